Source: an optimization exercise on an open RTL-to-GDS flow (aim: small area, a short achievable clock period and few clock cycles per item). Production flows keep margins and buffers that such runs may drop.
Only simulation tests tie the RTL to the original design; equivalence was not proved.
The runs stand in the order in which they began. Some may have run side by side, so a run need not build on the results above it, and the first need not be the original design.
The series may have gaps, and a smaller design here may also do less where the tests do not look.
Power and IR drop assume default switching activity.

<file path="flow/constraint.sdc">
create_clock -name core_clock -period 8.0 [get_ports {clock_i}]
set_input_delay 1.6000 -clock core_clock [delete_from_list [all_inputs] [get_ports {clock_i}]]
set_output_delay 1.6000 -clock core_clock [all_outputs]
set_load 0.01 [all_outputs]
</file>
<file path="flow/run.sh">
#!/bin/bash
# synth_recipe.tcl (not shown) runs the flow's synth.tcl, then flattens the netlist and writes it again
# the make line also repeats each setting of config.mk as NAME=value (left out here)
make -C /OpenROAD-flow-scripts/flow DESIGN_CONFIG=/design/flow/config.mk WORK_HOME=/design/flow/orfs CLKGATE_MAP_FILE= SYNTH_SCRIPT=/design/flow/synth_recipe.tcl finish
</file>
<file path="flow/config.mk">
export PLATFORM = sky130hd
export DESIGN_NAME = seq_alu
export DESIGN_NICKNAME = seq_alu
export VERILOG_FILES = /design/flow/design.v
export SDC_FILE = /design/flow/constraint.sdc
export NUM_CORES = 4
export LEC_CHECK = 0
export ABC_AREA = 1
export CAP_MARGIN = 20
export CORE_MARGIN = 2
export CORE_UTILIZATION = 40
export SETUP_SLACK_MARGIN = 4
export SLEW_MARGIN = 20
</file>
<file path="flow/design.v">
module seq_alu #(
    parameter int WIDTH   = 32,
    parameter int SHAMT_W = $clog2(WIDTH)
) (
    input  logic               clock_i,
    input  logic               reset_n_i,
    input  logic               start_i,
    input  logic [4:0]         opcode_i,
    input  logic [WIDTH-1:0]   a_i,
    input  logic [WIDTH-1:0]   b_i,
    output logic               ready_o,
    output logic               valid_o,
    output logic [2*WIDTH-1:0] result_o,
    output logic               zero_o,
    output logic               negative_o,
    output logic               div_by_zero_o,
    output logic               illegal_op_o
);
    localparam logic [4:0] OP_ADD  = 5'b00011, OP_SUB  = 5'b00100, OP_SHR  = 5'b00101,
                           OP_SHRA = 5'b00110, OP_SHL  = 5'b00111, OP_ROR  = 5'b01000,
                           OP_ROL  = 5'b01001, OP_AND  = 5'b01010, OP_OR   = 5'b01011,
                           OP_ADDI = 5'b01100, OP_ANDI = 5'b01101, OP_ORI  = 5'b01110,
                           OP_MUL  = 5'b01111, OP_DIV  = 5'b10000, OP_NEG  = 5'b10001,
                           OP_NOT  = 5'b10010;
    logic        s1_q;
    logic [31:0] a_q, b_q;             
    logic        f_add, f_sub, f_neg, f_shr, f_shra, f_shl, f_rot, f_and, f_or, f_not;
    logic        f_mul, f_divn, f_dbz, f_ill;
    logic [4:0]  ra_q;                 
    logic [5:0]  sh_q;                 
    logic [4:0]  za_q, zb_q;           
    logic        st_idle, st_mul, st_al1, st_al2, st_norm, st_div, st_fxq, st_fxr;
    logic [31:0] h_q, l_q;             
    logic [4:0]  cnt_q;                
    logic        last_q, rz_q, negq_q, negr_q;
    logic        bd_one, bd_two, bd_neg;  
    logic        valid_q, wide_q, dbz_q, ill_q;
    function automatic logic [4:0] lzc32(input logic [31:0] v);
        logic [15:0] v1; logic [15:0] c1;
        logic [7:0]  v2; logic [15:0] c2;
        logic [3:0]  v3; logic [11:0] c3;
        logic [1:0]  v4; logic [7:0]  c4;
        for (int i = 0; i < 16; i++) begin
            v1[i] = v[2*i+1] | v[2*i];
            c1[i] = ~v[2*i+1];
        end
        for (int i = 0; i < 8; i++) begin
            v2[i] = v1[2*i+1] | v1[2*i];
            c2[2*i+:2] = v1[2*i+1] ? {1'b0, c1[2*i+1]} : {1'b1, c1[2*i]};
        end
        for (int i = 0; i < 4; i++) begin
            v3[i] = v2[2*i+1] | v2[2*i];
            c3[3*i+:3] = v2[2*i+1] ? {1'b0, c2[2*(2*i+1)+:2]} : {1'b1, c2[2*(2*i)+:2]};
        end
        for (int i = 0; i < 2; i++) begin
            v4[i] = v3[2*i+1] | v3[2*i];
            c4[4*i+:4] = v3[2*i+1] ? {1'b0, c3[3*(2*i+1)+:3]} : {1'b1, c3[3*(2*i)+:3]};
        end
        lzc32 = v4[1] ? {1'b0, c4[7:4]} : {1'b1, c4[3:0]};
    endfunction
    function automatic logic [4:0] lsm1(input logic [31:0] x);
        lsm1 = lzc32({x[30:0] ^ {31{x[31]}}, 1'b1});
    endfunction
    function automatic logic [31:0] lowmask(input logic [5:0] n);
        for (int i = 0; i < 32; i++) lowmask[i] = (6'(i) < n);
    endfunction
    logic        xa, xh, xd, y1, y2, yb, yl, yh, inv;
    logic [33:0] ax, ay, sum;
    logic        fit;
    always_comb begin
        xa  = st_idle & (f_add | f_sub);
        xh  = st_mul;
        xd  = st_div;
        y1  = (st_mul & bd_one) | (st_idle & f_divn);
        y2  = st_mul & bd_two;
        yb  = (st_idle & (f_add | f_sub | f_neg)) | st_div;
        yl  = st_fxq;
        yh  = st_fxr;
        inv = (st_mul & bd_neg) | (st_div & ~b_q[31]) | (st_idle & (f_sub | f_neg | f_divn)) |
              st_fxq | st_fxr;
        ax  = ({34{xa}} & {{2{a_q[31]}}, a_q}) | ({34{xh}} & {{2{h_q[31]}}, h_q}) |
              ({34{xd}} & {1'b0, h_q, l_q[31]});
        ay  = ({34{y1}} & {{2{a_q[31]}}, a_q}) | ({34{y2}} & {a_q[31], a_q, 1'b0}) |
              ({34{yb}} & {{2{b_q[31]}}, b_q}) | ({34{yl}} & {2'b00, l_q}) |
              ({34{yh}} & {2'b00, h_q});
        sum = ax + (ay ^ {34{inv}}) + {33'd0, inv};
        fit = ~sum[33];
    end
    logic [31:0] rot_in, rot_out, lowm, topm, msk, sh_out;
    logic        fill, use_top, use_low;
    assign lowm = lowmask(sh_q);
    always_comb for (int i = 0; i < 32; i++) topm[i] = lowm[31-i];
    always_comb begin
        rot_in  = st_al1 ? ((h_q & lowm) | (l_q & ~lowm)) : st_al2 ? h_q : a_q;
        use_top = (st_idle & (f_shr | f_shra)) | st_al2;
        use_low = (st_idle & f_shl) | st_norm;
        fill    = (st_idle & f_shra & a_q[31]) | (st_al2 & h_q[31]);
    end
    logic [63:0] rot_w;
    assign rot_w   = {rot_in, rot_in} >> ra_q;
    assign rot_out = rot_w[31:0];
    assign msk     = ({32{use_top}} & topm) | ({32{use_low}} & lowm);
    assign sh_out  = (rot_out & ~msk) | ({32{fill}} & msk);
    logic        sel_sum, sel_sh;
    logic [31:0] res_l;
    always_comb begin
        sel_sum = (st_idle & (f_add | f_sub | f_neg)) | st_fxq;
        sel_sh  = (st_idle & (f_shr | f_shra | f_shl | f_rot)) | st_norm | st_al1;
        res_l   = ({32{sel_sum}} & sum[31:0]) | ({32{sel_sh}} & sh_out) |
                  ({32{st_idle & f_and}} & (a_q & b_q)) | ({32{st_idle & f_or}} & (a_q | b_q)) |
                  ({32{st_idle & f_not}} & ~b_q) | {32{st_idle & f_dbz}};
    end
    logic [4:0]  za, zb, zm;           
    logic        swap, mrz, dlo, dhi;
    logic [4:0]  kd;                   
    logic [4:0]  mr;                   
    logic [6:0]  s_raw;
    logic [4:0]  s_neg;
    logic [5:0]  s_div;
    logic [4:0]  ra_div;
    logic [31:0] mplier;
    always_comb begin
        za     = za_q;
        zb     = zb_q;
        swap   = za > zb;              
        zm     = swap ? za : zb;
        mplier = swap ? a_q : b_q;
        mrz    = zm[4:1] <= 4'd2;
        kd     = mrz ? 5'd15 : {1'b0, ~zm[4:1]};
        mr     = mrz ? 5'd0 : {zm[4:1], 1'b0};
        s_raw  = {2'b00, za} - {2'b00, zb} - {6'd0, a_q[31]} + 7'd31;
        s_neg  = zb - za + {4'd0, a_q[31]} + 5'd1;           
        dlo    = s_raw[6];
        dhi    = ~s_raw[6] & (s_raw[5] & (s_raw[4:0] != 5'd0));
        s_div  = dlo ? 6'd0 : dhi ? 6'd32 : s_raw[5:0];
        ra_div = (dlo | dhi) ? 5'd0 : s_neg;
    end
    logic setup, done, s1_free, accept;
    assign setup   = st_idle & s1_q;
    assign done    = (setup & ~f_mul & ~f_divn) | (st_mul & last_q & rz_q) | st_al2 |
                     (st_norm & sh_q[5] & ~negq_q & ~negr_q) | (st_div & last_q & ~negq_q & ~negr_q) |
                     (st_fxq & ~negr_q) | st_fxr;
    assign s1_free = ~s1_q | done;
    assign ready_o = s1_free;
    assign accept  = start_i & s1_free;
    always_ff @(posedge clock_i or negedge reset_n_i) begin
        if (!reset_n_i) begin
            s1_q    <= 1'b0;
            valid_q <= 1'b0;
            st_idle <= 1'b1;
            st_mul  <= 1'b0;
            st_al1  <= 1'b0;
            st_al2  <= 1'b0;
            st_norm <= 1'b0;
            st_div  <= 1'b0;
            st_fxq  <= 1'b0;
            st_fxr  <= 1'b0;
        end else begin
            valid_q <= done;
            if (accept)    s1_q <= 1'b1;
            else if (done) s1_q <= 1'b0;
            st_idle <= done | (st_idle & ~s1_q);
            st_mul  <= (setup & f_mul) | (st_mul & ~last_q);
            st_al1  <= st_mul & last_q & ~rz_q;
            st_al2  <= st_al1;
            st_norm <= setup & f_divn;
            st_div  <= (st_norm & ~sh_q[5]) | (st_div & ~last_q);
            st_fxq  <= ((st_norm & sh_q[5]) | (st_div & last_q)) & negq_q;
            st_fxr  <= (((st_norm & sh_q[5]) | (st_div & last_q)) & ~negq_q & negr_q) |
                       (st_fxq & negr_q);
        end
    end
    always_ff @(posedge clock_i) begin
        if (accept) begin
            a_q    <= a_i;
            b_q    <= b_i;
            f_add  <= (opcode_i == OP_ADD) | (opcode_i == OP_ADDI);
            f_sub  <= opcode_i == OP_SUB;
            f_neg  <= opcode_i == OP_NEG;
            f_shr  <= opcode_i == OP_SHR;
            f_shra <= opcode_i == OP_SHRA;
            f_shl  <= opcode_i == OP_SHL;
            f_rot  <= (opcode_i == OP_ROR) | (opcode_i == OP_ROL);
            f_and  <= (opcode_i == OP_AND) | (opcode_i == OP_ANDI);
            f_or   <= (opcode_i == OP_OR) | (opcode_i == OP_ORI);
            f_not  <= opcode_i == OP_NOT;
            f_mul  <= opcode_i == OP_MUL;
            f_divn <= (opcode_i == OP_DIV) & (b_i != 32'd0);
            f_dbz  <= (opcode_i == OP_DIV) & (b_i == 32'd0);
            f_ill  <= !((opcode_i >= OP_ADD) && (opcode_i <= OP_NOT));
            ra_q   <= ((opcode_i == OP_SHL) | (opcode_i == OP_ROL)) ? 5'(-b_i[4:0]) : b_i[4:0];
            sh_q   <= {1'b0, b_i[4:0]};
            za_q   <= lsm1(a_i);
            zb_q   <= lsm1(b_i);
        end else if (setup) begin
            if (f_mul) begin
                if (swap) a_q <= b_q;
                ra_q <= mr;
                sh_q <= {1'b0, mr};
            end else begin
                if (a_q[31]) a_q <= sum[31:0];         
                ra_q <= ra_div;
                sh_q <= s_div;
            end
        end
        if (setup) begin
            wide_q <= f_mul;
            dbz_q  <= f_dbz;
            ill_q  <= f_ill;
            negq_q <= a_q[31] ^ b_q[31];
            negr_q <= a_q[31];
            cnt_q  <= f_mul ? kd : ~s_div[4:0];
            last_q <= kd == 5'd0;
            rz_q   <= mrz;
            bd_one <= mplier[0];
            bd_two <= mplier[1] & ~mplier[0];
            bd_neg <= mplier[1];
        end else if (st_norm) begin
            last_q <= cnt_q == 5'd0;
        end else if (st_mul | st_div) begin
            cnt_q  <= cnt_q - 5'd1;
            last_q <= cnt_q == 5'd1;
            bd_one <= l_q[2] ^ l_q[1];
            bd_two <= (l_q[3] & ~l_q[2] & ~l_q[1]) | (~l_q[3] & l_q[2] & l_q[1]);
            bd_neg <= l_q[3];
        end
        if (st_idle)      h_q <= {32{f_dbz}} & a_q;
        else if (st_mul)  h_q <= sum[33:2];
        else if (st_div)  h_q <= fit ? sum[31:0] : {h_q[30:0], l_q[31]};
        else if (st_fxr)  h_q <= sum[31:0];
        else if (st_norm) h_q <= rot_out & msk;
        else if (st_al2)  h_q <= sh_out;
        if (st_idle & f_mul)       l_q <= mplier;
        else if (st_mul)           l_q <= {sum[1:0], l_q[31:2]};
        else if (st_div)           l_q <= {l_q[30:0], fit};
        else if (~(st_al2 | st_fxr)) l_q <= res_l;
    end
    assign valid_o       = valid_q;
    assign result_o      = {h_q, l_q};
    assign zero_o        = (l_q == 32'd0) & (~wide_q | (h_q == 32'd0));
    assign negative_o    = wide_q ? h_q[31] : l_q[31];
    assign div_by_zero_o = dbz_q;
    assign illegal_op_o  = ill_q;
endmodule
</file>
==> impl_metrics.py, run 1 <==
metrics = {
    "floorplanning": {
        "die_y_um": 242.0,
        "coreArea_mm2": 0.05617,
        "start_util_pct": 40.35,
        "chipWidth_um": 242.0,
        "io_pins": 142,
        "dieArea_mm2": 0.05858,
        "placementRows": 87,
    },
    "critical_path": {
        "reg2reg_from": "st_idle",
        "critPathRequiredTime_ps": 6400,
        "cp_cell_sequence": "nor4_4 > nand4_1 > o21ai_2 > nor4b_4 > buf_2",
        "critical-path-slowest-cell": "edfxtp_1",
        "crit_path_max_incr_delay_ps": 460,
        "setup.worst_path.class": "register to primary output",
        "crit_fanout": 2,
        "r2r_slack_ps": 3810,
        "r2r-end": "l_q[17]",
        "crit_arrival_ps": 2660,
        "worst_r2r_path_depth": 25,
        "end_kind": "primary output",
        "start_kind": "register",
    },
    "layout": {
        "fin_util_pct": 51.59,
        "final_cell_mix": "nand2_1 (923), nand3_1 (664), inv_1 (390)",
        "layout-drive-gt1-share_pct": 15.72,
        "syn2layout_area_growth_pct": 27.85,
        "layout_commonest_cell": "nand2_1",
        "layout.nets": 4058,
    },
    "sta": {
        "setup_tns_ps": 0,
        "period_share_pct": 53.22,
        "rsz0062_at_grt": "true",
        "worstMarginPinSlew_ps": 1110,
        "fmax_mhz": 234.9,
        "relSlewSlack_pct": 25.92,
        "setup_violations": 0,
        "hold_violations": 0,
        "slew_viol_final": 0,
        "finClkSkew_ps": 12.01,
        "period_minus_slack_ps": 4258,
    },
    "yosys": {
        "synthTopCellsByArea": "edfxtp_1 (23%), nand2_1 (17%), nand3_1 (15%)",
        "syn_area_mm2": 0.02267,
        "yosys_warnings": 1,
        "avgSynthCellArea_um2": 6.068,
        "yosysTopAreaCellShare_pct": 23.45,
        "yosysTopAreaCell": "edfxtp_1",
        "ys_seq_elements": 188,
        "async_flop_share_pct": 5.319,
        "synth-edff-count": 177,
        "synth_nets": 3868,
        "synth_ff_type": "edfxtp_1",
        "ys_seq_area_share_pct": 24.65,
        "synth_cell_type_count": 67,
        "netlist_instances": 3735,
    },
    "global_route": {
        "grt.overflow.total": 0,
        "antenna_found_initial": 3,
        "grt_pass1_vias": 26480,
        "grt_pass1_wl_um": 180000,
        "grt_use_total_pct": 41.30,
        "grt_max_degree": 74,
    },
    "routing": {
        "vias": 29530,
        "drt_iter0_markers": 4497,
        "routed_wl_um": 126900,
        "ant_nets": 0,
        "viasPerCell": 6.288,
        "drcViolationCount": 0,
        "wl_per_cell_um": 27.01,
        "first_pass_iters": 8,
    },
    "clock_tree": {
        "clock_latency_ps": 490,
        "cts_made_buffers": 17,
        "cts.path.max_buffers": 2,
        "cts_tree": "built",
        "cts_root_buf": "clkbuf_16",
        "cts.clk_slew.worst_paths_ps": 80,
        "cts_max_level": 4,
        "cts_sinks": 188,
    },
    "worst_hold_path": {
        "worstHoldStart": "f_ill",
        "hold_depth": 0,
        "hold_class": "register to register",
        "min_to": "ill_q",
    },
    "outcome": {
        "outcome": "no timing/DRC/antenna violations",
    },
    "place": {
        "portBuffers": 141,
        "place.gp.congestion": 1.055,
        "dp_hpwl_um": 93570,
    },
    "run": {
        "maxCapViolCount": 0,
    },
}
[metal layers]
metal  GRT usage [%]  wire length [µm]  up-vias
met4           25.44              9349        4
met3           9.682             15680      465
li1                -                 -    13170
met1           53.72             48070    13720
met2           61.90             53740     2166
met5               0                24        -
[kinds of logic after synthesis]
kind of cell | synth area share, %
simple gates | 38.72
compound gates | 19.43
buf+inv | 11.32
fa+ha+maj | 3.533
xor+xnor | 2.352
flops | 24.65
[worst max-delay path by stage]
stage                     startpoint       to  slack [ps]  cells past startpoint
after floorplan              st_idle  h_q[24]        4250                     25
after global placement         f_sub  h_q[14]        2820                     23
after detailed placement       f_sub  h_q[14]        2770                     23
after CTS                    h_q[30]   zero_o        3830                      5
after global routing           f_sub  l_q[17]        3680                     23
final                        h_q[30]   zero_o        3740                      5
[cell usage after synthesis (all sizes together) (2+ instances only)]
master / n
o211ai: 25
nor3: 13
o31ai: 3
o2111ai: 2
or3: 15
nor3b: 3
inv: 447
a221oi: 3
clkinv: 5
o221ai: 60
a221o: 2
a211oi: 2
o22a: 2
o32ai: 2
nand3b: 19
edfxtp: 177
xnor2: 11
a21o: 6
a22oi: 15
clkbuf: 126
a2111oi: 27
nand4: 21
a21oi: 268
nand2: 1008
buf: 84
o21a: 5
dfrtp: 9
a32o: 3
o21bai: 4
o22ai: 70
a31oi: 32
fa: 5
o21ai: 201
nor4: 19
a21boi: 2
nand3: 675
or2: 9
ha: 56
nor2: 238
xor2: 49
and3: 3
[sequential cells by signal (all words and copies together), names as in the netlist, 5 cells and up]
name	count
ra_q	5
cnt_q	5
sh_q	6
b_q	32
h_q	32
za_q	5
l_q	32
zb_q	5
a_q	32
[through the flow]
step	cell area [µm²]	hold slack (ps)	instances	worst slack (ps)
after floorplan	22670	387.3	3735	4250
after global placement	24550	403.6	4471	2823
after detailed placement	24570	407.5	4472	2771
after CTS	27370	426.6	4625	3834
after global routing	28970	440.1	4694	3678
final	28980	423.1	4696	3742
[critical path: cells and delay by family (launching register included)]
family                 cells  cell delay [ps]
AND/OR/NAND/NOR            3             1210
buffers and inverters      1              200
AO/OA/AOI/OAI              1              300
flip-flops                 1              460
[what timing repair did]
action / CTS / global route
gates resized for setup: 279 / 247
pin swaps: 75 / 114
cloned: 18 / 2
hold buffers: 0 / 0
endpoints found under the setup margin: 185 / 90
setup buffers: 103 / 67
[final cells by class]
type,count,area (µm²)
fill,5792,27190
clock buffer,17,425.4
inverter,452,1828
antenna,2,5.005
timing repair inverter,3,36.28
multi-input combinational,2887,16140
timing repair buffer,376,3825
sequential,188,5600
clock inverter,15,175.2
tap,756,945.9
Testbench counts, summed over its fixed seeds: cycles 22,060, ops 4,800.
Power of run 1 is not shown: the default activity estimate is doubtful for this run.
==> run 2: changes to the inputs <==
==> flow/design.v (replaced) <==
module seq_alu #(
    parameter int WIDTH   = 32,
    parameter int SHAMT_W = $clog2(WIDTH)
) (
    input  logic               clock_i,
    input  logic               reset_n_i,
    input  logic               start_i,
    input  logic [4:0]         opcode_i,
    input  logic [WIDTH-1:0]   a_i,
    input  logic [WIDTH-1:0]   b_i,
    output logic               ready_o,
    output logic               valid_o,
    output logic [2*WIDTH-1:0] result_o,
    output logic               zero_o,
    output logic               negative_o,
    output logic               div_by_zero_o,
    output logic               illegal_op_o
);
    localparam logic [4:0] OP_ADD  = 5'b00011, OP_SUB  = 5'b00100, OP_SHR  = 5'b00101,
                           OP_SHRA = 5'b00110, OP_SHL  = 5'b00111, OP_ROR  = 5'b01000,
                           OP_ROL  = 5'b01001, OP_AND  = 5'b01010, OP_OR   = 5'b01011,
                           OP_ADDI = 5'b01100, OP_ANDI = 5'b01101, OP_ORI  = 5'b01110,
                           OP_MUL  = 5'b01111, OP_DIV  = 5'b10000, OP_NEG  = 5'b10001,
                           OP_NOT  = 5'b10010;
    function automatic logic [4:0] lzc32(input logic [31:0] v);
        logic [15:0] v1; logic [15:0] c1;
        logic [7:0]  v2; logic [15:0] c2;
        logic [3:0]  v3; logic [11:0] c3;
        logic [1:0]  v4; logic [7:0]  c4;
        for (int i = 0; i < 16; i++) begin
            v1[i] = v[2*i+1] | v[2*i];
            c1[i] = ~v[2*i+1];
        end
        for (int i = 0; i < 8; i++) begin
            v2[i] = v1[2*i+1] | v1[2*i];
            c2[2*i+:2] = v1[2*i+1] ? {1'b0, c1[2*i+1]} : {1'b1, c1[2*i]};
        end
        for (int i = 0; i < 4; i++) begin
            v3[i] = v2[2*i+1] | v2[2*i];
            c3[3*i+:3] = v2[2*i+1] ? {1'b0, c2[2*(2*i+1)+:2]} : {1'b1, c2[2*(2*i)+:2]};
        end
        for (int i = 0; i < 2; i++) begin
            v4[i] = v3[2*i+1] | v3[2*i];
            c4[4*i+:4] = v3[2*i+1] ? {1'b0, c3[3*(2*i+1)+:3]} : {1'b1, c3[3*(2*i)+:3]};
        end
        lzc32 = v4[1] ? {1'b0, c4[7:4]} : {1'b1, c4[3:0]};
    endfunction
    function automatic logic [4:0] lsm1(input logic [31:0] x);
        lsm1 = lzc32({x[30:0] ^ {31{x[31]}}, 1'b1});
    endfunction
    function automatic logic [31:0] lowmask(input logic [5:0] n);    
        logic [1:0]  t1; logic [3:0] t2; logic [7:0] t3; logic [15:0] t4; logic [31:0] t5;
        t1 = {1'b0, n[0]};
        t2 = {{2{n[1]}} & t1, {2{n[1]}} | t1};
        t3 = {{4{n[2]}} & t2, {4{n[2]}} | t2};
        t4 = {{8{n[3]}} & t3, {8{n[3]}} | t3};
        t5 = {{16{n[4]}} & t4, {16{n[4]}} | t4};
        lowmask = {32{n[5]}} | t5;
    endfunction
    logic        s1_q;                 
    logic [31:0] a_q, b_q;             
    logic [4:0]  za_q, zb_q;           
    logic [4:0]  ra_q;                 
    logic [5:0]  sh_q;                 
    logic        g_xa, g_arith, g_inv, g_top, g_low, g_shra, g_sh, g_and, g_or, g_not;
    logic        g_mul, g_divn, g_dbz, g_ill, g_done;
    logic        st_mul, st_al1, st_al2, st_norm, st_div, st_cor, st_fxq, st_fxr;
    logic [31:0] h_q, l_q;             
    logic [4:0]  cnt_q;                
    logic        last_q, rz_q, negq_q, negr_q, rneg_q;
    logic        b1_q, b2_q, bn_q;     
    logic        valid_q, wide_q, dbz_q, ill_q, zh_q;
    logic        xh, yb, xinv, yinv;
    logic [33:0] ax, ay, sum;
    always_comb begin
        xh   = st_mul | st_cor | st_fxr;
        yb   = g_arith | st_div | st_cor;
        xinv = g_divn | st_fxq | st_fxr;
        yinv = bn_q | g_inv | (st_div & (rneg_q ~^ b_q[31])) | (st_cor & b_q[31]);
        ax   = ({34{g_xa}} & {{2{a_q[31]}}, a_q}) | ({34{xh}} & {{2{h_q[31]}}, h_q}) |
               ({34{st_div}} & {h_q[31], h_q, l_q[31]}) | ({34{st_fxq}} & {2'b00, l_q});
        ay   = ({34{b1_q}} & {{2{a_q[31]}}, a_q}) | ({34{b2_q}} & {a_q[31], a_q, 1'b0}) |
               ({34{yb}} & {{2{b_q[31]}}, b_q});
        sum  = (ax ^ {34{xinv}}) + (ay ^ {34{yinv}}) + {33'd0, xinv | yinv};
    end
    logic [31:0] rot_in, rot_out, lowm, topm, msk, sh_out;
    logic        fill, use_top, use_low;
    assign lowm = lowmask(sh_q);
    always_comb for (int i = 0; i < 32; i++) topm[i] = lowm[31-i];
    always_comb begin
        rot_in  = st_al1 ? ((h_q & lowm) | (l_q & ~lowm)) : st_al2 ? h_q : a_q;
        use_top = g_top | st_al2;
        use_low = g_low | st_norm;
        fill    = (g_shra & a_q[31]) | (st_al2 & h_q[31]);
    end
    logic [31:0] r1, r2, r3, r4;
    assign r1      = ra_q[0] ? {rot_in[0], rot_in[31:1]} : rot_in;
    assign r2      = ra_q[1] ? {r1[1:0], r1[31:2]} : r1;
    assign r3      = ra_q[2] ? {r2[3:0], r2[31:4]} : r2;
    assign r4      = ra_q[3] ? {r3[7:0], r3[31:8]} : r3;
    assign rot_out = ra_q[4] ? {r4[15:0], r4[31:16]} : r4;
    assign msk     = ({32{use_top}} & topm) | ({32{use_low}} & lowm);
    assign sh_out  = (rot_out & ~msk) | ({32{fill}} & msk);
    logic        sel_sum, sel_sh;
    logic [31:0] res_l;
    always_comb begin
        sel_sum = g_arith | st_fxq;
        sel_sh  = g_sh | st_norm | st_al1;
        res_l   = ({32{sel_sum}} & sum[31:0]) | ({32{sel_sh}} & sh_out) |
                  ({32{g_and}} & (a_q & b_q)) | ({32{g_or}} & (a_q | b_q)) |
                  ({32{g_not}} & ~b_q) | {32{g_dbz}};
    end
    logic [4:0]  zm;
    logic        swap, mrz, dlo, dhi;
    logic [4:0]  kd;                   
    logic [4:0]  mr;                   
    logic [6:0]  s_raw;
    logic [4:0]  s_neg;
    logic [5:0]  s_div;
    logic [4:0]  ra_div;
    logic [31:0] mplier;
    always_comb begin
        swap   = za_q > zb_q;          
        zm     = swap ? za_q : zb_q;
        mplier = swap ? a_q : b_q;
        mrz    = zm[4:1] <= 4'd2;
        kd     = mrz ? 5'd15 : {1'b0, ~zm[4:1]};
        mr     = mrz ? 5'd0 : {zm[4:1], 1'b0};
        s_raw  = {2'b00, za_q} - {2'b00, zb_q} - {6'd0, a_q[31]} + 7'd31;
        s_neg  = zb_q - za_q + {4'd0, a_q[31]} + 5'd1;         
        dlo    = s_raw[6];
        dhi    = ~s_raw[6] & (s_raw[5] & (s_raw[4:0] != 5'd0));
        s_div  = dlo ? 6'd0 : dhi ? 6'd32 : s_raw[5:0];
        ra_div = (dlo | dhi) ? 5'd0 : s_neg;
    end
    logic done, done_rdy, s1_free, accept, mul_next, last_mul;
    assign last_mul = st_mul & last_q;
    logic div_rneg;                    
    assign div_rneg = sum[33];
    assign done_rdy = g_done | st_al2 | (st_norm & sh_q[5] & ~negq_q & ~negr_q) |
                      (st_cor & ~negq_q & ~negr_q) | (st_fxq & ~negr_q) | st_fxr;
    assign done     = done_rdy | (st_div & last_q & ~div_rneg & ~negq_q & ~negr_q);
    assign s1_free  = ~s1_q | done_rdy;
    assign ready_o  = s1_free;
    assign accept   = start_i & s1_free;
    assign mul_next = g_mul | (st_mul & ~last_q);
    logic d_add, d_sub, d_neg, d_shr, d_shra, d_shl, d_rot, d_and, d_or, d_not, d_mul, d_div, d_bz;
    always_comb begin
        d_add  = (opcode_i == OP_ADD) | (opcode_i == OP_ADDI);
        d_sub  = opcode_i == OP_SUB;
        d_neg  = opcode_i == OP_NEG;
        d_shr  = opcode_i == OP_SHR;
        d_shra = opcode_i == OP_SHRA;
        d_shl  = opcode_i == OP_SHL;
        d_rot  = (opcode_i == OP_ROR) | (opcode_i == OP_ROL);
        d_and  = (opcode_i == OP_AND) | (opcode_i == OP_ANDI);
        d_or   = (opcode_i == OP_OR) | (opcode_i == OP_ORI);
        d_not  = opcode_i == OP_NOT;
        d_mul  = opcode_i == OP_MUL;
        d_div  = opcode_i == OP_DIV;
        d_bz   = b_i == 32'd0;
    end
    always_ff @(posedge clock_i or negedge reset_n_i) begin
        if (!reset_n_i) begin
            s1_q    <= 1'b0;
            valid_q <= 1'b0;
            g_mul   <= 1'b0;
            g_divn  <= 1'b0;
            g_done  <= 1'b0;
            st_mul  <= 1'b0;
            st_al1  <= 1'b0;
            st_al2  <= 1'b0;
            st_norm <= 1'b0;
            st_div  <= 1'b0;
            st_cor  <= 1'b0;
            st_fxq  <= 1'b0;
            st_fxr  <= 1'b0;
        end else begin
            valid_q <= done;
            if (accept)    s1_q <= 1'b1;
            else if (done) s1_q <= 1'b0;
            g_mul   <= accept & d_mul;
            g_divn  <= accept & d_div & ~d_bz;
            g_done  <= accept & ~d_mul & ~(d_div & ~d_bz);
            st_mul  <= mul_next;
            st_al1  <= last_mul & ~rz_q;
            st_al2  <= st_al1 | (last_mul & rz_q);
            st_norm <= g_divn;
            st_div  <= (st_norm & ~sh_q[5]) | (st_div & ~last_q);
            st_cor  <= st_div & last_q & div_rneg;
            st_fxq  <= (((st_norm & sh_q[5]) | (st_div & last_q & ~div_rneg)) | st_cor) & negq_q;
            st_fxr  <= ((((st_norm & sh_q[5]) | (st_div & last_q & ~div_rneg)) | st_cor) & ~negq_q & negr_q) |
                       (st_fxq & negr_q);
        end
    end
    always_ff @(posedge clock_i) begin
        g_xa    <= accept & (d_add | d_sub | (d_div & ~d_bz));
        g_arith <= accept & (d_add | d_sub | d_neg);
        g_inv   <= accept & (d_sub | d_neg);
        g_top   <= accept & (d_shr | d_shra);
        g_low   <= accept & d_shl;
        g_shra  <= accept & d_shra;
        g_sh    <= accept & (d_shr | d_shra | d_shl | d_rot);
        g_and   <= accept & d_and;
        g_or    <= accept & d_or;
        g_not   <= accept & d_not;
        g_dbz   <= accept & d_div & d_bz;
        g_ill   <= accept & ((opcode_i < OP_ADD) | (opcode_i > OP_NOT));
        if (accept) begin
            a_q  <= a_i;
            b_q  <= b_i;
            za_q <= lsm1(a_i);
            zb_q <= lsm1(b_i);
            ra_q <= ((opcode_i == OP_SHL) | (opcode_i == OP_ROL)) ? 5'(-b_i[4:0]) : b_i[4:0];
            sh_q <= {1'b0, b_i[4:0]};
        end else if (g_mul) begin
            if (swap) a_q <= b_q;
            ra_q <= mr;
            sh_q <= {1'b0, mr};
        end else if (g_divn) begin
            if (a_q[31]) a_q <= sum[31:0];             
            ra_q <= ra_div;
            sh_q <= s_div;
        end
        if (g_mul | g_divn | g_done) begin
            wide_q <= g_mul;
            dbz_q  <= g_dbz;
            ill_q  <= g_ill;
            zh_q   <= 1'b1;
            negq_q <= a_q[31] ^ b_q[31];
            negr_q <= a_q[31];
            cnt_q  <= g_mul ? kd : ~s_div[4:0];
            last_q <= kd == 5'd0;
            rz_q   <= mrz;
        end else if (st_norm) begin
            last_q <= cnt_q == 5'd0;
            rneg_q <= 1'b0;
        end else if (st_mul | st_div) begin
            cnt_q  <= cnt_q - 5'd1;
            last_q <= cnt_q == 5'd1;
            rneg_q <= div_rneg;
        end else if (st_al2) begin
            zh_q   <= sh_out == 32'd0;
        end
        if (g_mul) begin
            b1_q <= mplier[0];
            b2_q <= mplier[1] & ~mplier[0];
            bn_q <= mplier[1];
        end else begin
            b1_q <= mul_next & (l_q[2] ^ l_q[1]);
            b2_q <= mul_next & ((l_q[3] & ~l_q[2] & ~l_q[1]) | (~l_q[3] & l_q[2] & l_q[1]));
            bn_q <= mul_next & l_q[3];
        end
        if (g_mul | g_divn | g_done) h_q <= {32{g_dbz}} & a_q;
        else if (st_mul)  h_q <= sum[33:2];
        else if (st_div | st_cor | st_fxr) h_q <= sum[31:0];
        else if (st_norm) h_q <= rot_out & msk;
        else if (st_al2)  h_q <= sh_out;
        if (g_mul)       l_q <= mplier;
        else if (st_mul) l_q <= {sum[1:0], l_q[31:2]};
        else if (st_div) l_q <= {l_q[30:0], ~div_rneg};
        else if (g_done | st_fxq | st_norm | st_al1) l_q <= res_l;
    end
    assign valid_o       = valid_q;
    assign result_o      = {h_q, l_q};
    assign zero_o        = (l_q == 32'd0) & zh_q;
    assign negative_o    = wide_q ? h_q[31] : l_q[31];
    assign div_by_zero_o = dbz_q;
    assign illegal_op_o  = ill_q;
endmodule
==> run 2 against run 1 <==
- still clean
- register-to-register slack better by 150 ps
- count of clock-buffer cells in the layout stayed put
- synthesized cell count is 13% lower
- fmax is 5.5% higher
- cell area is 14% lower
- critical path depth is 12 higher
- sequential share of layout area is 2.9 points higher
- final cell count is 14% lower
- clock skew is 8.0 ps higher
- hold slack worse by 15 ps
- first-iteration DRC count is 17% lower
==> impl_metrics.py, run 2 <==
metrics = {
    "yosys": {
        "synthTopCellsByArea": "edfxtp_1 (23%), nand2_1 (13%), nand3_1 (12%)",
        "syn_area_mm2": 0.02075,
        "netlist_instances": 3252,
        "synth_most_common_cell": "nand2_1",
        "synth_ff_type": "edfxtp_1",
        "async_flop_share_pct": 6.806,
        "ys_seq_area_share_pct": 26.51,
        "avgSynthCellArea_um2": 6.381,
        "synth_nets": 3386,
        "yosys_warnings": 1,
        "yosysTopAreaCell": "edfxtp_1",
        "synth_cell_type_count": 55,
        "ys_seq_elements": 191,
        "synth-edff-count": 161,
        "synthTopCellsByCount": "nand2_1 (745), nand3_1 (504), inv_1 (327)",
        "yosysTopAreaCellShare_pct": 23.30,
    },
    "sta": {
        "slew_viol_final": 0,
        "relSlewSlack_pct": 16.72,
        "hold_violations": 0,
        "period_minus_slack_ps": 4037,
        "fmax_mhz": 247.7,
        "setup_violations": 0,
        "setup_tns_ps": 0,
        "rsz0062_at_grt": "true",
        "worstMarginPinSlew_ps": 1248,
        "period_share_pct": 50.46,
        "finClkSkew_ps": 20.05,
    },
    "global_route": {
        "busiest_layer": "met2",
        "grt_util_met2_pct": 61.14,
        "grt_pass1_vias": 23650,
        "antenna_found_initial": 4,
        "grt_pass1_wl_um": 161100,
        "grt_use_total_pct": 41.26,
        "grt.overflow.total": 0,
        "use_met1_pct": 53.67,
        "grt_max_degree": 80,
        "grt_util_met3_pct": 10.39,
    },
    "floorplanning": {
        "coreArea_mm2": 0.05130,
        "die_y_um": 231.8,
        "dieArea_mm2": 0.05371,
        "start_util_pct": 40.45,
        "chipWidth_um": 231.8,
        "io_pins": 142,
        "placementRows": 83,
    },
    "layout": {
        "nFillCells": 5291,
        "layout-drive-gt1-share_pct": 11.38,
        "layout_commonest_cell": "nand2_1",
        "layout.nets": 3477,
        "fin_util_pct": 48.38,
        "syn2layout_area_growth_pct": 19.60,
        "antennaDiodeCount": 0,
        "final_cell_mix": "nand2_1 (711), nand3_1 (489), inv_1 (304)",
    },
    "clock_tree": {
        "clock_latency_ps": 490,
        "cts_made_buffers": 17,
        "cts.clk_slew.worst_paths_ps": 80,
        "cts_tree": "built",
        "cts_sinks": 191,
        "ctsHoldBuffers": 0,
        "cts.path.max_buffers": 2,
        "cts_max_level": 4,
        "cts_root_buf": "clkbuf_16",
    },
    "routing": {
        "drt_iter0_markers": 3718,
        "ant_nets": 0,
        "first_pass_iters": 6,
        "drcViolationCount": 0,
        "vias": 25980,
        "viasPerCell": 6.436,
        "wl_per_cell_um": 28.33,
        "routed_wl_um": 114300,
    },
    "place": {
        "dp_hpwl_um": 87450,
        "portBuffers": 141,
        "place.gp.congestion": 1.025,
    },
    "critical_path": {
        "crit_arrival_ps": 4280,
        "start_kind": "register",
        "crit_fanout": 8,
        "reg2reg_from": "sh_q[1]",
        "end_kind": "register",
        "critPathRequiredTime_ps": 8240,
        "r2r_slack_ps": 3960,
        "worst_r2r_path_depth": 17,
        "r2r-end": "h_q[18]",
        "setup.worst_path.class": "register to register",
    },
    "outcome": {
        "outcome": "no timing/DRC/antenna violations",
    },
    "worst_hold_path": {
        "hold_depth": 0,
        "worstHoldStart": "g_ill",
        "min_to": "ill_q",
        "hold_class": "register to register",
    },
    "run": {
        "maxCapViolCount": 0,
    },
}
-- run 2: cell count changes after synthesis, moves of 26 or more --
cell	previous run	this run
a2111oi_0	26	0
inv_1	433	327
nand2_1	1004	745
nand3_1	674	504
nor2_1	230	183
o21ai_0	192	272
o221ai_1	60	14
xnor2_1	11	37
-- run 2: area by class of cell --
cell class	count	area [µm²]	share of cell area (%)
inverter	337	1303	5.248
tap	680	850.8	3.428
clock buffer	17	425.4	1.714
clock inverter	15	224.0	0.9024
multi-input combinational	2544	14130	56.92
sequential	191	5518	22.23
timing repair inverter	2	25.02	0.1008
timing repair buffer	250	2346	9.453
-- run 2: what timing repair did --
item / in CTS / in global routing
pin swaps: 13 / 62
setup endpoints to repair: 138 / 114
endpoints found under the hold margin: 0 / 0
cloned: 3 / 1
setup buffers: 33 / 34
gates resized for setup: 85 / 192
-- run 2: kinds of logic after synthesis --
group / count (synthesis) / synth area share, %
AND/OR/NAND/NOR: 1553 / 32.71
AO/OA/AOI/OAI: 833 / 23.19
buffers and inverters: 519 / 9.672
flip-flops: 191 / 26.51
XOR/XNOR: 94 / 3.968
adder cells (fa/ha/maj): 62 / 3.956
-- run 2: worst max path at each step --
stage	cells past startpoint	to	start
4_1_cts	14	ra_q[0]	zb_q[2]
3_5_place_dp	9	a_q[17]	start_i
3_3_place_gp	9	a_q[23]	start_i
6_report	17	h_q[18]	sh_q[1]
5_1_grt	24	l_q[28]	st_mul
2_1_floorplan	23	l_q[28]	st_fxr
-- run 2: routing by layer --
metal | wire length, µm | vias to the layer above
met3 | 13930 | 362
li1 | - | 11470
met4 | 8395 | 6
met1 | 44260 | 12230
met5 | 42 | -
met2 | 47710 | 1908
-- run 2: critical path: stages, from the launching register on --
cell and delay (ps):
edfxtp_1 540, inv_1 310, nand3_1 380, nand3_2 300, nand2_1 140, nand3_1 110, nand3_1 130, nand3_1 140
nand3_1 130, nand3_1 260, nand3_1 150, nand2_1 280, o21ai_2 310, o21ai_0 150, nand2_1 200, nand3_1 100
nand2_1 100, nand2_1 50
-- run 2: stage by stage --
step | hold slack [ps] | area, µm² | cells | worst slack (ps)
after CTS | 407.4 | 23850 | 4001 | 3902
after global routing | 429.6 | 24820 | 4036 | 3812
final | 408.0 | 24820 | 4036 | 3963
after floorplan | 385.5 | 20750 | 3252 | 4131
after global placement | 387.6 | 22640 | 3933 | 2924
after detailed placement | 388.7 | 22640 | 3933 | 2837
Testbench counts for the RTL of run 2, summed over its fixed seeds: cycles 22,659, ops 4,800.
Power of run 2 is not shown: the default activity estimate is doubtful for this run.
==> run 3: changes to the inputs <==
--- a/flow/design.v
+++ b/flow/design.v
@@ -68,7 +68,8 @@
     logic [31:0] h_q, l_q;             
     logic [4:0]  cnt_q;                
     logic        last_q, rz_q, negq_q, negr_q, rneg_q;
-    logic        b1_q, b2_q, bn_q;     
+    logic        swap_q;               
+    logic        b1a_q, b2a_q, b1b_q, b2b_q, bn_q;    
     logic        valid_q, wide_q, dbz_q, ill_q, zh_q;
     logic        xh, yb, xinv, yinv;
     logic [33:0] ax, ay, sum;
@@ -79,8 +80,8 @@
         yinv = bn_q | g_inv | (st_div & (rneg_q ~^ b_q[31])) | (st_cor & b_q[31]);
         ax   = ({34{g_xa}} & {{2{a_q[31]}}, a_q}) | ({34{xh}} & {{2{h_q[31]}}, h_q}) |
                ({34{st_div}} & {h_q[31], h_q, l_q[31]}) | ({34{st_fxq}} & {2'b00, l_q});
-        ay   = ({34{b1_q}} & {{2{a_q[31]}}, a_q}) | ({34{b2_q}} & {a_q[31], a_q, 1'b0}) |
-               ({34{yb}} & {{2{b_q[31]}}, b_q});
+        ay   = ({34{b1a_q}} & {{2{a_q[31]}}, a_q}) | ({34{b2a_q}} & {a_q[31], a_q, 1'b0}) |
+               ({34{b1b_q | yb}} & {{2{b_q[31]}}, b_q}) | ({34{b2b_q}} & {b_q[31], b_q, 1'b0});
         sum  = (ax ^ {34{xinv}}) + (ay ^ {34{yinv}}) + {33'd0, xinv | yinv};
     end
     logic [31:0] rot_in, rot_out, lowm, topm, msk, sh_out;
@@ -111,18 +112,15 @@
                   ({32{g_not}} & ~b_q) | {32{g_dbz}};
     end
     logic [4:0]  zm;
-    logic        swap, mrz, dlo, dhi;
+    logic        mrz, dlo, dhi;
     logic [4:0]  kd;                   
     logic [4:0]  mr;                   
     logic [6:0]  s_raw;
     logic [4:0]  s_neg;
     logic [5:0]  s_div;
     logic [4:0]  ra_div;
-    logic [31:0] mplier;
-    always_comb begin
-        swap   = za_q > zb_q;          
-        zm     = swap ? za_q : zb_q;
-        mplier = swap ? a_q : b_q;
+    always_comb begin
+        zm     = zb_q;
         mrz    = zm[4:1] <= 4'd2;
         kd     = mrz ? 5'd15 : {1'b0, ~zm[4:1]};
         mr     = mrz ? 5'd0 : {zm[4:1], 1'b0};
@@ -143,7 +141,11 @@
     assign s1_free  = ~s1_q | done_rdy;
     assign ready_o  = s1_free;
     assign accept   = start_i & s1_free;
-    assign mul_next = g_mul | (st_mul & ~last_q);
+    assign mul_next = (g_mul & (kd != 5'd0)) | (st_mul & ~last_q);
+    logic [31:0] mq;
+    logic [2:0]  nx;
+    assign mq = swap_q ? a_q : b_q;
+    assign nx = g_mul ? mq[3:1] : l_q[3:1];
     logic d_add, d_sub, d_neg, d_shr, d_shra, d_shl, d_rot, d_and, d_or, d_not, d_mul, d_div, d_bz;
     always_comb begin
         d_add  = (opcode_i == OP_ADD) | (opcode_i == OP_ADDI);
@@ -159,6 +161,15 @@
         d_mul  = opcode_i == OP_MUL;
         d_div  = opcode_i == OP_DIV;
         d_bz   = b_i == 32'd0;
+    end
+    logic [4:0] la, lb;
+    logic       sw_i;
+    logic [1:0] mp01;
+    always_comb begin
+        la   = lsm1(a_i);
+        lb   = lsm1(b_i);
+        sw_i = d_mul & (la > lb);
+        mp01 = sw_i ? a_i[1:0] : b_i[1:0];
     end
     always_ff @(posedge clock_i or negedge reset_n_i) begin
         if (!reset_n_i) begin
@@ -183,7 +194,7 @@
             g_divn  <= accept & d_div & ~d_bz;
             g_done  <= accept & ~d_mul & ~(d_div & ~d_bz);
             st_mul  <= mul_next;
-            st_al1  <= last_mul & ~rz_q;
+            st_al1  <= (g_mul & (kd == 5'd0)) | (last_mul & ~rz_q);
             st_al2  <= st_al1 | (last_mul & rz_q);
             st_norm <= g_divn;
             st_div  <= (st_norm & ~sh_q[5]) | (st_div & ~last_q);
@@ -209,12 +220,11 @@
         if (accept) begin
             a_q  <= a_i;
             b_q  <= b_i;
-            za_q <= lsm1(a_i);
-            zb_q <= lsm1(b_i);
+            za_q <= la;
+            zb_q <= sw_i ? la : lb;
             ra_q <= ((opcode_i == OP_SHL) | (opcode_i == OP_ROL)) ? 5'(-b_i[4:0]) : b_i[4:0];
             sh_q <= {1'b0, b_i[4:0]};
         end else if (g_mul) begin
-            if (swap) a_q <= b_q;
             ra_q <= mr;
             sh_q <= {1'b0, mr};
         end else if (g_divn) begin
@@ -229,8 +239,8 @@
             zh_q   <= 1'b1;
             negq_q <= a_q[31] ^ b_q[31];
             negr_q <= a_q[31];
-            cnt_q  <= g_mul ? kd : ~s_div[4:0];
-            last_q <= kd == 5'd0;
+            cnt_q  <= g_mul ? kd - 5'd1 : ~s_div[4:0];
+            last_q <= kd == 5'd1;
             rz_q   <= mrz;
         end else if (st_norm) begin
             last_q <= cnt_q == 5'd0;
@@ -242,21 +252,26 @@
         end else if (st_al2) begin
             zh_q   <= sh_out == 32'd0;
         end
-        if (g_mul) begin
-            b1_q <= mplier[0];
-            b2_q <= mplier[1] & ~mplier[0];
-            bn_q <= mplier[1];
+        if (accept) begin
+            swap_q <= sw_i;
+            b1a_q  <= d_mul & ~sw_i & mp01[0];
+            b2a_q  <= d_mul & ~sw_i & mp01[1] & ~mp01[0];
+            b1b_q  <= d_mul & sw_i & mp01[0];
+            b2b_q  <= d_mul & sw_i & mp01[1] & ~mp01[0];
+            bn_q   <= d_mul & mp01[1];
         end else begin
-            b1_q <= mul_next & (l_q[2] ^ l_q[1]);
-            b2_q <= mul_next & ((l_q[3] & ~l_q[2] & ~l_q[1]) | (~l_q[3] & l_q[2] & l_q[1]));
-            bn_q <= mul_next & l_q[3];
-        end
-        if (g_mul | g_divn | g_done) h_q <= {32{g_dbz}} & a_q;
-        else if (st_mul)  h_q <= sum[33:2];
+            b1a_q  <= mul_next & ~swap_q & (nx[1] ^ nx[0]);
+            b2a_q  <= mul_next & ~swap_q & ((nx[2] & ~nx[1] & ~nx[0]) | (~nx[2] & nx[1] & nx[0]));
+            b1b_q  <= mul_next & swap_q & (nx[1] ^ nx[0]);
+            b2b_q  <= mul_next & swap_q & ((nx[2] & ~nx[1] & ~nx[0]) | (~nx[2] & nx[1] & nx[0]));
+            bn_q   <= mul_next & nx[2];
+        end
+        if (g_divn | g_done) h_q <= {32{g_dbz}} & a_q;
+        else if (g_mul | st_mul) h_q <= sum[33:2];
         else if (st_div | st_cor | st_fxr) h_q <= sum[31:0];
         else if (st_norm) h_q <= rot_out & msk;
         else if (st_al2)  h_q <= sh_out;
-        if (g_mul)       l_q <= mplier;
+        if (g_mul)       l_q <= {sum[1:0], mq[31:2]};
         else if (st_mul) l_q <= {sum[1:0], l_q[31:2]};
         else if (st_div) l_q <= {l_q[30:0], ~div_rneg};
         else if (g_done | st_fxq | st_norm | st_al1) l_q <= res_l;
==> run 3 against run 2 <==
- still clean
- synthesized area increased by 0.86%
- die area up 0.84%
- utilization up 3.6 points
- first-iteration DRC count grew 18%
- hold slack improved by 13 ps
- register-to-register slack got worse by 160 ps
- synthesized cell count shrank 1.1%
- critical endpoint is now l_q[22]
- largest cell class unchanged
- highest routed layer is now met4
==> impl_metrics.py, run 3 <==
metrics = {
    "clock_tree": {
        "cts_made_buffers": 17,
        "cts.path.max_buffers": 2,
        "cts_tree": "built",
        "cts.clk_slew.worst_paths_ps": 90,
        "cts_root_buf": "clkbuf_16",
        "cts_sinks": 194,
        "cts_max_level": 4,
        "clock_latency_ps": 480,
    },
    "sta": {
        "setup_violations": 0,
        "period_minus_slack_ps": 4198,
        "fmax_mhz": 238.2,
        "rsz0062_at_grt": "true",
        "finClkSkew_ps": 18.92,
        "relSlewSlack_pct": 10.78,
        "setup_tns_ps": 0,
        "slew_viol_final": 0,
        "worstMarginPinSlew_ps": 1337,
        "period_share_pct": 52.48,
        "hold_violations": 0,
    },
    "floorplanning": {
        "start_util_pct": 40.63,
        "coreArea_mm2": 0.05151,
        "die_y_um": 232.7,
        "dieArea_mm2": 0.05417,
        "chipWidth_um": 232.7,
        "io_pins": 142,
        "placementRows": 83,
    },
    "yosys": {
        "synth_cell_type_count": 62,
        "synthTopCellsByCount": "nand2_1 (701), nand3_1 (506), inv_1 (361)",
        "syn_area_mm2": 0.02093,
        "avgSynthCellArea_um2": 6.507,
        "ys_seq_elements": 194,
        "ys_seq_area_share_pct": 26.62,
        "synth_most_common_cell": "nand2_1",
        "synth-edff-count": 162,
        "synth_ff_type": "edfxtp_1",
        "async_flop_share_pct": 6.701,
        "yosys_warnings": 1,
        "synth_nets": 3357,
        "yosysTopAreaCell": "edfxtp_1",
        "yosysTopAreaCellShare_pct": 23.25,
        "netlist_instances": 3216,
        "synthTopCellsByArea": "edfxtp_1 (23%), nand2_1 (13%), nand3_1 (12%)",
    },
    "routing": {
        "first_pass_iters": 14,
        "vias": 27020,
        "wl_per_cell_um": 29.30,
        "routed_wl_um": 120100,
        "viasPerCell": 6.593,
        "drt_iter0_markers": 4386,
        "drcViolationCount": 0,
        "ant_nets": 0,
    },
    "layout": {
        "finalInstanceArea_mm2": 0.02675,
        "layout_commonest_cell": "nand2_1",
        "layout-drive-gt1-share_pct": 18.60,
        "layout.nets": 3547,
        "nFillCells": 5104,
        "finalNonFillerCells": 4099,
        "fin_util_pct": 51.94,
        "final_cell_mix": "nand2_1 (645), nand3_1 (478), inv_1 (319)",
        "antennaDiodeCount": 0,
        "syn2layout_area_growth_pct": 27.83,
    },
    "critical_path": {
        "crit_path_max_incr_delay_ps": 450,
        "path_delay_family": "compound AO/OA/AOI/OAI gates",
        "path_common_cell": "nand2_2",
        "setup.worst_path.class": "register to register",
        "worst-path-buf-inv": 5,
        "critPathRequiredTime_ps": 8230,
        "end_kind": "register",
        "start_kind": "register",
        "crit_arrival_ps": 4430,
        "critical_path_depth": 24,
        "critical-path-slowest-cell": "dfrtp_2",
        "cp_cell_sequence": "nor2_1 > inv_1 > nor3_2 > buf_6 > clkinvlp_4 > nand2_2 > o2111ai_4 > xor2_2 > buf_4 > fa_2 > nand3b_1 > nand2_2 > a21oi_4 > o21ai_4 > a21boi_4 > o21ai_2 > a21oi_2 > buf_6 > o21ai_4 > nand2_2 > nand3_2 > nand2_2 > o21ai_1 > o21ai_1",
        "crit_fanout": 5,
        "worst_r2r_path_depth": 24,
    },
    "run": {
        "maxCapViolCount": 0,
    },
    "global_route": {
        "grt_pass1_vias": 24170,
        "busiest_layer": "met2",
        "grt_use_total_pct": 42.51,
        "grt_max_degree": 64,
        "antenna_found_initial": 1,
        "grt_util_met3_pct": 9.252,
        "grt_pass1_wl_um": 167200,
        "grt.overflow.total": 0,
        "grt_util_met2_pct": 64.43,
        "use_met1_pct": 54.88,
    },
    "place": {
        "dp.cells": 3902,
        "place.gp.congestion": 1.053,
        "portBuffers": 141,
        "dp_hpwl_um": 90210,
        "placed_area_mm2": 0.02292,
    },
    "pwr": {
        "ir_drop_mv": 0.1454,
        "p_leak_uw": 0.01180,
        "pwr_density_cell_mw_per_mm2": 81.22,
    },
    "outcome": {
        "outcome": "no timing/DRC/antenna violations",
    },
    "worst_hold_path": {
        "hold_depth": 0,
        "hold_class": "register to register",
    },
}
[run 3: cell types whose count changed in the layout (fill, tap and decap cells not counted), sizes merged, moves of 14 or more]
cell,change
clkdlybuf4s50,-51
xor2,+31
a21oi,-53
nand2,-46
a221oi,+24
xnor2,-23
buf,+102
o221ai,+14
dlymetal6s2s,+22
inv,+32
dlygate4sd2,+16
[run 3: layout make-up]
| type | count | area [µm²] | area share (%) |
|---|---|---|---|
| multi-input combinational | 2471 | 15020 | 56.13 |
| sequential | 194 | 5579 | 20.85 |
| timing repair buffer | 350 | 3268 | 12.22 |
| inverter | 370 | 1433 | 5.355 |
| tap | 680 | 850.8 | 3.180 |
| clock buffer | 18 | 429.2 | 1.604 |
| clock inverter | 14 | 161.4 | 0.6033 |
| timing repair inverter | 2 | 15.01 | 0.05612 |
[run 3: power breakdown]
| part | switching, µW | total [µW] | leakage (µW) | internal, µW |
|---|---|---|---|---|
| clock | 491 | 913 | 0.000284 | 421 |
| sequential | 0 | 1080 | 0.00173 | 1080 |
| combinational | 104 | 178 | 0.00978 | 74.7 |
[run 3: layer usage]
| metal | up-vias | share of wire, % |
|---|---|---|
| met5 | - | 0 |
| met4 | 0 | 8.0 |
| met3 | 467 | 12 |
| met2 | 2296 | 43 |
| met1 | 12640 | 37 |
| li1 | 11620 | - |
[run 3: worst register-to-register path, cell delays in order, from the launching register on]
cell,delay [ps]
dfrtp_2,450
nor2_1,120
inv_1,70
nor3_2,200
buf_6,180
clkinvlp_4,180
nand2_2,110
o2111ai_4,110
xor2_2,180
buf_4,150
fa_2,340
nand3b_1,170
nand2_2,100
a21oi_4,70
o21ai_4,210
a21boi_4,120
o21ai_2,190
a21oi_2,80
buf_6,140
o21ai_4,220
nand2_2,110
nand3_2,120
nand2_2,110
o21ai_1,160
o21ai_1,80
[run 3: timing repair]
item	4_1_cts	5_1_grt
gates cloned	4	2
setup endpoints to repair	114	91
setup buffers	74	83
pin swaps	65	134
hold buffers	0	0
endpoints found under the hold margin	0	0
resized for setup	235	343
[run 3: worst paths after layout]
kind | end | startpoint | slack (ps)
worst max-delay path | l_q[22] | st_div | 3800
worst min-delay path | ill_q | g_ill | 420
worst max register to register | l_q[22] | st_div | 3800
worst min register to register | ill_q | g_ill | 420
max in group asynchronous | st_div | reset_n_i | 6000
min in group asynchronous | valid_q | reset_n_i | 1520
[run 3: cell families (layout without fill, tap and decap cells)]
kind of cell / after synthesis / in the layout / share of synthesized area, %
AO/OA/AOI/OAI: 810 / 810 / 23.17
XOR/XNOR: 102 / 102 / 4.269
adder cells (fa/ha/maj): 69 / 69 / 4.341
buffers and inverters: 552 / 754 / 10.22
flip-flops: 194 / 194 / 26.62
multiplexers: 1 / 1 / 0.05380
AND/OR/NAND/NOR: 1488 / 1489 / 31.33
[run 3: stage by stage]
step                      setup slack [ps]  hold slack [ps]  power, µW
after floorplan                       3935            385.5       1172
after global placement                1749            387.1       1241
after detailed placement              1657            389.6       1245
after CTS                             3916            418.2       2135
after global routing                  3677            419.9       2209
final                                 3802            421.3       2173
Testbench counts for the RTL of run 3, summed over its fixed seeds: cycles 21,518, ops 4,800.
==> run 4: changes to the inputs <==
==> flow/design.v: back to that of run 2 <==
==> flow/flow/run.sh (new file) <==
#!/bin/bash
# Standard ORFS layout (standard.sh), with the port buffers made from the
# smallest buffer cell. The whole make output goes to standard.log.
set -o pipefail
export BUFFER_PORTS_ARGS="-buffer_cell sky130_fd_sc_hd__buf_1"
bash standard.sh > standard.log 2>&1
==> flow/standard.sh (new file) <==
#!/bin/bash
# synth_recipe.tcl (not shown) runs the flow's synth.tcl, then flattens the netlist and writes it again
# the make line also repeats each setting of config.mk as NAME=value (left out here)
make -C /OpenROAD-flow-scripts/flow DESIGN_CONFIG=/design/flow/config.mk WORK_HOME=/design/flow/orfs CLKGATE_MAP_FILE= SYNTH_SCRIPT=/design/flow/synth_recipe.tcl "${@:-finish}"
removed: flow/run.sh
==> run 4 against run 3 <==
- critical endpoint is now h_q[23]
- clock skew about the same
- die area decreased by 0.84%
- first-iteration DRC count decreased by 9.3%
- critical path depth decreased by 8
- worst setup slack improved by 150 ps
- global-route usage decreased by 0.35 points
==> impl_metrics.py, run 4 <==
metrics = {
    "run": {
        "maxCapViolCount": 0,
    },
    "yosys": {
        "yosysTopAreaCellShare_pct": 23.30,
        "syn_area_mm2": 0.02075,
        "synth_nets": 3386,
        "synthAdderAreaFrac_pct": 3.956,
        "synthTopCellsByCount": "nand2_1 (745), nand3_1 (504), inv_1 (327)",
        "synth-edff-count": 161,
        "avgSynthCellArea_um2": 6.381,
        "netlist_instances": 3252,
        "synth_cell_type_count": 55,
        "yosys_warnings": 1,
        "synthTopCellsByArea": "edfxtp_1 (23%), nand2_1 (13%), nand3_1 (12%)",
        "ys_seq_area_share_pct": 26.51,
        "synth-simple-area-share_pct": 32.71,
        "synth-xor-area-share_pct": 3.968,
        "synth_compound_area_share_pct": 23.19,
        "ys_seq_elements": 191,
        "synth_most_common_cell": "nand2_1",
        "synth.area.mux_share_pct": 0,
        "yosysTopAreaCell": "edfxtp_1",
        "synth_ff_type": "edfxtp_1",
        "synth_comb_area_leader": "simple AND/OR/NAND/NOR gates",
        "async_flop_share_pct": 6.806,
    },
    "critical_path": {
        "reg2reg_from": "sh_q[3]",
        "start_kind": "register",
        "critPathRequiredTime_ps": 8200,
        "cp-startpoint": "sh_q[3]",
        "crit_fanout": 10,
        "end_kind": "register",
        "crit_arrival_ps": 4250,
        "worst_r2r_path_depth": 16,
        "r2r_slack_ps": 3950,
        "setup.worst_path.class": "register to register",
    },
    "clock_tree": {
        "cts_made_buffers": 17,
        "clock_latency_ps": 490,
        "cts_max_level": 4,
        "cts_root_buf": "clkbuf_16",
        "cts.path.max_buffers": 2,
        "cts.clk_slew.worst_paths_ps": 90,
        "cts_tree": "built",
        "cts_sinks": 191,
    },
    "global_route": {
        "grt_pass1_vias": 23280,
        "grt.overflow.total": 0,
        "grt_max_degree": 80,
        "antenna_found_initial": 1,
        "grt_pass1_wl_um": 163200,
        "grt_use_total_pct": 42.16,
    },
    "worst_hold_path": {
        "worstHoldStart": "g_ill",
        "hold_depth": 0,
        "hold_class": "register to register",
    },
    "place": {
        "dp_slack_ps": 2939,
        "placed_area_mm2": 0.02181,
        "portBuffers": 141,
        "dp.cells": 3940,
        "place.gp.congestion": 1.047,
        "dp_hpwl_um": 86750,
    },
    "outcome": {
        "outcome": "no timing/DRC/antenna violations",
    },
    "sta": {
        "relSlewSlack_pct": 25.77,
        "period_minus_slack_ps": 4049,
        "slew_viol_final": 0,
        "setup_violations": 0,
        "setup_tns_ps": 0,
        "worstMarginPinSlew_ps": 1112,
        "period_share_pct": 50.61,
        "rsz0062_at_grt": "true",
        "fmax_mhz": 247.0,
        "finClkSkew_ps": 18.87,
        "fin_ws_ps": 3951,
        "hold_violations": 0,
    },
    "routing": {
        "drcViolationCount": 0,
        "viasPerCell": 6.447,
        "vias": 26100,
        "routed_wl_um": 117000,
        "ant_nets": 0,
        "drt_iter0_markers": 3978,
        "wl_per_cell_um": 28.90,
        "first_pass_iters": 7,
    },
    "layout": {
        "syn2layout_area_growth_pct": 16.55,
        "layout_commonest_cell": "nand2_1",
        "layout-drive-gt1-share_pct": 11.82,
        "layout.nets": 3488,
        "finalInstanceArea_mm2": 0.02418,
        "final_cell_mix": "nand2_1 (707), nand3_1 (488), inv_1 (301)",
        "finalNonFillerCells": 4048,
    },
    "floorplanning": {
        "placementRows": 83,
        "chipWidth_um": 231.8,
        "io_pins": 142,
        "coreArea_mm2": 0.05130,
        "start_util_pct": 40.45,
        "die_y_um": 231.8,
        "dieArea_mm2": 0.05371,
    },
}
-- run 4: changes by cell type after synthesis, sizes merged, moves of 23 or more --
cell    before  now
xnor2       14   37
nand2      712  758
a221oi      28    4
xor2        88   57
inv        366  334
a21oi      228  280
-- run 4: logic make-up after synthesis --
logic type               count (synthesis)
AND/OR/NAND/NOR                       1553
buffers and inverters                  519
AO/OA/AOI/OAI                          833
flip-flops                             191
adder cells (fa/ha/maj)                 62
XOR/XNOR                                94
-- run 4: path summary, 6_finish.rpt --
check | end
min | ill_q
min reg2reg | ill_q
max in group asynchronous | st_mul
min in group asynchronous | st_al2
max | h_q[23]
max reg2reg | h_q[23]
-- run 4: what timing repair did --
action	in CTS	in global routing
pin swaps	16	63
endpoints found under the setup margin	134	111
hold buffers	0	0
cloned	9	0
setup buffers	27	39
resized for setup	83	204
hold endpoints to repair	0	0
-- run 4: final cells by class --
class,instances,area [µm²]
clock buffers,18,439.2
repair inverters,2,20.02
fillers,5329,27120
well taps,680,850.8
clock inverters,14,197.7
repair buffers,260,1645
flip-flops and latches,191,5508
diodes,1,2.502
multi-input cells,2545,14200
inverters,337,1316
-- run 4: stage by stage --
| stage | hold slack (ps) | utilization (%) |
|---|---|---|
| after global placement | 392.3 | 42.51 |
| final | 417.4 | 47.14 |
| after detailed placement | 393.3 | 42.51 |
| after floorplan | 385.5 | - |
| after global routing | 427.2 | 47.13 |
| after CTS | 414.2 | 45.09 |
-- run 4: per-layer routing --
layer / wire [µm] / global-route usage (%)
met1: 44730 / 54.90
met2: 48090 / 62.24
met3: 15470 / 11.47
met4: 8701 / 25.02
met5: 13 / 0
-- run 4: critical path, stage by stage (launching register included) --
cell and delay (ps):
edfxtp_1 580, nor2_2 470, nand2_1 400, nand3_1 170
nand3_1 120, nand3_1 160, nand3_1 110, nand3_1 180
nand3_1 260, nand3_1 360, nand3_1 110, o21ai_1 250
nand2_1 90, nand2_1 170, nand3_1 110, nand3_1 100
o21ai_0 90
Testbench counts for the RTL of run 4, summed over its fixed seeds: cycles 22,659, ops 4,800.
Power of run 4 is not shown: the default activity estimate is doubtful for this run.
==> run 5: changes to the inputs <==
--- a/flow/config.mk
+++ b/flow/config.mk
@@ -8,6 +8,6 @@
 export ABC_AREA = 1
 export CAP_MARGIN = 20
 export CORE_MARGIN = 2
-export CORE_UTILIZATION = 40
+export CORE_UTILIZATION = 45
 export SETUP_SLACK_MARGIN = 4
 export SLEW_MARGIN = 20
==> run 5 against run 4 <==
- fmax shrank 0.31%
- first-iteration DRC count grew 18%
- critical path depth grew 4
- critical path type unchanged
- largest cell class unchanged
- highest routed layer unchanged
==> impl_metrics.py, run 5 <==
metrics = {
    "worst_hold_path": {
        "hold_class": "register to register",
    },
    "global_route": {
        "grt_use_total_pct": 45.76,
        "grt_max_degree": 81,
        "antenna_found_initial": 2,
        "grt.overflow.total": 0,
        "grt_pass1_vias": 23480,
        "grt_pass1_wl_um": 159300,
    },
    "critical_path": {
        "path_delay_family": "simple AND/OR/NAND/NOR gates",
        "crit_path_max_incr_delay_ps": 490,
        "path_common_cell": "nand2_1",
        "crit_arrival_ps": 4300,
        "start_kind": "register",
        "critPathRequiredTime_ps": 8240,
        "end_kind": "register",
        "worst-path-buf-inv": 2,
        "setup.worst_path.class": "register to register",
        "crit_fanout": 14,
        "critical-path-slowest-cell": "dfrtp_2",
        "cp_cell_sequence": "nor3_4 > buf_6 > inv_6 > nand2_1 > o2111ai_1 > xor2_1 > ha_1 > a21oi_1 > o21ai_0 > a21oi_2 > nand3_4 > nand2_2 > o211ai_1 > or2_4 > nand3_2 > nand2_1 > o21ai_1 > nand2_1 > nand2_1 > nand2_1",
    },
    "floorplanning": {
        "io_pins": 142,
        "chipWidth_um": 218.7,
        "dieArea_mm2": 0.04785,
        "die_y_um": 218.7,
        "coreArea_mm2": 0.04548,
        "start_util_pct": 45.63,
        "placementRows": 78,
    },
    "yosys": {
        "async_flop_share_pct": 6.806,
        "synth_nets": 3386,
        "synthTopCellsByArea": "edfxtp_1 (23%), nand2_1 (13%), nand3_1 (12%)",
        "synthTopCellsByCount": "nand2_1 (745), nand3_1 (504), inv_1 (327)",
        "synth-edff-count": 161,
        "yosys_warnings": 1,
        "yosysTopAreaCellShare_pct": 23.30,
        "ys_seq_elements": 191,
        "ys_seq_area_share_pct": 26.51,
        "syn_area_mm2": 0.02075,
        "synth_cell_type_count": 55,
        "synth_most_common_cell": "nand2_1",
        "yosysTopAreaCell": "edfxtp_1",
        "avgSynthCellArea_um2": 6.381,
        "synth_ff_type": "edfxtp_1",
        "netlist_instances": 3252,
    },
    "clock_tree": {
        "ctsHoldBuffers": 0,
        "cts_root_buf": "clkbuf_16",
        "cts_made_buffers": 17,
        "cts.path.max_buffers": 2,
        "clock_latency_ps": 500,
        "cts_max_level": 4,
        "cts_tree": "built",
        "cts_sinks": 191,
        "cts.clk_slew.worst_paths_ps": 80,
    },
    "layout": {
        "layout_commonest_cell": "nand2_1",
        "layout.nets": 3503,
        "final_cell_mix": "nand2_1 (713), nand3_1 (490), inv_1 (312)",
        "syn2layout_area_growth_pct": 15.97,
        "antennaDiodeCount": 0,
        "nFillCells": 4672,
        "layout-drive-gt1-share_pct": 11.65,
    },
    "routing": {
        "wl_met1_um": 41080,
        "wl_per_cell_um": 28.39,
        "first_pass_iters": 10,
        "ant_nets": 0,
        "drt_iter0_markers": 4682,
        "top_layer": "met5",
        "routed-wl-met2_um": 47520,
        "wl_met3_um": 16430,
        "vias": 26440,
        "drcViolationCount": 0,
        "routed_wl_um": 113100,
        "viasPerCell": 6.639,
    },
    "sta": {
        "worstMarginPinSlew_ps": 1011,
        "fmax_mhz": 246.2,
        "setup_tns_ps": 0,
        "hold_violations": 0,
        "slew_viol_final": 0,
        "finClkSkew_ps": 23.21,
        "relSlewSlack_pct": 32.50,
        "rsz0062_at_grt": "true",
        "period_share_pct": 50.77,
        "period_minus_slack_ps": 4061,
        "setup_violations": 0,
    },
    "place": {
        "dp_hpwl_um": 83890,
        "portBuffers": 141,
        "place.gp.congestion": 1.077,
    },
    "run": {
        "maxCapViolCount": 0,
    },
    "outcome": {
        "outcome": "no timing/DRC/antenna violations",
    },
}
run 5: cell counts after synthesis:
No cell type changed its count.
run 5: logic make-up (layout without fill, tap and decap cells):
family | count (synthesis) | after routing | synth area share, %
AND/OR/NAND/NOR | 1553 | 1554 | 32.71
XOR/XNOR | 94 | 94 | 3.968
AO/OA/AOI/OAI | 833 | 834 | 23.19
buffers and inverters | 519 | 647 | 9.672
flip-flops | 191 | 191 | 26.51
adder cells (fa/ha/maj) | 62 | 62 | 3.956
run 5: layout make-up:
cell class | instances | area (µm²) | area share, %
well taps | 600 | 750.7 | 3.120
clock inverters | 12 | 132.6 | 0.5512
repair inverters | 2 | 17.52 | 0.07280
clock buffers | 20 | 479.2 | 1.991
inverters | 337 | 1301 | 5.408
multi-input cells | 2544 | 14070 | 58.45
flip-flops and latches | 191 | 5510 | 22.90
repair buffers | 276 | 1805 | 7.503
run 5: metal layers:
| layer | GRT usage [%] | vias up |
|---|---|---|
| met5 | 0 | - |
| met4 | 25.47 | 2 |
| met3 | 14.60 | 456 |
| met2 | 67.99 | 2206 |
| met1 | 58.59 | 12240 |
| li1 | - | 11530 |
run 5: worst paths after layout:
check                                from      end  slack [ps]  cells after the start
worst min-delay path                g_ill    ill_q         410                      0
worst max register to register     st_fxr  l_q[28]        3940                     20
max in group asynchronous       reset_n_i   st_div        6260                      1
min in group asynchronous       reset_n_i  st_norm        1180                      1
worst max-delay path               st_fxr  l_q[28]        3940                     20
worst min register to register      g_ill    ill_q         410                      0
run 5: what timing repair did:
item | in CTS | in global routing
gates resized for setup | 90 | 175
setup buffers | 31 | 53
gates cloned | 7 | 1
pin swaps | 27 | 79
endpoints found under the setup margin | 125 | 117
run 5: per-stage QoR:
stage | cell area, µm² | cells | utilization (%) | setup slack, ps | hold slack (ps)
floorplan | 20750 | 3252 | - | 4131 | 385.5
global placement | 21680 | 3858 | 47.67 | 2959 | 388.9
detailed placement | 21680 | 3858 | 47.67 | 2850 | 392.5
CTS | 23030 | 3928 | 50.65 | 3911 | 411.4
global route | 24060 | 3982 | 52.91 | 3810 | 429.8
finish | 24060 | 3982 | 52.91 | 3939 | 414.6
Power of run 5 is not shown: the default activity estimate is doubtful for this run.
==> run 6: changes to the inputs <==
--- a/flow/design.v
+++ b/flow/design.v
@@ -111,18 +111,15 @@
                   ({32{g_not}} & ~b_q) | {32{g_dbz}};
     end
     logic [4:0]  zm;
-    logic        swap, mrz, dlo, dhi;
+    logic        mrz, dlo, dhi;
     logic [4:0]  kd;                   
     logic [4:0]  mr;                   
     logic [6:0]  s_raw;
     logic [4:0]  s_neg;
     logic [5:0]  s_div;
     logic [4:0]  ra_div;
-    logic [31:0] mplier;
-    always_comb begin
-        swap   = za_q > zb_q;          
-        zm     = swap ? za_q : zb_q;
-        mplier = swap ? a_q : b_q;
+    always_comb begin
+        zm     = zb_q;
         mrz    = zm[4:1] <= 4'd2;
         kd     = mrz ? 5'd15 : {1'b0, ~zm[4:1]};
         mr     = mrz ? 5'd0 : {zm[4:1], 1'b0};
@@ -143,7 +140,7 @@
     assign s1_free  = ~s1_q | done_rdy;
     assign ready_o  = s1_free;
     assign accept   = start_i & s1_free;
-    assign mul_next = g_mul | (st_mul & ~last_q);
+    assign mul_next = (g_mul & (kd != 5'd0)) | (st_mul & ~last_q);
     logic d_add, d_sub, d_neg, d_shr, d_shra, d_shl, d_rot, d_and, d_or, d_not, d_mul, d_div, d_bz;
     always_comb begin
         d_add  = (opcode_i == OP_ADD) | (opcode_i == OP_ADDI);
@@ -159,6 +156,15 @@
         d_mul  = opcode_i == OP_MUL;
         d_div  = opcode_i == OP_DIV;
         d_bz   = b_i == 32'd0;
+    end
+    logic [4:0] la, lb;
+    logic       sw_i;
+    logic [1:0] mp01;
+    always_comb begin
+        la   = lsm1(a_i);
+        lb   = lsm1(b_i);
+        sw_i = d_mul & ((&a_i[31:16]) | ~(|a_i[31:16])) & ~((&b_i[31:16]) | ~(|b_i[31:16]));
+        mp01 = sw_i ? a_i[1:0] : b_i[1:0];
     end
     always_ff @(posedge clock_i or negedge reset_n_i) begin
         if (!reset_n_i) begin
@@ -183,7 +189,7 @@
             g_divn  <= accept & d_div & ~d_bz;
             g_done  <= accept & ~d_mul & ~(d_div & ~d_bz);
             st_mul  <= mul_next;
-            st_al1  <= last_mul & ~rz_q;
+            st_al1  <= (g_mul & (kd == 5'd0)) | (last_mul & ~rz_q);
             st_al2  <= st_al1 | (last_mul & rz_q);
             st_norm <= g_divn;
             st_div  <= (st_norm & ~sh_q[5]) | (st_div & ~last_q);
@@ -207,14 +213,13 @@
         g_dbz   <= accept & d_div & d_bz;
         g_ill   <= accept & ((opcode_i < OP_ADD) | (opcode_i > OP_NOT));
         if (accept) begin
-            a_q  <= a_i;
-            b_q  <= b_i;
-            za_q <= lsm1(a_i);
-            zb_q <= lsm1(b_i);
+            a_q  <= sw_i ? b_i : a_i;
+            b_q  <= sw_i ? a_i : b_i;
+            za_q <= la;
+            zb_q <= sw_i ? la : lb;
             ra_q <= ((opcode_i == OP_SHL) | (opcode_i == OP_ROL)) ? 5'(-b_i[4:0]) : b_i[4:0];
             sh_q <= {1'b0, b_i[4:0]};
         end else if (g_mul) begin
-            if (swap) a_q <= b_q;
             ra_q <= mr;
             sh_q <= {1'b0, mr};
         end else if (g_divn) begin
@@ -229,8 +234,8 @@
             zh_q   <= 1'b1;
             negq_q <= a_q[31] ^ b_q[31];
             negr_q <= a_q[31];
-            cnt_q  <= g_mul ? kd : ~s_div[4:0];
-            last_q <= kd == 5'd0;
+            cnt_q  <= g_mul ? kd - 5'd1 : ~s_div[4:0];
+            last_q <= kd == 5'd1;
             rz_q   <= mrz;
         end else if (st_norm) begin
             last_q <= cnt_q == 5'd0;
@@ -242,21 +247,25 @@
         end else if (st_al2) begin
             zh_q   <= sh_out == 32'd0;
         end
-        if (g_mul) begin
-            b1_q <= mplier[0];
-            b2_q <= mplier[1] & ~mplier[0];
-            bn_q <= mplier[1];
+        if (accept) begin
+            b1_q <= d_mul & mp01[0];
+            b2_q <= d_mul & mp01[1] & ~mp01[0];
+            bn_q <= d_mul & mp01[1];
+        end else if (g_mul) begin
+            b1_q <= mul_next & (b_q[2] ^ b_q[1]);
+            b2_q <= mul_next & ((b_q[3] & ~b_q[2] & ~b_q[1]) | (~b_q[3] & b_q[2] & b_q[1]));
+            bn_q <= mul_next & b_q[3];
         end else begin
             b1_q <= mul_next & (l_q[2] ^ l_q[1]);
             b2_q <= mul_next & ((l_q[3] & ~l_q[2] & ~l_q[1]) | (~l_q[3] & l_q[2] & l_q[1]));
             bn_q <= mul_next & l_q[3];
         end
-        if (g_mul | g_divn | g_done) h_q <= {32{g_dbz}} & a_q;
-        else if (st_mul)  h_q <= sum[33:2];
+        if (g_divn | g_done) h_q <= {32{g_dbz}} & a_q;
+        else if (g_mul | st_mul) h_q <= sum[33:2];
         else if (st_div | st_cor | st_fxr) h_q <= sum[31:0];
         else if (st_norm) h_q <= rot_out & msk;
         else if (st_al2)  h_q <= sh_out;
-        if (g_mul)       l_q <= mplier;
+        if (g_mul)       l_q <= {sum[1:0], b_q[31:2]};
         else if (st_mul) l_q <= {sum[1:0], l_q[31:2]};
         else if (st_div) l_q <= {l_q[30:0], ~div_rneg};
         else if (g_done | st_fxq | st_norm | st_al1) l_q <= res_l;
--- a/flow/config.mk
+++ b/flow/config.mk
@@ -8,6 +8,6 @@
 export ABC_AREA = 1
 export CAP_MARGIN = 20
 export CORE_MARGIN = 2
-export CORE_UTILIZATION = 45
+export CORE_UTILIZATION = 40
 export SETUP_SLACK_MARGIN = 4
 export SLEW_MARGIN = 20
==> run 6 against run 5 <==
- synthesized cell count about the same
- final cell count up 2.5%
- sequential share of layout area down 0.37 points
- largest cell class unchanged
- wire length up 2.3%
- critical path depth down 14
- fmax up 0.76%
- first-iteration DRC count down 15%
- worst setup slack better by 31 ps
==> impl_metrics.py, run 6 <==
metrics = {
    "layout": {
        "nFillCells": 5398,
        "layout-drive-gt1-share_pct": 11.77,
        "syn2layout_area_growth_pct": 16.56,
        "layout_commonest_cell": "nand2_1",
        "final_cell_mix": "nand2_1 (682), nand3_1 (503), inv_1 (343)",
        "layout.nets": 3525,
    },
    "global_route": {
        "grt_use_total_pct": 41.52,
        "grt_max_degree": 78,
        "grt_pass1_wl_um": 163700,
        "antenna_found_initial": 1,
        "grt.overflow.total": 0,
        "grt_pass1_vias": 23790,
    },
    "yosys": {
        "yosys_warnings": 1,
        "ys_seq_elements": 191,
        "syn_area_mm2": 0.02099,
        "synthTopCellsByCount": "nand2_1 (710), nand3_1 (510), inv_1 (358)",
        "synth_cell_type_count": 69,
        "netlist_instances": 3253,
        "synth_most_common_cell": "nand2_1",
        "yosysTopAreaCellShare_pct": 23.04,
        "async_flop_share_pct": 6.806,
        "synthTopCellsByArea": "edfxtp_1 (23%), nand2_1 (13%), nand3_1 (12%)",
        "yosysTopAreaCell": "edfxtp_1",
        "avgSynthCellArea_um2": 6.451,
        "synth_nets": 3392,
        "ys_seq_area_share_pct": 26.21,
        "synth-edff-count": 161,
        "synth_ff_type": "edfxtp_1",
    },
    "run": {
        "maxCapViolCount": 0,
    },
    "sta": {
        "fmax_mhz": 248.1,
        "slew_viol_final": 0,
        "setup_violations": 0,
        "period_share_pct": 50.39,
        "setup_tns_ps": 0,
        "rsz0062_at_grt": "true",
        "worstMarginPinSlew_ps": 1176,
        "hold_violations": 0,
        "relSlewSlack_pct": 21.61,
        "period_minus_slack_ps": 4031,
        "finClkSkew_ps": 24.58,
    },
    "place": {
        "dp_hpwl_um": 88170,
        "portBuffers": 141,
        "place.gp.congestion": 1.085,
    },
    "floorplanning": {
        "chipWidth_um": 233.0,
        "start_util_pct": 40.66,
        "coreArea_mm2": 0.05161,
        "die_y_um": 233.0,
        "dieArea_mm2": 0.05431,
        "placementRows": 83,
        "io_pins": 142,
    },
    "routing": {
        "vias": 26290,
        "ant_nets": 0,
        "first_pass_iters": 7,
        "drt_iter0_markers": 3998,
        "viasPerCell": 6.443,
        "drcViolationCount": 0,
        "routed_wl_um": 115600,
        "wl_per_cell_um": 28.34,
    },
    "clock_tree": {
        "cts_sinks": 191,
        "cts_tree": "built",
        "cts_root_buf": "clkbuf_16",
        "cts.clk_slew.worst_paths_ps": 90,
        "cts.path.max_buffers": 2,
        "cts_max_level": 4,
        "clock_latency_ps": 470,
        "cts_made_buffers": 17,
    },
    "pwr": {
        "p_leak_uw": 0.01047,
        "pwr_density_cell_mw_per_mm2": 85.28,
        "ir_drop_mv": 0.1032,
        "power_uw": 2086,
    },
    "critical_path": {
        "end_kind": "primary output",
        "r2r_slack_ps": 4030,
        "crit_fanout": 4,
        "setup.worst_path.class": "register to primary output",
        "crit_arrival_ps": 2430,
        "critPathRequiredTime_ps": 6400,
        "start_kind": "register",
    },
    "outcome": {
        "outcome": "no timing/DRC/antenna violations",
    },
    "worst_hold_path": {
        "hold_class": "register to register",
    },
}
run 6: what timing repair did:
action / in CTS / in global routing
setup endpoints to repair: 119 / 101
cloned: 7 / 1
endpoints found under the hold margin: 0 / 0
pin swaps: 19 / 54
hold buffers: 0 / 0
setup buffers: 47 / 52
gates resized for setup: 78 / 162
run 6: critical path, cell delays in order (launching register included):
cell and delay (ps):
edfxtp_1 420, inv_1 160, nand4_1 260, nor4_4 530, nand3_2 160, nor4_4 220, buf_1 190
run 6: layout make-up:
type	count	area (µm²)	area share [%]
multi-input cells	2514	14270	58.34
flip-flops and latches	191	5512	22.53
repair buffers	288	1764	7.212
inverters	370	1423	5.816
well taps	680	850.8	3.478
clock buffers	17	425.4	1.739
clock inverters	15	183.9	0.7519
repair inverters	4	28.78	0.1176
diodes	1	2.502	0.01023
run 6: through the flow:
stage	hold slack, ps	cells	utilization, %	cell area (µm²)	setup slack [ps]
floorplan	385.5	3253	-	21000	4012
finish	435.5	4080	47.39	24460	3969
global placement	388.2	3940	42.69	22030	2576
global route	447.5	4079	47.39	24460	3887
detailed placement	413.1	3940	42.69	22030	2711
CTS	428.1	4026	45.29	23380	4005
run 6: path summary, 6_finish.rpt:
| kind | start | endpoint | cells after the start |
|---|---|---|---|
| min | g_ill | ill_q | 0 |
| min reg2reg | g_ill | ill_q | 0 |
| max | l_q[26] | zero_o | 6 |
| max in group asynchronous | reset_n_i | st_mul | 1 |
| max reg2reg | st_cor | h_q[25] | 20 |
| min in group asynchronous | reset_n_i | valid_q | 1 |
run 6: cells by family (layout without fill, tap and decap cells):
group | after synthesis | count (layout) | share of synthesized area [%]
adders and majority gates | 67 | 67 | 4.209
AOI/OAI and AO/OA | 838 | 838 | 23.59
xor gates and xnor gates | 102 | 102 | 4.257
and+or+nand+nor | 1505 | 1507 | 31.57
other | 0 | 1 | 0
buffers and inverters | 550 | 694 | 10.16
DFF | 191 | 191 | 26.21
run 6: power by group:
group | internal [µW] | leakage, µW | switching, µW
combinational | 35.5 | 0.00845 | 88.2
sequential | 1070 | 0.00172 | 0
clock | 427 | 0.000294 | 469
run 6: layer usage:
layer | up-vias | track usage [%] | wire length [µm]
li1 | 11600 | - | -
met1 | 12370 | 53.83 | 44440
met2 | 1947 | 63.20 | 48790
met3 | 369 | 11.14 | 14450
met4 | 0 | 21.30 | 7940
met5 | - | 0 | 0
Testbench counts for the RTL of run 6, summed over its fixed seeds: cycles 21,831, ops 4,800.
==> run 7: changes to the inputs <==
--- a/flow/config.mk
+++ b/flow/config.mk
@@ -9,5 +9,6 @@
 export CAP_MARGIN = 20
 export CORE_MARGIN = 2
 export CORE_UTILIZATION = 40
+export PLACE_DENSITY = 0.7
 export SETUP_SLACK_MARGIN = 4
 export SLEW_MARGIN = 20
==> run 7 against run 6 <==
- hold slack lost 17 ps
- die area unchanged
- critical path type unchanged
- via count shrank 1.4%
- global-route usage shrank 5.6 points
- first-iteration DRC count increased by 2.6%
- synthesized area unchanged
- cell area increased by 0.50%
- sequential power about the same
- synthesized cell count is the same
- sequential share of layout area is 0.12 points lower
- wire length decreased by 12%
- largest power group unchanged
==> impl_metrics.py, run 7 <==
metrics = {
    "outcome": {
        "outcome": "no timing/DRC/antenna violations",
    },
    "sta": {
        "slew_viol_final": 0,
        "finClkSkew_ps": 24.22,
        "rsz0062_at_grt": "true",
        "relSlewSlack_pct": 25.22,
        "fmax_mhz": 246.2,
        "period_share_pct": 50.76,
        "period_minus_slack_ps": 4061,
        "hold_violations": 0,
        "worstMarginPinSlew_ps": 1120,
        "setup_tns_ps": 0,
        "setup_violations": 0,
    },
    "layout": {
        "layout-drive-gt1-share_pct": 12.57,
        "finalNonFillerCells": 4070,
        "antennaDiodeCount": 0,
        "final_cell_mix": "nand2_1 (687), nand3_1 (500), inv_1 (326)",
        "layout_commonest_cell": "nand2_1",
        "layout.nets": 3516,
        "syn2layout_area_growth_pct": 17.15,
    },
    "critical_path": {
        "critPathRequiredTime_ps": 6400,
        "setup.worst_path.class": "register to primary output",
        "start_kind": "register",
        "crit_arrival_ps": 2460,
        "r2r_slack_ps": 4000,
        "worst_r2r_path_depth": 22,
        "end_kind": "primary output",
        "r2r-end": "h_q[22]",
        "reg2reg_from": "st_cor",
        "crit_fanout": 4,
    },
    "global_route": {
        "antenna_found_initial": 2,
        "grt_use_total_pct": 35.89,
        "grt_pass1_wl_um": 145300,
        "grt_max_degree": 66,
        "grt.overflow.total": 0,
        "grt_pass1_vias": 22590,
    },
    "routing": {
        "viasPerCell": 6.371,
        "ant_nets": 0,
        "vias": 25930,
        "routed_wl_um": 101800,
        "drcViolationCount": 0,
        "wl_per_cell_um": 25.01,
        "drt_iter0_markers": 4102,
        "first_pass_iters": 12,
    },
    "floorplanning": {
        "placementRows": 83,
        "chipWidth_um": 233.0,
        "coreArea_mm2": 0.05161,
        "io_pins": 142,
        "dieArea_mm2": 0.05431,
        "start_util_pct": 40.66,
        "die_y_um": 233.0,
    },
    "clock_tree": {
        "cts_root_buf": "clkbuf_16",
        "cts_sinks": 191,
        "cts_tree": "built",
        "cts_max_level": 4,
        "clock_latency_ps": 480,
        "cts.clk_slew.worst_paths_ps": 80,
        "cts_made_buffers": 17,
        "cts.path.max_buffers": 2,
        "ctsHoldBuffers": 0,
    },
    "worst_hold_path": {
        "hold_class": "register to register",
        "hold_depth": 0,
        "worstHoldStart": "g_ill",
        "min_to": "ill_q",
    },
    "yosys": {
        "yosysTopAreaCellShare_pct": 23.04,
        "synth_cell_type_count": 69,
        "async_flop_share_pct": 6.806,
        "synth_most_common_cell": "nand2_1",
        "synth-edff-count": 161,
        "ys_seq_area_share_pct": 26.21,
        "synth_nets": 3392,
        "netlist_instances": 3253,
        "ys_seq_elements": 191,
        "synthTopCellsByCount": "nand2_1 (710), nand3_1 (510), inv_1 (358)",
        "synthTopCellsByArea": "edfxtp_1 (23%), nand2_1 (13%), nand3_1 (12%)",
        "avgSynthCellArea_um2": 6.451,
        "yosys_warnings": 1,
        "yosysTopAreaCell": "edfxtp_1",
        "syn_area_mm2": 0.02099,
        "synth_ff_type": "edfxtp_1",
    },
    "place": {
        "dp_hpwl_um": 75700,
        "dp.cells": 3935,
        "place.gp.congestion": 1.090,
        "portBuffers": 141,
    },
    "pwr": {
        "p_seq_share_pct": 50.9,
        "p_comb_share_pct": 5.7,
        "pwr-share-clk_pct": 43.4,
        "p_leak_uw": 0.01041,
        "switching_share_pct": 26.42,
        "p_switching_uw": 553.4,
        "p_int_uw": 1541,
        "pwr_density_cell_mw_per_mm2": 85.21,
        "ir_drop_mv": 0.1633,
    },
    "run": {
        "maxCapViolCount": 0,
    },
}
-- run 7: cell count changes in the layout (fill, tap and decap cells not counted), moves of 5 or more --
cell        delta
a21oi_1       -14
a21oi_2        +5
a21oi_4        +9
a22oi_1        +5
a22oi_2        -5
buf_4         -12
clkinvlp_4     +7
inv_1         -17
inv_2         +14
nand2_1        +5
nand2_2        -8
-- run 7: worst max path at each step --
stage	from	slack, ps	end	depth (start not counted)
3_3_place_gp	b_q[31]	3060	h_q[16]	21
5_1_grt	st_cor	3880	h_q[16]	21
4_1_cts	st_cor	4000	h_q[21]	25
6_report	l_q[25]	3940	zero_o	6
3_5_place_dp	st_fxq	3050	l_q[28]	19
2_1_floorplan	st_mul	4010	h_q[18]	23
-- run 7: cells by family after synthesis --
logic type,count (synthesis),synth area share [%]
DFF,191,26.21
and+or+nand+nor,1505,31.57
buffers and inverters,550,10.16
adders and majority gates,67,4.209
xor gates and xnor gates,102,4.257
AOI/OAI and AO/OA,838,23.59
-- run 7: power groups by stage --
stage	Combinational [µW]	Clock, µW	Sequential [µW]
2_1_floorplan	65.9	0	1090
3_3_place_gp	115	0	1090
3_5_place_dp	115	0	1090
4_1_cts	116	908	1070
5_1_grt	133	941	1070
6_report	119	910	1070
-- run 7: worst max-delay path: stages, from the launching register on --
cell and delay (ps):
edfxtp_1 390, inv_1 150, nand4_1 260, nor4_4 400
nand3_2 170, nor4_4 420, buf_2 210
-- run 7: area by class of cell --
cell class / instances / area, µm²
Clock buffer: 18 / 450.4
Clock inverter: 14 / 153.9
Fill cell: 5237 / 27030
Inverter: 370 / 1440
Multi-Input combinational cell: 2516 / 14480
Sequential cell: 191 / 5510
Tap cell: 680 / 850.8
Timing Repair Buffer: 275 / 1650
Timing Repair inverter: 6 / 43.79
-- run 7: routing by layer --
layer | track usage [%] | vias to the layer above | wire [µm]
li1 | - | 11590 | -
met1 | 49.02 | 11770 | 38430
met2 | 52.99 | 2175 | 42020
met3 | 9.265 | 401 | 15100
met4 | 16.04 | 2 | 6241
met5 | 0 | - | 12
-- run 7: through the flow --
| stage | hold WS [ps] | setup slack [ps] | util [%] | instance area (µm²) | power, µW |
|---|---|---|---|---|---|
| floorplan | 385.5 | 4012 | - | 21000 | 1154 |
| global placement | 390.2 | 3063 | 42.60 | 21990 | 1203 |
| detailed placement | 395.6 | 3046 | 42.60 | 21990 | 1204 |
| CTS | 415.6 | 4001 | 44.92 | 23190 | 2090 |
| global route | 443.7 | 3882 | 47.63 | 24580 | 2140 |
| finish | 418.3 | 3939 | 47.63 | 24580 | 2095 |
-- run 7: timing repair --
action                                  in CTS  in global routing
endpoints found under the setup margin     103                104
pin swaps                                   14                 74
setup buffers                               30                 62
cloned                                       6                  5
gates resized for setup                     68                215
==> run 8: changes to the inputs <==
--- a/flow/config.mk
+++ b/flow/config.mk
@@ -9,6 +9,6 @@
 export CAP_MARGIN = 20
 export CORE_MARGIN = 2
 export CORE_UTILIZATION = 40
-export PLACE_DENSITY = 0.7
+export PLACE_DENSITY = 0.8
 export SETUP_SLACK_MARGIN = 4
 export SLEW_MARGIN = 20
==> run 8 against run 7 <==
- fmax increased by 1.2%
- cell area decreased by 3.4%
- worst setup slack improved by 46 ps
- synthesized cell count unchanged
- register-to-register slack improved by 20 ps
- critical path depth decreased by 2
- hold slack got worse by 0.72 ps
- critical endpoint unchanged
==> impl_metrics.py, run 8 <==
metrics = {
    "floorplanning": {
        "dieArea_mm2": 0.05431,
        "die_y_um": 233.0,
        "start_util_pct": 40.66,
        "placementRows": 83,
        "io_pins": 142,
        "chipWidth_um": 233.0,
        "coreArea_mm2": 0.05161,
    },
    "worst_hold_path": {
        "hold_class": "register to register",
        "min_to": "ill_q",
        "hold_depth": 0,
        "worstHoldStart": "g_ill",
    },
    "place": {
        "placed_area_mm2": 0.02204,
        "portBuffers": 141,
        "dp.cells": 3941,
        "place.gp.congestion": 1.039,
        "dp_hpwl_um": 79190,
    },
    "sta": {
        "setup_violations": 0,
        "period_share_pct": 50.19,
        "worstMarginPinSlew_ps": 1005,
        "setup_tns_ps": 0,
        "hold_violations": 0,
        "relSlewSlack_pct": 32.95,
        "period_minus_slack_ps": 4015,
        "fmax_mhz": 249.1,
        "finClkSkew_ps": 26.71,
        "rsz0062_at_grt": "true",
        "slew_viol_final": 0,
    },
    "layout": {
        "finalNonFillerCells": 4037,
        "layout.nets": 3482,
        "final_cell_mix": "nand2_1 (694), nand3_1 (502), inv_1 (352)",
        "multi_input_area_mm2": 0.01386,
        "seq_area_mm2": 0.005513,
        "layout-drive-gt1-share_pct": 8.582,
        "layout_commonest_cell": "nand2_1",
        "syn2layout_area_growth_pct": 13.21,
        "nFillCells": 5393,
        "finalInstanceArea_mm2": 0.02376,
    },
    "yosys": {
        "async_flop_share_pct": 6.806,
        "synth_ff_type": "edfxtp_1",
        "synthTopCellsByCount": "nand2_1 (710), nand3_1 (510), inv_1 (358)",
        "synth_nets": 3392,
        "ys_seq_area_share_pct": 26.21,
        "synth_cell_type_count": 69,
        "synthTopCellsByArea": "edfxtp_1 (23%), nand2_1 (13%), nand3_1 (12%)",
        "syn_area_mm2": 0.02099,
        "netlist_instances": 3253,
        "yosysTopAreaCell": "edfxtp_1",
        "yosys_warnings": 1,
        "yosysTopAreaCellShare_pct": 23.04,
        "avgSynthCellArea_um2": 6.451,
        "synth_most_common_cell": "nand2_1",
        "synth-edff-count": 161,
        "ys_seq_elements": 191,
    },
    "critical_path": {
        "r2r-end": "h_q[25]",
        "worst_r2r_path_depth": 20,
        "reg2reg_from": "st_fxr",
        "path_delay_family": "simple AND/OR/NAND/NOR gates",
        "crit_arrival_ps": 2410,
        "r2r_slack_ps": 4020,
        "setup.worst_path.class": "register to primary output",
        "critPathRequiredTime_ps": 6400,
        "critical-path-slowest-cell": "nor4_1",
        "start_kind": "register",
        "crit_fanout": 6,
        "end_kind": "primary output",
        "worst-path-buf-inv": 1,
        "cp_cell_sequence": "nor4_1 > nand3_1 > nor4_2 > buf_1",
        "crit_path_max_incr_delay_ps": 680,
    },
    "global_route": {
        "antenna_found_initial": 0,
        "grt_util_met3_pct": 10.51,
        "busiest_layer": "met2",
        "grt_pass1_wl_um": 149900,
        "grt_use_total_pct": 37.25,
        "grt.overflow.total": 0,
        "use_met1_pct": 49.15,
        "grt_util_met2_pct": 54.26,
        "grt_pass1_vias": 23290,
        "grt_max_degree": 76,
    },
    "clock_tree": {
        "ctsHoldBuffers": 0,
        "cts_made_buffers": 17,
        "cts.clk_slew.worst_paths_ps": 90,
        "clock_latency_ps": 490,
        "cts_max_level": 4,
        "cts.path.max_buffers": 2,
        "cts_root_buf": "clkbuf_16",
        "cts_tree": "built",
        "cts_sinks": 191,
    },
    "routing": {
        "viasPerCell": 6.374,
        "drt_iter0_markers": 4455,
        "ant_nets": 0,
        "wl_per_cell_um": 25.68,
        "routed_wl_um": 103700,
        "first_pass_iters": 8,
        "vias": 25730,
        "drcViolationCount": 0,
    },
    "run": {
        "maxCapViolCount": 0,
    },
    "pwr": {
        "pwr_density_cell_mw_per_mm2": 88.09,
        "p_leak_uw": 0.01021,
        "ir_drop_mv": 0.1087,
    },
    "outcome": {
        "outcome": "no timing/DRC/antenna violations",
    },
}
-- run 8: cell count changes in the layout (fill, tap and decap cells not counted), sizes merged --
cell	previous run	this run
clkbuf	19	18
nand2	718	717
clkinv	8	10
inv	368	374
nand3	515	513
diode	0	1
clkinvlp	13	2
bufinv	1	0
bufbuf	0	2
buf	274	246
-- run 8: cell families (layout without fill, tap and decap cells) --
family | Yosys count | in the layout | share of synthesized area [%]
simple gates | 1505 | 1506 | 31.57
flops | 191 | 191 | 26.21
buf+inv | 550 | 652 | 10.16
compound gates | 838 | 838 | 23.59
xor+xnor | 102 | 102 | 4.257
other cells | 0 | 1 | 0
fa+ha+maj | 67 | 67 | 4.209
-- run 8: worst max-delay path by stage --
| stage | startpoint | endpoint | slack [ps] | depth (start not counted) |
|---|---|---|---|---|
| 2_1_floorplan | st_mul | h_q[18] | 4010 | 23 |
| 3_3_place_gp | st_div | l_q[22] | 3210 | 21 |
| 3_5_place_dp | st_div | h_q[20] | 3130 | 21 |
| 4_1_cts | sh_q[4] | l_q[29] | 4010 | 17 |
| 5_1_grt | st_fxr | h_q[23] | 3910 | 24 |
| 6_report | l_q[28] | zero_o | 3990 | 4 |
-- run 8: stage by stage --
stage	setup WS [ps]	hold WS (ps)	util, %	power (µW)
2_1_floorplan	4012	385.5	-	1154
3_3_place_gp	3206	387.5	42.67	1202
5_1_grt	3908	421.8	46.03	2139
3_5_place_dp	3131	397.8	42.70	1203
4_1_cts	4010	419.2	44.77	2083
6_report	3985	417.6	46.03	2093
-- run 8: cell type report --
cell class | instances | share of cell area [%]
repair buffers | 249 | 6.388
diodes | 1 | 0.01053
multi-input cells | 2513 | 58.33
flip-flops and latches | 191 | 23.20
repair inverters | 1 | 0.02633
clock inverters | 15 | 0.7794
well taps | 680 | 3.581
inverters | 370 | 5.893
clock buffers | 17 | 1.791
-- run 8: timing repair --
item | CTS | global route
endpoints found under the hold margin | 0 | 0
setup buffers | 20 | 38
gates resized for setup | 53 | 89
cloned | 3 | 2
pin swaps | 10 | 30
endpoints found under the setup margin | 89 | 81
-- run 8: worst register-to-register path, stage by stage (launching register included) --
cell and delay [ps]:
dfrtp_2 460, nor3_4 280, clkinv_4 180, buf_12 180
a22oi_1 140, o211ai_1 200, xor2_1 260, ha_4 270
a21oi_1 170, inv_1 110, a31oi_4 210, o21ai_0 120
a221oi_1 250, o21ai_1 200, or2_4 290, nand2_2 110
nand2_1 70, nand2_1 80, inv_1 50, nand2_1 60
nand2_1 40
-- run 8: power by group --
group          leakage, µW  internal, µW  switching [µW]  total, µW
clock             0.000293           427             482        909
sequential         0.00171          1070               0       1070
combinational      0.00820          35.5            81.9        117
-- run 8: metal layers --
layer	part of all wire, %	vias to the layer above
met4	7.2	0
met2	41	2019
met3	14	409
met5	0	-
met1	39	11790
li1	-	11510
==> run 9: changes to the inputs <==
--- a/flow/config.mk
+++ b/flow/config.mk
@@ -9,6 +9,6 @@
 export CAP_MARGIN = 20
 export CORE_MARGIN = 2
 export CORE_UTILIZATION = 40
-export PLACE_DENSITY = 0.8
+export PLACE_DENSITY = 0.85
 export SETUP_SLACK_MARGIN = 4
 export SLEW_MARGIN = 20
==> run 9 against run 8 <==
- clock power fell by 1%
- fmax down 0.55%
- power down 0.40%
- synthesized area stayed put
- sequential share of layout area is 0.42 points lower
- non-clock buffer count is 18 higher
- sequential power hardly changed
- hold slack got worse by 1.2 ps
- worst setup slack lost 22 ps
- via count up 1.8%
- critical path type is now register to register
==> impl_metrics.py, run 9 <==
metrics = {
    "worst_hold_path": {
        "hold_depth": 0,
        "hold_class": "register to register",
    },
    "critical_path": {
        "cp_cell_sequence": "a211o_1 > inv_2 > nand2_4 > buf_12 > xor2_4 > fa_2 > inv_2 > fa_2 > nand3b_1 > nand2_2 > a21oi_4 > o21ai_4 > a21boi_4 > o21ai_2 > a21oi_2 > inv_1 > or2_1 > nand2_2 > o211ai_1 > nand2_1 > nand2_1",
        "worst_r2r_path_depth": 21,
        "worst-path-buf-inv": 4,
        "crit_arrival_ps": 4270,
        "setup.worst_path.class": "register to register",
        "critPathRequiredTime_ps": 8230,
        "end_kind": "register",
        "r2r_slack_ps": 3960,
        "crit_path_max_incr_delay_ps": 530,
        "crit_fanout": 4,
        "critical-path-slowest-cell": "edfxtp_1",
        "start_kind": "register",
        "path_delay_family": "compound AO/OA/AOI/OAI gates",
        "critical_path_depth": 21,
    },
    "yosys": {
        "yosysTopAreaCellShare_pct": 23.04,
        "ys_seq_area_share_pct": 26.21,
        "ys_seq_elements": 191,
        "netlist_instances": 3253,
        "synth_ff_type": "edfxtp_1",
        "async_flop_share_pct": 6.806,
        "synth_cell_type_count": 69,
        "yosysTopAreaCell": "edfxtp_1",
        "synth_most_common_cell": "nand2_1",
        "yosys_warnings": 1,
        "avgSynthCellArea_um2": 6.451,
        "synthTopCellsByArea": "edfxtp_1 (23%), nand2_1 (13%), nand3_1 (12%)",
        "syn_area_mm2": 0.02099,
        "synth-edff-count": 161,
        "synthTopCellsByCount": "nand2_1 (710), nand3_1 (510), inv_1 (358)",
        "synth_nets": 3392,
    },
    "sta": {
        "setup_tns_ps": 0,
        "hold_violations": 0,
        "worstMarginPinSlew_ps": 1036,
        "period_minus_slack_ps": 4037,
        "rsz0062_at_grt": "true",
        "period_share_pct": 50.46,
        "slew_viol_final": 0,
        "fmax_mhz": 247.7,
        "finClkSkew_ps": 20.85,
        "setup_violations": 0,
        "relSlewSlack_pct": 30.83,
    },
    "pwr": {
        "p_seq_share_pct": 51.1,
        "p_leak_uw": 0.01035,
        "switching_share_pct": 25.31,
        "p_switching_uw": 527.5,
        "pwr_density_cell_mw_per_mm2": 86.19,
        "pwr-share-clk_pct": 43.2,
        "ir_drop_mv": 0.1208,
        "p_int_uw": 1557,
        "p_comb_share_pct": 5.7,
        "power_uw": 2084,
    },
    "place": {
        "placed_area_mm2": 0.02199,
        "dp_hpwl_um": 77420,
        "portBuffers": 141,
        "place.gp.congestion": 1.081,
    },
    "floorplanning": {
        "start_util_pct": 40.66,
        "chipWidth_um": 233.0,
        "placementRows": 83,
        "coreArea_mm2": 0.05161,
        "dieArea_mm2": 0.05431,
        "io_pins": 142,
        "die_y_um": 233.0,
    },
    "routing": {
        "first_pass_iters": 10,
        "drcViolationCount": 0,
        "viasPerCell": 6.450,
        "drt_iter0_markers": 5027,
        "ant_nets": 0,
        "vias": 26190,
        "routed_wl_um": 103700,
        "wl_per_cell_um": 25.54,
    },
    "global_route": {
        "grt.overflow.total": 0,
        "grt_pass1_wl_um": 147600,
        "antenna_found_initial": 2,
        "grt_max_degree": 66,
        "grt_pass1_vias": 23110,
        "grt_use_total_pct": 36.54,
    },
    "layout": {
        "layout.nets": 3505,
        "layout_commonest_cell": "nand2_1",
        "final_cell_mix": "nand2_1 (686), nand3_1 (507), inv_1 (345)",
        "layout-drive-gt1-share_pct": 10.24,
        "syn2layout_area_growth_pct": 15.23,
        "finalInstanceArea_mm2": 0.02418,
    },
    "clock_tree": {
        "clock_latency_ps": 480,
        "cts_sinks": 191,
        "cts_max_level": 4,
        "ctsHoldBuffers": 0,
        "cts.path.max_buffers": 2,
        "cts_tree": "built",
        "cts.clk_slew.worst_paths_ps": 80,
        "cts_root_buf": "clkbuf_16",
        "cts_made_buffers": 17,
    },
    "run": {
        "maxCapViolCount": 0,
    },
    "outcome": {
        "outcome": "no timing/DRC/antenna violations",
    },
}
## run 9: layer usage
metal / vias to the layer above / wire length, µm / track usage (%)
met5: - / 9 / 0
met4: 2 / 8040 / 20.06
met3: 478 / 15150 / 9.228
met2: 2197 / 42020 / 53.52
met1: 11940 / 38450 / 48.97
li1: 11570 / - / -
## run 9: worst register-to-register path, stage by stage (launching register included)
cell and delay [ps]:
edfxtp_1 530, a211o_1 320, inv_2 80, nand2_4 60
buf_12 130, xor2_4 180, fa_2 410, inv_2 70
fa_2 200, nand3b_1 120, nand2_2 80, a21oi_4 170
o21ai_4 110, a21boi_4 250, o21ai_2 120, a21oi_2 240
inv_1 90, or2_1 260, nand2_2 120, o211ai_1 110
nand2_1 100, nand2_1 50
## run 9: logic make-up after synthesis
family	count (synthesis)	share of synthesized area, %
AND/OR/NAND/NOR	1505	31.57
adder cells (fa/ha/maj)	67	4.209
flip-flops	191	26.21
XOR/XNOR	102	4.257
buffers and inverters	550	10.16
AO/OA/AOI/OAI	838	23.59
## run 9: timing repair
action,in CTS,in global routing
endpoints found under the setup margin,123,109
setup buffers,28,52
gates cloned,6,4
pin swaps,12,46
gates resized for setup,69,133
## run 9: final cells by class
| cell class | instances | area (µm²) |
|---|---|---|
| fillers | 5214 | 27430 |
| multi-input cells | 2514 | 14100 |
| flip-flops and latches | 191 | 5510 |
| repair buffers | 267 | 1655 |
| inverters | 370 | 1416 |
| well taps | 680 | 850.8 |
| clock buffers | 20 | 479.2 |
| clock inverters | 12 | 132.6 |
| repair inverters | 5 | 31.28 |
| diodes | 1 | 2.502 |
## run 9: stage by stage
step | instances | hold slack [ps] | setup WS [ps] | util (%)
finish | 4060 | 416.4 | 3963 | 46.85
global route | 4059 | 432.3 | 3842 | 46.85
CTS | 4002 | 417.5 | 3950 | 44.86
detailed placement | 3936 | 397.3 | 2753 | 42.61
global placement | 3936 | 388.5 | 2736 | 42.61
floorplan | 3253 | 385.5 | 4012 | -
## run 9: power by group through the flow
stage / sequential (µW) / clock, µW / combinational [µW]
3_3_place_gp: 1090 / 0 / 111
5_1_grt: 1070 / 929 / 132
3_5_place_dp: 1090 / 0 / 114
6_report: 1070 / 900 / 118
2_1_floorplan: 1090 / 0 / 65.9
4_1_cts: 1070 / 895 / 115
## run 9: worst paths after layout
check	endpoint	startpoint
setup reg to reg	h_q[18]	b_q[31]
hold / removal	ill_q	g_ill
setup / recovery	h_q[18]	b_q[31]
min in group asynchronous	valid_q	reset_n_i
max in group asynchronous	st_mul	reset_n_i
hold reg to reg	ill_q	g_ill
==> run 10: changes to the inputs <==
--- a/flow/config.mk
+++ b/flow/config.mk
@@ -9,6 +9,6 @@
 export CAP_MARGIN = 20
 export CORE_MARGIN = 2
 export CORE_UTILIZATION = 40
-export PLACE_DENSITY = 0.85
-export SETUP_SLACK_MARGIN = 4
+export PLACE_DENSITY = 0.8
+export SETUP_SLACK_MARGIN = 4.2
 export SLEW_MARGIN = 20
==> run 10 against run 9 <==
- via count grew 0.63%
- sequential power is essentially flat
- flip-flop and latch count is the same
- highest routed layer is now met4
- cell area grew 5.2%
- final cell count grew 1.1%
- non-clock buffer count grew 42
- fmax shrank 0.37%
- first-iteration DRC count shrank 18%
- wire length grew 4.0%
- critical endpoint is now h_q[30]
- largest cell class unchanged
- hold slack lost 16 ps
==> impl_metrics.py, run 10 <==
metrics = {
    "outcome": {
        "outcome": "no timing/DRC/antenna violations",
    },
    "yosys": {
        "ys_seq_area_share_pct": 26.21,
        "avgSynthCellArea_um2": 6.451,
        "synth_ff_type": "edfxtp_1",
        "synth_nets": 3392,
        "yosys_warnings": 1,
        "synthTopCellsByArea": "edfxtp_1 (23%), nand2_1 (13%), nand3_1 (12%)",
        "yosysTopAreaCellShare_pct": 23.04,
        "synthTopCellsByCount": "nand2_1 (710), nand3_1 (510), inv_1 (358)",
        "syn_area_mm2": 0.02099,
        "async_flop_share_pct": 6.806,
        "ys_seq_elements": 191,
        "synth_most_common_cell": "nand2_1",
        "synth-edff-count": 161,
        "synth_cell_type_count": 69,
        "netlist_instances": 3253,
        "yosysTopAreaCell": "edfxtp_1",
    },
    "routing": {
        "wl_per_cell_um": 26.27,
        "drt_iter0_markers": 4111,
        "drcViolationCount": 0,
        "first_pass_iters": 8,
        "viasPerCell": 6.423,
        "routed_wl_um": 107800,
        "vias": 26360,
        "ant_nets": 0,
    },
    "layout": {
        "syn2layout_area_growth_pct": 21.22,
        "layout.nets": 3549,
        "final_cell_mix": "nand2_1 (663), nand3_1 (489), inv_1 (332)",
        "layout-drive-gt1-share_pct": 15.31,
        "layout_commonest_cell": "nand2_1",
        "antennaDiodeCount": 0,
    },
    "clock_tree": {
        "cts_sinks": 191,
        "cts_tree": "built",
        "cts_made_buffers": 17,
        "cts.clk_slew.worst_paths_ps": 100,
        "cts_root_buf": "clkbuf_16",
        "clock_latency_ps": 480,
        "cts_max_level": 4,
        "cts.path.max_buffers": 2,
    },
    "global_route": {
        "grt.overflow.total": 0,
        "grt_pass1_vias": 23660,
        "antenna_found_initial": 0,
        "grt_pass1_wl_um": 152900,
        "grt_max_degree": 76,
        "grt_use_total_pct": 38.04,
    },
    "pwr": {
        "ir_drop_mv": 0.1148,
        "power_uw": 2093,
        "pwr_density_cell_mw_per_mm2": 82.28,
        "p_leak_uw": 0.01083,
    },
    "critical_path": {
        "crit_arrival_ps": 4270,
        "critPathRequiredTime_ps": 8220,
        "start_kind": "register",
        "crit_fanout": 6,
        "setup.worst_path.class": "register to register",
        "end_kind": "register",
    },
    "floorplanning": {
        "die_y_um": 233.0,
        "coreArea_mm2": 0.05161,
        "dieArea_mm2": 0.05431,
        "chipWidth_um": 233.0,
        "placementRows": 83,
        "start_util_pct": 40.66,
        "io_pins": 142,
    },
    "place": {
        "place.gp.congestion": 1.037,
        "dp_slack_ps": 3110,
        "dp_hpwl_um": 79500,
        "portBuffers": 141,
    },
    "sta": {
        "slew_viol_final": 0,
        "setup_violations": 0,
        "period_share_pct": 50.65,
        "period_minus_slack_ps": 4052,
        "finClkSkew_ps": 23.20,
        "relSlewSlack_pct": 30.01,
        "fin_ws_ps": 3948,
        "worstMarginPinSlew_ps": 1049,
        "hold_violations": 0,
        "rsz0062_at_grt": "true",
        "fmax_mhz": 246.8,
        "setup_tns_ps": 0,
    },
    "worst_hold_path": {
        "hold_class": "register to register",
    },
    "run": {
        "maxCapViolCount": 0,
    },
}
run 10: cell counts after synthesis:
No cell type changed its count.
run 10: cell families after synthesis:
group | count (synthesis) | synth area share (%)
and+or+nand+nor | 1505 | 31.57
AOI/OAI and AO/OA | 838 | 23.59
buffers and inverters | 550 | 10.16
DFF | 191 | 26.21
xor gates and xnor gates | 102 | 4.257
adders and majority gates | 67 | 4.209
run 10: critical path: stages, from the launching register on:
cell	delay (ps)
dfrtp_2	490
buf_6	150
a211o_1	320
clkinvlp_4	140
nand2_8	120
xor2_4	180
fa_2	370
inv_2	60
fa_2	190
nand3b_1	120
nand2_2	80
a21oi_4	180
o21ai_4	120
nand2_1	90
nand2_2	90
a31oi_4	260
o21ai_4	100
buf_4	150
a21oi_1	260
nand2_1	130
nand3_1	110
a31oi_1	100
run 10: repair_timing:
item | CTS | global route
resized for setup | 132 | 258
pin swaps | 35 | 101
cloned | 7 | 4
setup buffers | 62 | 64
hold buffers | 0 | 0
setup endpoints to repair | 108 | 132
run 10: area by class of cell:
class	instances	area, µm²
Inverter	370	1470
Timing Repair inverter	6	45.04
Timing Repair Buffer	309	2023
Tap cell	680	850.8
Fill cell	5056	26180
Clock inverter	15	188.9
Clock buffer	17	425.4
Sequential cell	191	5514
Multi-Input combinational cell	2515	14920
run 10: power breakdown:
part           internal, µW  switching, µW
Combinational          36.1           84.1
Clock                   428            479
Sequential             1070              0
Total                  1530            563
run 10: path summary, 6_finish.rpt:
path | start | endpoint | slack [ps] | cells after the start
worst max-delay path | st_cor | h_q[30] | 3950 | 21
worst min-delay path | g_ill | ill_q | 400 | 0
worst max register to register | st_cor | h_q[30] | 3950 | 21
worst min register to register | g_ill | ill_q | 400 | 0
max in group asynchronous | reset_n_i | st_al1 | 6220 | 1
min in group asynchronous | reset_n_i | st_cor | 1190 | 1
run 10: per-layer routing:
metal,up-vias,wire length [µm],global-route usage [%]
li1,11650,-,-
met1,12000,39950,49.79
met2,2203,44500,56.62
met3,503,14730,9.804
met4,0,8630,21.74
met5,-,0,0
run 10: stage by stage:
| step | area [µm²] | hold slack, ps | cells | util [%] |
|---|---|---|---|---|
| CTS | 23720 | 399.2 | 4035 | 45.96 |
| detailed placement | 22000 | 388.7 | 3934 | 42.63 |
| global route | 25440 | 420.4 | 4103 | 49.29 |
| finish | 25440 | 400.1 | 4103 | 49.29 |
| global placement | 22000 | 387.2 | 3934 | 42.63 |
| floorplan | 21040 | 385.5 | 3253 | - |

[static timing again, ports no longer ideal]
The results above use ideal ports. As a check the final layouts listed here were re-extracted and re-timed, cells and wires unchanged.
Step 1 (the two cells are an assumption about what drives the block):
set clk [get_ports {clock_i}]
set_driving_cell -lib_cell sky130_fd_sc_hd__clkbuf_16 $clk
set_driving_cell -lib_cell sky130_fd_sc_hd__buf_2 [delete_from_list [all_inputs] $clk]
Step 2 adds t to the input delays and takes it off the output delays; t is the mean of the earliest and latest rising clock arrival at the registers after step 1. Input paths then give back, and output paths get back, about the clock's delay inside the block.
Slacks: ideal / step 1 / step 2; pairs: ideal / step 1.
| run | t (ns) | setup WS [ns] | cell pins on the clock port's net |
|---|---|---|---|
| run 1 | 0.542 | 3.742 / 3.688 / 3.551 | 1 |
| run 2 | 0.533 | 3.963 / 3.946 / 3.717 | 1 |
| run 3 | 0.522 | 3.802 / 3.802 / 3.376 | 1 |
| run 4 | 0.538 | 3.951 / 3.929 / 3.698 | 1 |
| run 5 | 0.538 | 3.939 / 3.913 / 3.700 | 1 |
| run 6 | 0.516 | 3.969 / 3.914 / 3.767 | 1 |
| run 7 | 0.523 | 3.939 / 3.882 / 3.714 | 1 |
| run 8 | 0.526 | 3.985 / 3.935 / 3.655 | 1 |
| run 9 | 0.522 | 3.963 / 3.963 / 3.622 | 1 |
| run 10 | 0.524 | 3.948 / 3.948 / 3.834 | 1 |
After both steps every run listed still meets setup and hold. The setup slack of run 3, which loses most, moves by 0.000 ns with the drivers and by -0.426 ns with both steps.
